Context: an optimization exercise on an open-source flow, tuned for a short achievable clock period and few clock cycles. The choices shown serve that exercise and are no tape-out recipe.
At most, simulation tests tie the RTL to the original design; equivalence was not proved.
Order is by start time. A run may have started before the one above it ended, and the first run may already hold edits.
Some runs may be left out. An edit can pass the tests and still lose a function that they never use.
For run 2, only the layout was checked, not whether the RTL still works.
No activity file was given, so power comes from the tool's default toggle rates.

## design.v

```verilog
`default_nettype none
package isa_pkg;
	typedef logic [32-1:0] word_t;
	typedef logic [$clog2(32)-1:0] reg_idx_t;
	typedef enum logic [6:0] {
		OPC_OP     = 7'b0110011,
		OPC_OP_IMM = 7'b0010011,
		OPC_LOAD   = 7'b0000011,
		OPC_STORE  = 7'b0100011,
		OPC_BRANCH = 7'b1100011
	} opcode_e;
	typedef enum logic [3:0] {
		ALU_ADD = 4'd0,
		ALU_SUB = 4'd1,
		ALU_AND = 4'd2,
		ALU_OR  = 4'd3,
		ALU_XOR = 4'd4,
		ALU_SLT = 4'd5,
		ALU_SLL = 4'd6,
		ALU_SRL = 4'd7
	} alu_op_e;
endpackage
`default_nettype wire
`default_nettype none
package pipe_pkg;
	typedef struct packed {
		logic [3:0]       alu_op;
		logic             use_imm;
		logic             mem_read;
		logic             mem_write;
		logic             reg_write;
		logic             is_branch;
	} ctrl_t;
	typedef struct packed {
		logic           valid;
		logic [32-1:0] pc;
		logic [32-1:0] instr;
	} if_id_t;
	typedef struct packed {
		logic              valid;
		logic [32-1:0]  pc;
		ctrl_t             ctrl;
		logic [$clog2(32)-1:0] rs1;
		logic [$clog2(32)-1:0] rs2;
		logic [$clog2(32)-1:0] rd;
		logic [32-1:0]  rs1_val;
		logic [32-1:0]  rs2_val;
		logic [32-1:0]  imm;
	} id_ex_t;
	typedef struct packed {
		logic              valid;
		ctrl_t             ctrl;
		logic [$clog2(32)-1:0] rd;
		logic [32-1:0]  alu_result;
		logic [32-1:0]  store_data;
	} ex_mem_t;
	typedef struct packed {
		logic              valid;
		logic              reg_write;
		logic [$clog2(32)-1:0] rd;
		logic [32-1:0]  result;
	} mem_wb_t;
	typedef enum logic [1:0] {
		FWD_NONE = 2'b00,
		FWD_MEM  = 2'b01,
		FWD_WB   = 2'b10
	} fwd_sel_e;
endpackage
`default_nettype wire
`default_nettype none
module decoder (
	input  isa_pkg::word_t    instr_i,
	output pipe_pkg::ctrl_t   ctrl_o,
	output isa_pkg::word_t    imm_o,
	output isa_pkg::reg_idx_t rs1_o,
	output isa_pkg::reg_idx_t rs2_o,
	output isa_pkg::reg_idx_t rd_o
);
	logic [2:0]     funct3;
	logic           funct7_b5;
	logic           funct7_ok;
	isa_pkg::word_t imm_i_type;
	isa_pkg::word_t imm_s_type;
	isa_pkg::word_t imm_b_type;
	assign funct3    = instr_i[14:12];
	assign funct7_b5 = instr_i[30];
	assign funct7_ok = ({instr_i[31], instr_i[29:25]} == '0);
	assign rs1_o = instr_i[19:15];
	assign rs2_o = instr_i[24:20];
	assign rd_o  = instr_i[11:7];
	assign imm_i_type = {{(32-12){instr_i[31]}}, instr_i[31:20]};
	assign imm_s_type = {{(32-12){instr_i[31]}}, instr_i[31:25], instr_i[11:7]};
	assign imm_b_type = {{(32-13){instr_i[31]}}, instr_i[31], instr_i[7],
		instr_i[30:25], instr_i[11:8], 1'b0};
	always_comb begin
		ctrl_o        = '0;
		ctrl_o.alu_op = isa_pkg::ALU_ADD;
		imm_o         = imm_i_type;
		case (instr_i[6:0])
			isa_pkg::OPC_OP: begin
				ctrl_o.reg_write = funct7_ok;
				case ({funct7_b5, funct3})
					4'b0_000: ctrl_o.alu_op = isa_pkg::ALU_ADD;
					4'b1_000: ctrl_o.alu_op = isa_pkg::ALU_SUB;
					4'b0_111: ctrl_o.alu_op = isa_pkg::ALU_AND;
					4'b0_110: ctrl_o.alu_op = isa_pkg::ALU_OR;
					4'b0_100: ctrl_o.alu_op = isa_pkg::ALU_XOR;
					4'b0_010: ctrl_o.alu_op = isa_pkg::ALU_SLT;
					4'b0_001: ctrl_o.alu_op = isa_pkg::ALU_SLL;
					4'b0_101: ctrl_o.alu_op = isa_pkg::ALU_SRL;
					default:  ctrl_o.reg_write = 1'b0;
				endcase
			end
			isa_pkg::OPC_OP_IMM: begin
				ctrl_o.use_imm   = 1'b1;
				ctrl_o.reg_write = 1'b1;
				case (funct3)
					3'b000:  ctrl_o.alu_op = isa_pkg::ALU_ADD;
					3'b111:  ctrl_o.alu_op = isa_pkg::ALU_AND;
					3'b110:  ctrl_o.alu_op = isa_pkg::ALU_OR;
					3'b100:  ctrl_o.alu_op = isa_pkg::ALU_XOR;
					3'b010:  ctrl_o.alu_op = isa_pkg::ALU_SLT;
					default: ctrl_o = '0;
				endcase
			end
			isa_pkg::OPC_LOAD: begin
				if (funct3 == 3'b010) begin
					ctrl_o.use_imm   = 1'b1;
					ctrl_o.mem_read  = 1'b1;
					ctrl_o.reg_write = 1'b1;
				end
			end
			isa_pkg::OPC_STORE: begin
				imm_o = imm_s_type;
				if (funct3 == 3'b010) begin
					ctrl_o.use_imm   = 1'b1;
					ctrl_o.mem_write = 1'b1;
				end
			end
			isa_pkg::OPC_BRANCH: begin
				imm_o = imm_b_type;
				if (funct3 == 3'b000) begin
					ctrl_o.alu_op    = isa_pkg::ALU_SUB;
					ctrl_o.is_branch = 1'b1;
				end
			end
			default: ctrl_o = '0;
		endcase
		if (rd_o == '0)
			ctrl_o.reg_write = 1'b0;
	end
endmodule
`default_nettype wire
`default_nettype none
module regfile (
	input  logic              clk,
	input  logic              rst_n,
	input  isa_pkg::reg_idx_t rs1_i,
	input  isa_pkg::reg_idx_t rs2_i,
	output isa_pkg::word_t    rs1_data_o,
	output isa_pkg::word_t    rs2_data_o,
	input  logic              we_i,
	input  isa_pkg::reg_idx_t rd_i,
	input  isa_pkg::word_t    rd_data_i
);
	isa_pkg::word_t regs [1:32-1];
	function automatic isa_pkg::word_t read_port(input isa_pkg::reg_idx_t idx);
		if (idx == 5'd0)
			read_port = 32'd0;
		else if (we_i && rd_i == idx)
			read_port = rd_data_i;
		else
			read_port = regs[idx];
	endfunction
	always_comb begin
		rs1_data_o = read_port(rs1_i);
		rs2_data_o = read_port(rs2_i);
	end
	always_ff @(posedge clk or negedge rst_n) begin
		if (!rst_n) begin
			for (int i = 1; i < 32; i++)
				regs[i] <= '0;
		end else if (we_i && rd_i != 5'd0) begin
			regs[rd_i] <= rd_data_i;
		end
	end
endmodule
`default_nettype wire
`default_nettype none
module alu (
	input  isa_pkg::word_t   a_i,
	input  isa_pkg::word_t   b_i,
	input  isa_pkg::alu_op_e op_i,
	output isa_pkg::word_t   result_o,
	output logic             zero_o
);
	logic [$clog2(32)-1:0] shamt;
	assign shamt = b_i[$clog2(32)-1:0];
	always_comb begin
		case (op_i)
			isa_pkg::ALU_ADD: result_o = a_i + b_i;
			isa_pkg::ALU_SUB: result_o = a_i - b_i;
			isa_pkg::ALU_AND: result_o = a_i & b_i;
			isa_pkg::ALU_OR:  result_o = a_i | b_i;
			isa_pkg::ALU_XOR: result_o = a_i ^ b_i;
			isa_pkg::ALU_SLT: result_o = isa_pkg::word_t'($signed(a_i) < $signed(b_i));
			isa_pkg::ALU_SLL: result_o = a_i << shamt;
			isa_pkg::ALU_SRL: result_o = a_i >> shamt;
			default:          result_o = '0;
		endcase
	end
	assign zero_o = (result_o == '0);
endmodule
`default_nettype wire
`default_nettype none
module data_mem (
	input  logic           clk,
	input  logic           rst_n,
	input  logic           read_i,
	input  logic           write_i,
	input  isa_pkg::word_t addr_i,
	input  isa_pkg::word_t wdata_i,
	output isa_pkg::word_t rdata_o
);
	localparam int IDX_W = $clog2(64);
	isa_pkg::word_t   mem [64];
	logic [IDX_W-1:0] idx;
	assign idx = addr_i[IDX_W+1:2];
	always_ff @(posedge clk or negedge rst_n) begin
		if (!rst_n) begin
			for (int i = 0; i < 64; i++)
				mem[i] <= '0;
		end else if (write_i) begin
			mem[idx] <= wdata_i;
		end
	end
	assign rdata_o = read_i ? mem[idx] : '0;
endmodule
`default_nettype wire
`default_nettype none
module hazard_unit (
	input  isa_pkg::reg_idx_t  id_rs1_i,
	input  isa_pkg::reg_idx_t  id_rs2_i,
	input  isa_pkg::reg_idx_t  ex_rs1_i,
	input  isa_pkg::reg_idx_t  ex_rs2_i,
	input  logic               ex_mem_read_i,
	input  logic               mem_reg_write_i,
	input  logic               wb_reg_write_i,
	input  isa_pkg::reg_idx_t  ex_rd_i,
	input  isa_pkg::reg_idx_t  mem_rd_i,
	input  isa_pkg::reg_idx_t  wb_rd_i,
	input  logic               branch_taken_i,
	output pipe_pkg::fwd_sel_e fwd_a_o,
	output pipe_pkg::fwd_sel_e fwd_b_o,
	output logic               stall_o,
	output logic               flush_o
);
	logic load_use;
	function automatic pipe_pkg::fwd_sel_e pick_source(
		input isa_pkg::reg_idx_t src,
		input logic              mem_we,
		input isa_pkg::reg_idx_t mem_rd,
		input logic              wb_we,
		input isa_pkg::reg_idx_t wb_rd
	);
		if (mem_we && mem_rd != 5'd0 && mem_rd == src)
			pick_source = pipe_pkg::FWD_MEM;
		else if (wb_we && wb_rd != 5'd0 && wb_rd == src)
			pick_source = pipe_pkg::FWD_WB;
		else
			pick_source = pipe_pkg::FWD_NONE;
	endfunction
	assign fwd_a_o = pick_source(ex_rs1_i, mem_reg_write_i, mem_rd_i, wb_reg_write_i, wb_rd_i);
	assign fwd_b_o = pick_source(ex_rs2_i, mem_reg_write_i, mem_rd_i, wb_reg_write_i, wb_rd_i);
	assign load_use = ex_mem_read_i && ex_rd_i != 5'd0
		&& (ex_rd_i == id_rs1_i || ex_rd_i == id_rs2_i);
	assign flush_o = branch_taken_i;
	assign stall_o = load_use;
endmodule
`default_nettype wire
`default_nettype none
module core (
	input  logic              clk,
	input  logic              rst_n,
	output isa_pkg::word_t    imem_addr_o,
	input  isa_pkg::word_t    imem_data_i,
	output logic              wb_valid_o,
	output isa_pkg::reg_idx_t wb_rd_o,
	output isa_pkg::word_t    wb_data_o
);
	isa_pkg::word_t     pc;
	pipe_pkg::if_id_t   if_id;
	pipe_pkg::id_ex_t   id_ex;
	pipe_pkg::ex_mem_t  ex_mem;
	pipe_pkg::mem_wb_t  mem_wb;
	pipe_pkg::ctrl_t    dec_ctrl;
	pipe_pkg::ctrl_t    id_ctrl;
	isa_pkg::word_t     dec_imm;
	isa_pkg::reg_idx_t  dec_rs1;
	isa_pkg::reg_idx_t  dec_rs2;
	isa_pkg::reg_idx_t  dec_rd;
	isa_pkg::word_t     rs1_val;
	isa_pkg::word_t     rs2_val;
	pipe_pkg::fwd_sel_e fwd_a;
	pipe_pkg::fwd_sel_e fwd_b;
	isa_pkg::word_t     op_a;
	isa_pkg::word_t     op_b;
	isa_pkg::word_t     alu_out;
	logic               alu_zero;
	logic               branch_taken;
	isa_pkg::word_t     branch_target;
	logic               stall;
	logic               flush;
	isa_pkg::word_t     mem_rdata;
	isa_pkg::word_t     mem_result;
	function automatic isa_pkg::word_t fwd_mux(
		input pipe_pkg::fwd_sel_e sel,
		input isa_pkg::word_t     reg_val,
		input isa_pkg::word_t     mem_val,
		input isa_pkg::word_t     wb_val
	);
		case (sel)
			pipe_pkg::FWD_MEM: fwd_mux = mem_val;
			pipe_pkg::FWD_WB:  fwd_mux = wb_val;
			default:           fwd_mux = reg_val;
		endcase
	endfunction
	assign imem_addr_o = pc;
	always_ff @(posedge clk or negedge rst_n) begin
		if (!rst_n)
			pc <= 32'h0000_0000;
		else if (flush)
			pc <= branch_target;
		else if (!stall)
			pc <= pc + 4;
	end
	always_ff @(posedge clk or negedge rst_n) begin
		if (!rst_n)
			if_id <= '0;
		else if (flush)
			if_id.valid <= 1'b0;
		else if (!stall) begin
			if_id.valid <= 1'b1;
			if_id.pc    <= pc;
			if_id.instr <= imem_data_i;
		end
	end
	decoder decoder_inst (
		.instr_i(if_id.instr),
		.ctrl_o (dec_ctrl),
		.imm_o  (dec_imm),
		.rs1_o  (dec_rs1),
		.rs2_o  (dec_rs2),
		.rd_o   (dec_rd)
	);
	regfile regfile_inst (
		.clk       (clk),
		.rst_n     (rst_n),
		.rs1_i     (dec_rs1),
		.rs2_i     (dec_rs2),
		.rs1_data_o(rs1_val),
		.rs2_data_o(rs2_val),
		.we_i      (wb_valid_o),
		.rd_i      (mem_wb.rd),
		.rd_data_i (mem_wb.result)
	);
	assign id_ctrl = if_id.valid ? dec_ctrl : '0;
	always_ff @(posedge clk or negedge rst_n) begin
		if (!rst_n) begin
			id_ex <= '0;
		end else if (flush || stall) begin
			id_ex <= '0;
		end else begin
			id_ex.valid   <= if_id.valid;
			id_ex.pc      <= if_id.pc;
			id_ex.ctrl    <= id_ctrl;
			id_ex.rs1     <= dec_rs1;
			id_ex.rs2     <= dec_rs2;
			id_ex.rd      <= dec_rd;
			id_ex.rs1_val <= rs1_val;
			id_ex.rs2_val <= rs2_val;
			id_ex.imm     <= dec_imm;
		end
	end
	hazard_unit hazard_unit_inst (
		.id_rs1_i       (dec_rs1),
		.id_rs2_i       (dec_rs2),
		.ex_rs1_i       (id_ex.rs1),
		.ex_rs2_i       (id_ex.rs2),
		.ex_mem_read_i  (id_ex.valid & id_ex.ctrl.mem_read),
		.mem_reg_write_i(ex_mem.valid & ex_mem.ctrl.reg_write),
		.wb_reg_write_i (mem_wb.valid & mem_wb.reg_write),
		.ex_rd_i        (id_ex.rd),
		.mem_rd_i       (ex_mem.rd),
		.wb_rd_i        (mem_wb.rd),
		.branch_taken_i (branch_taken),
		.fwd_a_o        (fwd_a),
		.fwd_b_o        (fwd_b),
		.stall_o        (stall),
		.flush_o        (flush)
	);
	assign op_a = fwd_mux(fwd_a, id_ex.rs1_val, ex_mem.alu_result, mem_wb.result);
	assign op_b = fwd_mux(fwd_b, id_ex.rs2_val, ex_mem.alu_result, mem_wb.result);
	alu alu_inst (
		.a_i     (op_a),
		.b_i     (id_ex.ctrl.use_imm ? id_ex.imm : op_b),
		.op_i    (id_ex.ctrl.alu_op),
		.result_o(alu_out),
		.zero_o  (alu_zero)
	);
	assign branch_taken  = id_ex.valid & id_ex.ctrl.is_branch & alu_zero;
	assign branch_target = id_ex.pc + id_ex.imm;
	always_ff @(posedge clk or negedge rst_n) begin
		if (!rst_n)
			ex_mem <= '0;
		else begin
			ex_mem.valid      <= id_ex.valid;
			ex_mem.ctrl       <= id_ex.ctrl;
			ex_mem.rd         <= id_ex.rd;
			ex_mem.alu_result <= alu_out;
			ex_mem.store_data <= op_b;
		end
	end
	data_mem data_mem_inst (
		.clk    (clk),
		.rst_n  (rst_n),
		.read_i (ex_mem.valid & ex_mem.ctrl.mem_read),
		.write_i(ex_mem.valid & ex_mem.ctrl.mem_write),
		.addr_i (ex_mem.alu_result),
		.wdata_i(ex_mem.store_data),
		.rdata_o(mem_rdata)
	);
	assign mem_result = ex_mem.ctrl.mem_read ? mem_rdata : ex_mem.alu_result;
	always_ff @(posedge clk or negedge rst_n) begin
		if (!rst_n)
			mem_wb <= '0;
		else begin
			mem_wb.valid     <= ex_mem.valid;
			mem_wb.reg_write <= ex_mem.ctrl.reg_write;
			mem_wb.rd        <= ex_mem.rd;
			mem_wb.result    <= mem_result;
		end
	end
	assign wb_valid_o = mem_wb.valid & mem_wb.reg_write;
	assign wb_rd_o    = mem_wb.rd;
	assign wb_data_o  = mem_wb.result;
endmodule
`default_nettype wire
```

## run.sh

```bash
#!/bin/bash
# synth_recipe.tcl (not shown) runs the flow's synth.tcl, then flattens the netlist and writes it again
# the make line also repeats each setting of config.mk as NAME=value (left out here)
make -C /OpenROAD-flow-scripts/flow DESIGN_CONFIG=/design/flow/config.mk WORK_HOME=/design/flow/orfs CLKGATE_MAP_FILE= SYNTH_SCRIPT=/design/flow/synth_recipe.tcl finish
```

## config.mk

```make
export PLATFORM = sky130hd
export DESIGN_NAME = core
export DESIGN_NICKNAME = core
export VERILOG_FILES = /design/flow/design.v
export SDC_FILE = /design/flow/constraint.sdc
export NUM_CORES = 4
export LEC_CHECK = 0
export CAP_MARGIN = 20
export CORE_MARGIN = 2
export CORE_UTILIZATION = 45
export PLACE_DENSITY = 0.6
export SLEW_MARGIN = 20
```

## constraint.sdc

```tcl
create_clock -name core_clock -period 8.5 [get_ports {clk}]
set_input_delay 1.7000 -clock core_clock [delete_from_list [all_inputs] [get_ports {clk}]]
set_output_delay 1.7000 -clock core_clock [all_outputs]
set_load 0.01 [all_outputs]
```

==> impl_metrics.ini, run 1 <==
[final_layout]
fin_area_mm2 = 0.1827
fin_util_pct = 50.96
fin_cells = 18000
area_delta_synth_final_pct = 13.00
fin_nets = 13080
drive_above_1_share_pct = 34.91

[hold_path]
worstHoldPathType = reg -> reg

[sta]
worst_slack_ns = 0.3056
clock_skew_ns = 0.09189
rsz0062_at_grt = false
drv_slew = 0
hold_viol = 0
setup_viol = 0
finalCritPeriodShare_pct = 96.40
period_needed_ns = 8.194
clock.fmax_mhz = 122.0
slew_headroom_pct = 9.791
worst_pin_slew_ns = 1.350
final.setup.tns_ns = 0
holdWs_ns = 0.3603

[critical_path]
cp_top_family = compound AO/OA/AOI/OAI gates
crit_type = reg -> reg
critPathRequiredTime_ns = 9.26
cp.arrival_ns = 8.95
crit_buf_inv = 7
cp_slowest_stage_delay_ns = 0.59
cp-end-kind = flip-flop
crit_path_top_delay_cell = or4_1
path_max_fanout = 24
cp_common_cell = buf_4
startpoint_type = flip-flop

[power_and_ir_drop]
internal_power_mw = 26.43
power_mw = 35.14
pwr-share-clk_pct = 47.6
p_per_area_mw_per_mm2 = 192.4
p_leak_nw = 86.51
p_seq_share_pct = 46.6
netSwitchingPower_mw = 8.712
combPwrFrac_pct = 5.9
vdd_drop_max_mv = 0.1658
swShare_pct = 24.79

[synthesis]
synth.distinct_cells = 97
ys.flop_type = dfrtp_1
yosysTopAreaCell = dfrtp_1
avgSynthCellArea_um2 = 12.28
yosysWarnings = 8
async_reset_ff_share_pct = 100.0
synth_top_area_share_pct = 52.36
syn_inst = 13160
yosysSeqAreaShare_pct = 52.36
synth_area_mm2 = 0.1616
ys_ff_latch = 3382
yosys-top-cells-count = dfrtp_1 (3382), mux2_2 (3092), a22oi_1 (970)
synth.most_common_cell = dfrtp_1
yosys-top-cells-area = dfrtp_1 (52%), mux2_2 (22%), a22oi_1 (4.5%), a221oi_1 (2.6%), a22o_1 (2.2%)
synth_edf_count = 0

[clocking]
clock-root-buffer = clkbuf_16
cts_buffer_depth = 4
numCtsBuffers = 364
path_clk_slew_ns = 0.06
cts_tree = done
htree_levels = 5
clock_sinks = 3382
clock_latency_ns = 1.01

[detailed_routing]
drt_iter0_markers = 22240
vias_per_cell = 7.402
num_vias = 133300
drc_errors = 0
detail_route.wl_per_cell_um = 44.34
dr.pass1.iters = 11
drt_wl_total_um = 798300
ant_nets = 0

[floorplan]
die_area_mm2 = 0.3640
core_mm2 = 0.3584
rows = 220
initial_utilization_pct = 45.10
ioPinCount = 104
die-width_um = 603.3
die_h_um = 603.3

[place]
hpwl_um = 463300
place_area_mm2 = 0.1700
pre_cts_ws_ns = 0.05201
gp_congestion = 1.019
dp.cells = 17310
io_buffers = 103

[status]
status = no timing/DRC/antenna violations

[grt]
track_usage_pct = 42.84
grt_max_degree = 189
first_global_vias = 129800
grt_overflow_total = 0
grt_pass1_wl_um = 1085000
antenna_found_initial = 58

[job]
cap_violations = 0
[state kept, by name, summed over array words and instances (netlist names)]
| register | count |
|---|---|
| data_mem_inst.mem | 2048 |
| regfile_inst.regs | 992 |
| id_ex | 133 |
| ex_mem | 73 |
| if_id | 65 |
| mem_wb | 39 |
| pc | 32 |
[kinds of logic (layout without fill, tap and decap cells)]
kind of cell | after synthesis | count (layout) | share of synthesized area [%]
flip-flops | 3382 | 3382 | 52.36
multiplexers | 3257 | 3257 | 22.70
AO/OA/AOI/OAI | 2919 | 2919 | 13.82
AND/OR/NAND/NOR | 1919 | 1920 | 5.924
buffers and inverters | 1426 | 1466 | 3.471
adder cells (fa/ha/maj) | 136 | 136 | 1.067
XOR/XNOR | 122 | 122 | 0.6610
other | 0 | 28 | 0
[final timing paths]
check	start	slack [ns]	depth (start not counted)	endpoint
min	id_ex[112]	0.36	0	ex_mem[70]
min in group asynchronous	rst_n	0.63	1	data_mem_inst.mem[62][11]
max reg2reg	mem_wb[35]	0.31	28	id_ex[58]
min reg2reg	id_ex[112]	0.36	0	ex_mem[70]
max	mem_wb[35]	0.31	28	id_ex[58]
max in group asynchronous	rst_n	5.64	3	regfile_inst.regs[10][24]
[cells in the final DEF (no fill, tap or decap), types with 227 or more instances in the layout]
master     count
nand2_1      365
a221oi_1     480
buf_4        535
mux2_2      3092
clkbuf_16    376
a21oi_1      227
a22o_1       406
a22oi_1      970
dfrtp_1     3351
nand4_1      327
o21ai_0      256
nand3_1      292
[final cells by class]
type	instances	area (µm²)
clock buffers	524	10750
inverters	129	484.2
repair buffers	680	5911
well taps	4773	5972
clock inverters	133	1634
fillers	30950	175700
multi-input cells	8354	73130
flip-flops and latches	3382	84710
diodes	28	70.07
[routing by layer]
metal / vias up / track usage [%] / part of all wire, %
li1: 49440 / - / -
met1: 68850 / 53.63 / 36
met2: 11160 / 61.65 / 42
met3: 3729 / 13.58 / 13
met4: 74 / 32.70 / 9.3
met5: - / 0.6342 / 0.11
[power groups by stage]
stage / sequential, mW / combinational [mW] / clock, mW
2_1_floorplan: 16.6 / 0.823 / 0
3_3_place_gp: 16.7 / 1.96 / 0
3_5_place_dp: 16.7 / 1.97 / 0
4_1_cts: 16.4 / 1.98 / 16.7
5_1_grt: 16.4 / 2.13 / 17.4
6_report: 16.4 / 2.06 / 16.7
[what timing repair did]
item                       4_1_cts  5_1_grt
hold buffers                     0        0
setup buffers                    0        2
setup endpoints to repair        0      229
gates resized for setup          0        9
Testbench counts, summed over its fixed seeds: cycles 73,461.
==> run 2, diff against run 1 <==
==> design.v (replaced) <==
`default_nettype none
package isa_pkg;
	typedef logic [32-1:0] word_t;
	typedef logic [$clog2(32)-1:0] reg_idx_t;
	typedef enum logic [6:0] {
		OPC_OP     = 7'b0110011,
		OPC_OP_IMM = 7'b0010011,
		OPC_LOAD   = 7'b0000011,
		OPC_STORE  = 7'b0100011,
		OPC_BRANCH = 7'b1100011
	} opcode_e;
	typedef enum logic [3:0] {
		ALU_ADD = 4'd0,
		ALU_SUB = 4'd1,
		ALU_AND = 4'd2,
		ALU_OR  = 4'd3,
		ALU_XOR = 4'd4,
		ALU_SLT = 4'd5,
		ALU_SLL = 4'd6,
		ALU_SRL = 4'd7
	} alu_op_e;
endpackage
`default_nettype wire
`default_nettype none
package pipe_pkg;
	typedef struct packed {
		logic [3:0]       alu_op;
		logic             use_imm;
		logic             mem_read;
		logic             mem_write;
		logic             reg_write;
		logic             is_branch;
	} ctrl_t;
	typedef struct packed {
		logic           valid;
		logic [32-1:0] pc;
		logic [32-1:0] instr;
	} if_id_t;
	typedef struct packed {
		logic              valid;
		logic [32-1:0]  pc;
		ctrl_t             ctrl;
		logic [$clog2(32)-1:0] rs1;
		logic [$clog2(32)-1:0] rs2;
		logic [$clog2(32)-1:0] rd;
		logic [32-1:0]  rs1_val;
		logic [32-1:0]  rs2_val;
		logic [32-1:0]  imm;
	} id_ex_t;
	typedef struct packed {
		logic              valid;
		ctrl_t             ctrl;
		logic [$clog2(32)-1:0] rd;
		logic [32-1:0]  alu_result;
		logic [32-1:0]  store_data;
	} ex_mem_t;
	typedef struct packed {
		logic              valid;
		logic              reg_write;
		logic [$clog2(32)-1:0] rd;
		logic [32-1:0]  result;
	} mem_wb_t;
	typedef enum logic [1:0] {
		FWD_NONE = 2'b00,
		FWD_MEM  = 2'b01,
		FWD_WB   = 2'b10
	} fwd_sel_e;
endpackage
`default_nettype wire
`default_nettype none
module core (
	input  logic              clk,
	input  logic              rst_n,
	output isa_pkg::word_t    imem_addr_o,
	input  isa_pkg::word_t    imem_data_i,
	output logic              wb_valid_o,
	output isa_pkg::reg_idx_t wb_rd_o,
	output isa_pkg::word_t    wb_data_o
);
	localparam int XLEN = 32;
	localparam int DMW  = 64;
	localparam int IDXW = $clog2(64);
	logic [XLEN-1:0] pc;
	logic [XLEN-1:0] fi;
	logic            f_abr;
	logic [XLEN-1:0] f_immb;
	logic [XLEN-1:0] f_tgt;
	logic            e_taken;
	logic [XLEN-1:0] e_tgt;
	assign imem_addr_o = pc;
	assign fi          = imem_data_i;
	assign f_abr  = (fi[6:0] == 7'b1100011) && (fi[14:12] == 3'b000) && (fi[19:15] == fi[24:20]);
	assign f_immb = {{(XLEN-13){fi[31]}}, fi[31], fi[7], fi[30:25], fi[11:8], 1'b0};
	assign f_tgt  = pc + f_immb;
	always_ff @(posedge clk or negedge rst_n) begin
		if (!rst_n)
			pc <= 32'h0000_0000;
		else if (e_taken)
			pc <= e_tgt;
		else if (f_abr)
			pc <= f_tgt;
		else
			pc <= pc + 32'd4;
	end
	logic            d_valid;
	logic [XLEN-1:0] d_instr;
	logic [XLEN-1:0] d_pc;
	always_ff @(posedge clk or negedge rst_n) begin
		if (!rst_n)
			d_valid <= 1'b0;
		else
			d_valid <= !e_taken && !f_abr;
	end
	always_ff @(posedge clk) begin
		d_instr <= fi;
		d_pc    <= pc;
	end
	logic [6:0]  d_opc;
	logic [2:0]  d_f3;
	logic [4:0]  d_rs1;
	logic [4:0]  d_rs2;
	logic [4:0]  d_rd;
	logic        d_f7ok;
	logic        d_is_op;
	logic        d_is_opi;
	logic        d_is_lw;
	logic        d_is_sw;
	logic        d_is_cbr;
	logic [7:0]  d_op;       
	logic        d_wr;
	logic        d_use_imm;
	logic [XLEN-1:0] d_imm;
	logic [XLEN-1:0] d_immb;
	assign d_opc = d_instr[6:0];
	assign d_f3  = d_instr[14:12];
	assign d_rs1 = d_instr[19:15];
	assign d_rs2 = d_instr[24:20];
	assign d_rd  = d_instr[11:7];
	assign d_f7ok = (d_instr[31] == 1'b0) && (d_instr[29:25] == 5'd0);
	assign d_is_op  = (d_opc == 7'b0110011) && d_f7ok;
	assign d_is_opi = (d_opc == 7'b0010011);
	assign d_is_lw  = (d_opc == 7'b0000011) && (d_f3 == 3'b010);
	assign d_is_sw  = (d_opc == 7'b0100011) && (d_f3 == 3'b010);
	assign d_is_cbr = (d_opc == 7'b1100011) && (d_f3 == 3'b000);
	always_comb begin
		d_op = 8'd0;
		if (d_is_op) begin
			case ({d_instr[30], d_f3})
				4'b0_000: d_op[0] = 1'b1;
				4'b1_000: d_op[1] = 1'b1;
				4'b0_111: d_op[2] = 1'b1;
				4'b0_110: d_op[3] = 1'b1;
				4'b0_100: d_op[4] = 1'b1;
				4'b0_010: d_op[5] = 1'b1;
				4'b0_001: d_op[6] = 1'b1;
				4'b0_101: d_op[7] = 1'b1;
				default: ;
			endcase
		end else if (d_is_opi) begin
			case (d_f3)
				3'b000: d_op[0] = 1'b1;
				3'b111: d_op[2] = 1'b1;
				3'b110: d_op[3] = 1'b1;
				3'b100: d_op[4] = 1'b1;
				3'b010: d_op[5] = 1'b1;
				default: ;
			endcase
		end
	end
	assign d_wr      = ((|d_op) || d_is_lw) && (d_rd != 5'd0);
	assign d_use_imm = d_is_opi || d_is_lw || d_is_sw;
	assign d_imm     = d_is_sw ? {{(XLEN-12){d_instr[31]}}, d_instr[31:25], d_instr[11:7]}
	                           : {{(XLEN-12){d_instr[31]}}, d_instr[31:20]};
	assign d_immb    = {{(XLEN-13){d_instr[31]}}, d_instr[31], d_instr[7], d_instr[30:25],
		d_instr[11:8], 1'b0};
	logic [XLEN-1:0] regs [1:32-1];
	logic            w_valid;
	logic [4:0]      w_rd;
	logic [XLEN-1:0] w_data;
	logic [XLEN-1:0] d_rv1;
	logic [XLEN-1:0] d_rv2;
	function automatic logic [XLEN-1:0] rf_read(input logic [4:0] idx);
		if (idx == 5'd0)
			rf_read = '0;
		else if (w_valid && w_rd == idx)
			rf_read = w_data;
		else
			rf_read = regs[idx];
	endfunction
	assign d_rv1 = rf_read(d_rs1);
	assign d_rv2 = rf_read(d_rs2);
	always_ff @(posedge clk or negedge rst_n) begin
		if (!rst_n) begin
			for (int i = 1; i < 32; i++)
				regs[i] <= '0;
		end else if (w_valid) begin
			regs[w_rd] <= w_data;
		end
	end
	logic            e_valid;
	logic [XLEN-1:0] e_a;
	logic [XLEN-1:0] e_b;
	logic [XLEN-1:0] e_sd;
	logic            e_fa;
	logic            e_fb;
	logic            e_fsd;
	logic [7:0]      e_op;
	logic            e_ld;
	logic            e_st;
	logic            e_cbr;
	logic            e_wr;
	logic [4:0]      e_rd;
	logic [XLEN-1:0] res;    
	always_ff @(posedge clk or negedge rst_n) begin
		if (!rst_n)
			e_valid <= 1'b0;
		else
			e_valid <= d_valid && !e_taken;
	end
	always_ff @(posedge clk) begin
		e_a   <= d_rv1;
		e_b   <= d_use_imm ? d_imm : d_rv2;
		e_sd  <= d_rv2;
		e_fa  <= e_valid && e_wr && (e_rd == d_rs1);
		e_fb  <= e_valid && e_wr && (e_rd == d_rs2) && !d_use_imm;
		e_fsd <= e_valid && e_wr && (e_rd == d_rs2);
		e_op  <= d_op;
		e_ld  <= d_is_lw;
		e_st  <= d_is_sw;
		e_cbr <= d_is_cbr;
		e_wr  <= d_wr;
		e_rd  <= d_rd;
		e_tgt <= d_pc + d_immb;
	end
	logic [XLEN-1:0] ea;
	logic [XLEN-1:0] eb;
	logic [XLEN-1:0] esd;
	logic [XLEN-1:0] e_sum;
	logic [XLEN-1:0] e_diff;
	logic            e_slt;
	logic [XLEN-1:0] e_sll;
	logic [XLEN-1:0] e_srl;
	logic [XLEN-1:0] e_alu;
	logic [7:0]      e_addr;
	logic [IDXW-1:0] e_idx;
	logic [XLEN-1:0] e_ldata;
	logic [XLEN-1:0] e_result;
	assign ea  = e_fa  ? res : e_a;
	assign eb  = e_fb  ? res : e_b;
	assign esd = e_fsd ? res : e_sd;
	assign e_sum  = ea + eb;
	assign e_diff = ea - eb;
	assign e_slt  = (ea[XLEN-1] != eb[XLEN-1]) ? ea[XLEN-1] : e_diff[XLEN-1];
	assign e_sll  = ea << eb[4:0];
	assign e_srl  = ea >> eb[4:0];
	assign e_alu = ({XLEN{e_op[0]}} & e_sum)
	             | ({XLEN{e_op[1]}} & e_diff)
	             | ({XLEN{e_op[2]}} & (ea & eb))
	             | ({XLEN{e_op[3]}} & (ea | eb))
	             | ({XLEN{e_op[4]}} & (ea ^ eb))
	             | ({XLEN{e_op[5]}} & {{(XLEN-1){1'b0}}, e_slt})
	             | ({XLEN{e_op[6]}} & e_sll)
	             | ({XLEN{e_op[7]}} & e_srl);
	logic [XLEN-1:0] dmem [DMW];
	assign e_addr  = ea[7:0] + e_b[7:0];
	assign e_idx   = e_addr[IDXW+1:2];
	assign e_ldata = dmem[e_idx];
	always_ff @(posedge clk or negedge rst_n) begin
		if (!rst_n) begin
			for (int i = 0; i < DMW; i++)
				dmem[i] <= '0;
		end else if (e_valid && e_st) begin
			dmem[e_idx] <= esd;
		end
	end
	assign e_result = e_ld ? e_ldata : e_alu;
	assign e_taken  = e_valid && e_cbr && (ea == eb);
	always_ff @(posedge clk) begin
		res <= e_result;
	end
	always_ff @(posedge clk or negedge rst_n) begin
		if (!rst_n)
			w_valid <= 1'b0;
		else
			w_valid <= e_valid && e_wr;
	end
	always_ff @(posedge clk) begin
		if (e_valid && e_wr) begin
			w_rd   <= e_rd;
			w_data <= e_result;
		end
	end
	assign wb_valid_o = w_valid;
	assign wb_rd_o    = w_rd;
	assign wb_data_o  = w_data;
endmodule
`default_nettype wire
--- a/config.mk
+++ b/config.mk
@@ -6,7 +6,9 @@
 export NUM_CORES = 4
 export LEC_CHECK = 0
+export ABC_CLOCK_PERIOD_IN_PS = 3000
 export CAP_MARGIN = 20
 export CORE_MARGIN = 2
 export CORE_UTILIZATION = 45
 export PLACE_DENSITY = 0.6
+export SETUP_SLACK_MARGIN = 4.5
 export SLEW_MARGIN = 20
==> impl_metrics.ini, run 2 <==
[status]
status = stopped before the end
failed_stage = global routing (5_1_grt)
tool.error = [ERROR GRT-0232] Routing congestion too high. Check the congestion heatmap in the GUI.

[grt]
grt_overflow_total = 2
track_usage_pct = 49.30
grt_max_degree = 195

[place]
pre_cts_ws_ns = 1.283
io_buffers = 103
hpwl_um = 458500
place_area_mm2 = 0.1628
gp_congestion = 1.046

[synthesis]
synth_top_area_share_pct = 49.84
ys.flop_type = dfrtp_1
synth.distinct_cells = 94
synth_area_mm2 = 0.1544
syn_inst = 15330
avgSynthCellArea_um2 = 10.08
yosysSeqAreaShare_pct = 53.82
ys_ff_latch = 3364
yosys-top-cells-count = dfrtp_1 (3075), nor2_1 (1553), a21oi_1 (1526)
synth_edf_count = 37
yosysTopAreaCell = dfrtp_1
yosys-top-cells-area = dfrtp_1 (50%), mux2_2 (7.4%), a22oi_1 (5.0%), a21oi_1 (4.9%), o21ai_0 (4.1%)
async_reset_ff_share_pct = 91.41
yosysWarnings = 3
synth.most_common_cell = dfrtp_1

[clocking]
htree_levels = 5
clock-root-buffer = clkbuf_16
numCtsBuffers = 364
hold_buffers = 0
cts_buffer_depth = 4
clock_sinks = 3364

[floorplan]
die-width_um = 589.8
die_h_um = 589.8
initial_utilization_pct = 45.12
ioPinCount = 104
rows = 215
[run 2: changes by cell type after synthesis, moves of 107 or more]
cell	delta
clkbuf_1	+289
a221oi_1	-107
a21oi_1	+1296
nor2_1	+1196
dfxtp_1	+252
a22o_1	-159
buf_1	-145
o21ai_0	+1007
mux2_2	-2081
nand2_1	+1004
a222oi_1	+136
dfrtp_1	-307
[run 2: through the flow]
stage,util [%],hold slack (ns),instances,power (mW)
2_1_floorplan,-,0.3096,15330,17.23
3_3_place_gp,47.50,0.3097,19100,18.22
3_5_place_dp,47.58,0.3121,19120,18.22
4_1_cts,55.47,0.3267,20470,35.01
[run 2: worst max-delay path by stage]
stage                     startpoint          to  slack, ns  cells past startpoint
after CTS                       e_fa  w_data[12]       3.32                     19
after detailed placement        e_fa   w_data[5]       1.28                     18
after global placement          e_fa   w_data[5]       0.81                     18
after floorplan                 e_fb  w_data[31]       3.76                     24
[run 2: routing by layer]
layer	GRT overflow	track usage, %
met2	0	64.31
met3	0	28.96
met1	0	56.23
met5	0	9.332
met4	2	41.92
[run 2: power by group through the flow]
| stage | Sequential [mW] | Combinational (mW) | Clock (mW) |
|---|---|---|---|
| after global placement | 16.5 | 1.72 | 0 |
| after floorplan | 16.5 | 0.769 | 0 |
| after detailed placement | 16.5 | 1.73 | 0 |
| after CTS | 16.2 | 2.02 | 16.8 |
[run 2: cell families after synthesis]
family	share of synthesized area, %
AO/OA/AOI/OAI	21.32
XOR/XNOR	0.6612
adder cells (fa/ha/maj)	1.459
buffers and inverters	3.730
flip-flops	53.82
multiplexers	8.246
AND/OR/NAND/NOR	10.76
[run 2: timing repair]
| item | in CTS |
|---|---|
| cloned | 174 |
| endpoints found under the setup margin | 2243 |
| gates resized for setup | 1265 |
| setup buffers | 526 |
| pin swaps | 295 |
| hold endpoints to repair | 0 |
==> run 3, diff against run 2 <==
--- a/design.v
+++ b/design.v
@@ -69,4 +69,37 @@
 `default_nettype wire
 `default_nettype none
+module ks_adder #(
+	parameter int XLEN = 32
+) (
+	input  logic [XLEN-1:0] a_i,
+	input  logic [XLEN-1:0] b_i,
+	input  logic            cin_i,
+	output logic [XLEN-1:0] sum_o
+);
+	localparam int LVLS = $clog2(XLEN);
+	logic [XLEN-1:0] p;
+	logic [XLEN-1:0] g;
+	logic [XLEN-1:0] t;
+	logic [XLEN-1:0] hh [0:LVLS];
+	logic [XLEN-1:0] tt [0:LVLS];
+	assign p = a_i ^ b_i;
+	assign g = a_i & b_i;
+	assign t = a_i | b_i;
+	assign hh[0] = {g[XLEN-1:1], g[0] | cin_i};
+	assign tt[0] = {t[XLEN-2:0], 1'b1};
+	for (genvar l = 1; l <= LVLS; l++) begin : g_lvl
+		localparam int D = 1 << (l - 1);
+		assign hh[l][D-1:0] = hh[l-1][D-1:0];
+		assign tt[l][D-1:0] = tt[l-1][D-1:0];
+		assign hh[l][XLEN-1:D] = hh[l-1][XLEN-1:D] | (tt[l-1][XLEN-1:D] & hh[l-1][XLEN-1-D:0]);
+		assign tt[l][XLEN-1:D] = tt[l-1][XLEN-1:D] & tt[l-1][XLEN-1-D:0];
+	end
+	assign sum_o[0] = p[0] ^ cin_i;
+	for (genvar i = 1; i < XLEN; i++) begin : g_sum
+		assign sum_o[i] = hh[LVLS][i-1] ? (p[i] ^ t[i-1]) : p[i];
+	end
+endmodule
+`default_nettype wire
+`default_nettype none
 module core (
 	input  logic              clk,
@@ -81,4 +114,35 @@
 	localparam int DMW  = 64;
 	localparam int IDXW = $clog2(64);
+	function automatic logic [XLEN-1:0] ks_add(input logic [XLEN-1:0] a,
+		input logic [XLEN-1:0] b, input logic cin);
+		logic [XLEN-1:0] p;
+		logic [XLEN-1:0] g;
+		logic [XLEN-1:0] gg;
+		logic [XLEN-1:0] pp;
+		logic [XLEN-1:0] ng;
+		logic [XLEN-1:0] np;
+		p  = a ^ b;
+		g  = a & b;
+		gg = g;
+		pp = p;
+		gg[0] = g[0] | (p[0] & cin);
+		for (int d = 1; d < XLEN; d = d * 2) begin
+			ng = gg;
+			np = pp;
+			for (int i = d; i < XLEN; i++) begin
+				ng[i] = gg[i] | (pp[i] & gg[i-d]);
+				np[i] = pp[i] & pp[i-d];
+			end
+			gg = ng;
+			pp = np;
+		end
+		ks_add = p ^ {gg[XLEN-2:0], cin};
+	endfunction
+	function automatic logic [XLEN-1:0] inc4(input logic [XLEN-1:0] a);
+		inc4[1:0] = a[1:0];
+		inc4[2]   = ~a[2];
+		for (int i = 3; i < XLEN; i++)
+			inc4[i] = a[i] ^ (&(a >> 2 | ~({XLEN{1'b1}} >> (XLEN + 2 - i))));
+	endfunction
 	logic [XLEN-1:0] pc;
 	logic [XLEN-1:0] fi;
@@ -88,9 +152,14 @@
 	logic            e_taken;
 	logic [XLEN-1:0] e_tgt;
+	logic            d_stall;
 	assign imem_addr_o = pc;
 	assign fi          = imem_data_i;
 	assign f_abr  = (fi[6:0] == 7'b1100011) && (fi[14:12] == 3'b000) && (fi[19:15] == fi[24:20]);
 	assign f_immb = {{(XLEN-13){fi[31]}}, fi[31], fi[7], fi[30:25], fi[11:8], 1'b0};
-	assign f_tgt  = pc + f_immb;
+	assign f_tgt  = ks_add(pc, f_immb, 1'b0);
+	logic [32-1:0] f_oh1;
+	logic [32-1:0] f_oh2;
+	assign f_oh1 = {{(32-1){1'b0}}, 1'b1} << fi[19:15];
+	assign f_oh2 = {{(32-1){1'b0}}, 1'b1} << fi[24:20];
 	always_ff @(posedge clk or negedge rst_n) begin
 		if (!rst_n)
@@ -98,8 +167,10 @@
 		else if (e_taken)
 			pc <= e_tgt;
+		else if (d_stall)
+			pc <= pc;
 		else if (f_abr)
 			pc <= f_tgt;
 		else
-			pc <= pc + 32'd4;
+			pc <= inc4(pc);
 	end
 	logic            d_valid;
@@ -109,10 +180,30 @@
 		if (!rst_n)
 			d_valid <= 1'b0;
-		else
-			d_valid <= !e_taken && !f_abr;
+		else if (e_taken)
+			d_valid <= 1'b0;
+		else if (!d_stall)
+			d_valid <= !f_abr;
 	end
+	logic [32-1:0] d_oh1;
+	logic [32-1:0] d_oh2;
+	logic                  d_byp1;    
+	logic                  d_byp2;
+	logic                  d_fa;
+	logic                  d_fsd;
+	logic                  e_valid;
+	logic                  e_wr;
+	logic [4:0]            e_rd;
 	always_ff @(posedge clk) begin
-		d_instr <= fi;
-		d_pc    <= pc;
+		if (!d_stall) begin
+			d_instr <= fi;
+			d_pc    <= pc;
+			d_oh1   <= f_oh1;
+			d_oh2   <= f_oh2;
+			d_byp1  <= e_valid && e_wr && (e_rd == fi[19:15]);
+			d_byp2  <= e_valid && e_wr && (e_rd == fi[24:20]);
+		end else begin
+			d_byp1  <= d_fa;
+			d_byp2  <= d_fsd;
+		end
 	end
 	logic [6:0]  d_opc;
@@ -180,14 +271,11 @@
 	logic [XLEN-1:0] d_rv1;
 	logic [XLEN-1:0] d_rv2;
-	function automatic logic [XLEN-1:0] rf_read(input logic [4:0] idx);
-		if (idx == 5'd0)
-			rf_read = '0;
-		else if (w_valid && w_rd == idx)
-			rf_read = w_data;
-		else
-			rf_read = regs[idx];
+	function automatic logic [XLEN-1:0] rf_read(input logic [32-1:0] oh);
+		rf_read = '0;
+		for (int k = 1; k < 32; k++)
+			rf_read = rf_read | ({XLEN{oh[k]}} & regs[k]);
 	endfunction
-	assign d_rv1 = rf_read(d_rs1);
-	assign d_rv2 = rf_read(d_rs2);
+	assign d_rv1 = d_byp1 ? w_data : rf_read(d_oh1);
+	assign d_rv2 = d_byp2 ? w_data : rf_read(d_oh2);
 	always_ff @(posedge clk or negedge rst_n) begin
 		if (!rst_n) begin
@@ -198,31 +286,37 @@
 		end
 	end
-	logic            e_valid;
 	logic [XLEN-1:0] e_a;
 	logic [XLEN-1:0] e_b;
 	logic [XLEN-1:0] e_sd;
-	logic            e_fa;
-	logic            e_fb;
-	logic            e_fsd;
 	logic [7:0]      e_op;
 	logic            e_ld;
 	logic            e_st;
 	logic            e_cbr;
-	logic            e_wr;
-	logic [4:0]      e_rd;
-	logic [XLEN-1:0] res;    
+	logic [IDXW-1:0] e_idx;
+	logic [XLEN-1:0] e_result;
+	logic            d_fb;
+	logic            d_inv;
+	logic            e_cin;
+	logic [IDXW-1:0] d_idx;
+	logic            d_c2;
+	assign d_fa  = e_valid && e_wr && (e_rd == d_rs1);
+	assign d_fb  = e_valid && e_wr && (e_rd == d_rs2) && !d_use_imm;
+	assign d_fsd = e_valid && e_wr && (e_rd == d_rs2);
+	assign d_stall = d_valid && (d_is_lw || d_is_sw) && d_fa;
+	assign d_c2 = (d_rv1[1] & d_imm[1]) | ((d_rv1[1] | d_imm[1]) & d_rv1[0] & d_imm[0]);
+	ks_adder #(.XLEN(IDXW)) idx_add (.a_i(d_rv1[IDXW+1:2]), .b_i(d_imm[IDXW+1:2]),
+		.cin_i(d_c2), .sum_o(d_idx));
+	assign d_inv = d_op[1] || d_op[5];
 	always_ff @(posedge clk or negedge rst_n) begin
 		if (!rst_n)
 			e_valid <= 1'b0;
 		else
-			e_valid <= d_valid && !e_taken;
+			e_valid <= d_valid && !e_taken && !d_stall;
 	end
 	always_ff @(posedge clk) begin
-		e_a   <= d_rv1;
-		e_b   <= d_use_imm ? d_imm : d_rv2;
-		e_sd  <= d_rv2;
-		e_fa  <= e_valid && e_wr && (e_rd == d_rs1);
-		e_fb  <= e_valid && e_wr && (e_rd == d_rs2) && !d_use_imm;
-		e_fsd <= e_valid && e_wr && (e_rd == d_rs2);
+		e_a   <= d_fa  ? e_result : d_rv1;
+		e_b   <= (d_fb ? e_result : (d_use_imm ? d_imm : d_rv2)) ^ {XLEN{d_inv}};
+		e_cin <= d_inv;
+		e_sd  <= d_fsd ? e_result : d_rv2;
 		e_op  <= d_op;
 		e_ld  <= d_is_lw;
@@ -231,38 +325,17 @@
 		e_wr  <= d_wr;
 		e_rd  <= d_rd;
-		e_tgt <= d_pc + d_immb;
+		e_tgt <= ks_add(d_pc, d_immb, 1'b0);
+		e_idx <= d_idx;
 	end
-	logic [XLEN-1:0] ea;
-	logic [XLEN-1:0] eb;
-	logic [XLEN-1:0] esd;
 	logic [XLEN-1:0] e_sum;
-	logic [XLEN-1:0] e_diff;
 	logic            e_slt;
 	logic [XLEN-1:0] e_sll;
 	logic [XLEN-1:0] e_srl;
-	logic [XLEN-1:0] e_alu;
-	logic [7:0]      e_addr;
-	logic [IDXW-1:0] e_idx;
 	logic [XLEN-1:0] e_ldata;
-	logic [XLEN-1:0] e_result;
-	assign ea  = e_fa  ? res : e_a;
-	assign eb  = e_fb  ? res : e_b;
-	assign esd = e_fsd ? res : e_sd;
-	assign e_sum  = ea + eb;
-	assign e_diff = ea - eb;
-	assign e_slt  = (ea[XLEN-1] != eb[XLEN-1]) ? ea[XLEN-1] : e_diff[XLEN-1];
-	assign e_sll  = ea << eb[4:0];
-	assign e_srl  = ea >> eb[4:0];
-	assign e_alu = ({XLEN{e_op[0]}} & e_sum)
-	             | ({XLEN{e_op[1]}} & e_diff)
-	             | ({XLEN{e_op[2]}} & (ea & eb))
-	             | ({XLEN{e_op[3]}} & (ea | eb))
-	             | ({XLEN{e_op[4]}} & (ea ^ eb))
-	             | ({XLEN{e_op[5]}} & {{(XLEN-1){1'b0}}, e_slt})
-	             | ({XLEN{e_op[6]}} & e_sll)
-	             | ({XLEN{e_op[7]}} & e_srl);
+	ks_adder add_inst (.a_i(e_a), .b_i(e_b), .cin_i(e_cin), .sum_o(e_sum));
+	assign e_slt  = (e_a[XLEN-1] == e_b[XLEN-1]) ? e_a[XLEN-1] : e_sum[XLEN-1];
+	assign e_sll  = e_a << e_b[4:0];
+	assign e_srl  = e_a >> e_b[4:0];
 	logic [XLEN-1:0] dmem [DMW];
-	assign e_addr  = ea[7:0] + e_b[7:0];
-	assign e_idx   = e_addr[IDXW+1:2];
 	assign e_ldata = dmem[e_idx];
 	always_ff @(posedge clk or negedge rst_n) begin
@@ -271,22 +344,27 @@
 				dmem[i] <= '0;
 		end else if (e_valid && e_st) begin
-			dmem[e_idx] <= esd;
+			dmem[e_idx] <= e_sd;
 		end
 	end
-	assign e_result = e_ld ? e_ldata : e_alu;
-	assign e_taken  = e_valid && e_cbr && (ea == eb);
-	always_ff @(posedge clk) begin
-		res <= e_result;
-	end
+	assign e_result = ({XLEN{e_op[0] | e_op[1]}} & e_sum)
+	                | ({XLEN{e_op[2]}} & (e_a & e_b))
+	                | ({XLEN{e_op[3]}} & (e_a | e_b))
+	                | ({XLEN{e_op[4]}} & (e_a ^ e_b))
+	                | ({XLEN{e_op[5]}} & {{(XLEN-1){1'b0}}, e_slt})
+	                | ({XLEN{e_op[6]}} & e_sll)
+	                | ({XLEN{e_op[7]}} & e_srl)
+	                | ({XLEN{e_ld}}    & e_ldata);
+	assign e_taken = e_valid && e_cbr && (e_a == e_b);
 	always_ff @(posedge clk or negedge rst_n) begin
-		if (!rst_n)
+		if (!rst_n) begin
 			w_valid <= 1'b0;
-		else
+			w_rd    <= '0;
+			w_data  <= '0;
+		end else begin
 			w_valid <= e_valid && e_wr;
-	end
-	always_ff @(posedge clk) begin
-		if (e_valid && e_wr) begin
-			w_rd   <= e_rd;
-			w_data <= e_result;
+			if (e_valid && e_wr) begin
+				w_rd   <= e_rd;
+				w_data <= e_result;
+			end
 		end
 	end
==> config.mk (replaced) <==
export PLATFORM = sky130hd
export DESIGN_NAME = core
export DESIGN_NICKNAME = core
export VERILOG_FILES = /design/flow/design.v
export SDC_FILE = /design/flow/constraint.sdc
export NUM_CORES = 4
export LEC_CHECK = 0
export CAP_MARGIN = 20
export CORE_MARGIN = 2
export CORE_UTILIZATION = 35
export PLACE_DENSITY = 0.55
export SETUP_SLACK_MARGIN = 5
export SLEW_MARGIN = 20
export SYNTH_HIERARCHICAL = 1
export SYNTH_MINIMUM_KEEP_SIZE = 0
==> impl_metrics.ini, run 3 <==
[status]
status = no timing/DRC/antenna violations

[synthesis]
synth_area_mm2 = 0.1591
syn_inst = 13470
synth.distinct_cells = 97
yosysSeqAreaShare_pct = 53.37
yosys-top-cells-count = dfrtp_1 (3112), mux2_2 (2599), a22oi_1 (1502)
ys_ff_latch = 3400
async_reset_ff_share_pct = 91.53
avgSynthCellArea_um2 = 11.81
yosysWarnings = 15
synth.most_common_cell = dfrtp_1
synth_top_area_share_pct = 48.95
synth_edf_count = 126
yosys-top-cells-area = dfrtp_1 (49%), mux2_2 (18%), a22oi_1 (7.1%), nand2_1 (2.4%), edfxtp_1 (2.4%)
ys.flop_type = dfrtp_1
yosysTopAreaCell = dfrtp_1

[clocking]
cts_buffer_depth = 4
clock_latency_ns = 1.02
clock_sinks = 3400
hold_buffers = 0
numCtsBuffers = 356
htree_levels = 5
path_clk_slew_ns = 0.06
clock-root-buffer = clkbuf_16
cts_tree = done

[grt]
first_global_vias = 123800
grt_overflow_total = 0
antenna_found_initial = 60
grt_pass1_wl_um = 1049000
grt_max_degree = 181
track_usage_pct = 32.39

[power_and_ir_drop]
vdd_drop_max_mv = 0.1971
p_per_area_mw_per_mm2 = 184.0
power_mw = 34.72
p_leak_nw = 87.27

[floorplan]
initial_utilization_pct = 35.14
ioPinCount = 104
die_h_um = 678.2
core_mm2 = 0.4528
rows = 247
die-width_um = 678.2
die_area_mm2 = 0.4600

[critical_path]
r2r_setup_slack_ns = 4.37
reg2regPathDepth = 12
path_max_fanout = 21
setup.worst_path.end = e_b[8]
startpoint_type = flip-flop
critPathRequiredTime_ns = 9.28
rr_endpoint = e_b[8]
cp.arrival_ns = 4.91
crit_type = reg -> reg
critPathLaunch = e_idx[4]
cp-end-kind = flip-flop
rr_startpoint = e_idx[4]

[final_layout]
layout_commonest_cell = dfrtp_1
drive_above_1_share_pct = 35.75
reg_top3 = dmem: 2048 flops, regs: 992 flops
mostFrequentLayoutCells = dfrtp_1 (3065), mux2_2 (2598), a22oi_1 (1380), nand2_1 (953), o21ai_0 (639)
nFillCells = 42400
largest_register_ffs = 2048
top_register = dmem
fin_nets = 13770
area_delta_synth_final_pct = 18.64

[sta]
period_needed_ns = 4.132
worst_pin_slew_ns = 1.322
clock_skew_ns = 0.06912
slew_headroom_pct = 11.83
finalCritPeriodShare_pct = 48.61
final.setup.tns_ns = 0
clock.fmax_mhz = 242.0
drv_slew = 0
rsz0062_at_grt = true
worst_slack_ns = 4.368
setup_viol = 0
hold_viol = 0

[place]
pre_cts_ws_ns = 3.660
gp_congestion = 0.9801
hpwl_um = 422800
io_buffers = 103

[job]
cap_violations = 0

[detailed_routing]
drt_wl_total_um = 773700
vias_per_cell = 6.628
ant_nets = 0
detail_route.wl_per_cell_um = 39.03
dr.pass1.iters = 11
drc_errors = 0
drt_iter0_markers = 21710
num_vias = 131400

[hold_path]
worstHoldPathType = reg -> reg
-- run 3: through the flow --
| step | instances | cell area, µm² | hold slack [ns] | utilization (%) |
|---|---|---|---|---|
| finish | 19820 | 188700 | 0.3438 | 41.69 |
| global route | 19790 | 188700 | 0.3524 | 41.67 |
| floorplan | 13470 | 159400 | 0.3233 | - |
| CTS | 19690 | 186400 | 0.3463 | 41.16 |
| global placement | 18640 | 166900 | 0.3264 | 36.87 |
| detailed placement | 18640 | 167000 | 0.3316 | 36.89 |
-- run 3: layout make-up --
class	instances	area (µm²)	area share, %
clock inverter	135	1712	0.9069
sequential	3400	85170	45.12
antenna	32	80.08	0.04243
clock buffer	516	10550	5.588
inverter	202	773.2	0.4097
multi-input combinational	8604	72680	38.51
timing repair buffer	955	10310	5.460
tap	5976	7477	3.962
-- run 3: timing repair --
item | in CTS | in global routing
resized for setup | 989 | 308
endpoints found under the setup margin | 1469 | 182
setup buffers | 359 | 99
cloned | 34 | 2
pin swaps | 227 | 174
-- run 3: kinds of logic (layout without fill, tap and decap cells) --
kind of cell             after synthesis  in the layout  synth area share (%)
other                                  0             32                     0
AND/OR/NAND/NOR                     2261           2272                 6.687
XOR/XNOR                             138            138                0.7597
adder cells (fa/ha/maj)              213            213                 1.692
AO/OA/AOI/OAI                       3270           3270                 14.38
multiplexers                        2711           2711                 19.53
flip-flops                          3400           3400                 53.37
buffers and inverters               1473           1808                 3.585
-- run 3: where the power goes --
group | leakage (nW) | internal, mW | switching [mW] | total, mW
Clock | 6.04 | 9.59 | 7.16 | 16.8
Sequential | 46.2 | 16.4 | 0.0883 | 16.4
Combinational | 35.1 | 0.470 | 1.06 | 1.53
Total | 87.3 | 26.4 | 8.31 | 34.7
-- run 3: Yosys stat by module (local to each module, per instance), a selection --
| module | copies in the design | flops+latches | cell area (µm²) | cells inside |
|---|---|---|---|---|
| core | 1 | 3400 | 156300 | 13080 |
| ks_adder | 1 | 0 | 2399 | 347 |
-- run 3: worst min-delay path by stage --
stage	start	to	slack, ns	cells after the start
floorplan	d_pc[0]	e_tgt[0]	0.32	0
global placement	d_pc[0]	e_tgt[0]	0.33	0
detailed placement	d_pc[0]	e_tgt[0]	0.33	0
CTS	d_pc[0]	e_tgt[0]	0.35	0
global route	d_pc[0]	e_tgt[0]	0.35	0
finish	d_pc[0]	e_tgt[0]	0.34	0
-- run 3: worst max-delay path, stage by stage, from the launching register on --
cell and delay (ns):
dfxtp_4 0.40, buf_6 0.15, and4bb_4 0.26, and2_4 0.24, buf_12 0.26, a22oi_1 0.21, nand2_1 0.11, nor4_4 0.50
nand4_1 0.59, a21oi_2 0.39, o22ai_1 0.25, mux2i_1 0.36, xnor2_1 0.19
-- run 3: layer usage --
metal | GRT usage, % | vias to the layer above | routed length (µm)
met3 | 12.47 | 3057 | 109600
met4 | 19.93 | 44 | 61210
met1 | 42.25 | 67630 | 291900
met5 | 0.09372 | - | 418
met2 | 44.98 | 10500 | 310600
li1 | - | 50140 | -
Testbench counts for the RTL of run 3, summed over its fixed seeds: cycles 63,552.
==> run 4, diff against run 3 <==
--- a/design.v
+++ b/design.v
@@ -69,4 +69,24 @@
 `default_nettype wire
 `default_nettype none
+module rf_read #(
+	parameter int XLEN = 32,
+	parameter int REGS = 32
+) (
+	input  logic [REGS-1:0]        oh_i,
+	input  logic [(REGS-1)*XLEN-1:0] regs_i,
+	input  logic                   byp_i,
+	input  logic [XLEN-1:0]        wdata_i,
+	output logic [XLEN-1:0]        data_o
+);
+	logic [XLEN-1:0] rd;
+	always_comb begin
+		rd = '0;
+		for (int k = 1; k < REGS; k++)
+			rd = rd | ({XLEN{oh_i[k]}} & regs_i[(k-1)*XLEN +: XLEN]);
+	end
+	assign data_o = rd | ({XLEN{byp_i}} & wdata_i);
+endmodule
+`default_nettype wire
+`default_nettype none
 module ks_adder #(
 	parameter int XLEN = 32
@@ -101,4 +121,93 @@
 endmodule
 `default_nettype wire
+module alu_rest #(
+	parameter int XLEN = 32
+) (
+	input  logic [XLEN-1:0] a_i,
+	input  logic [XLEN-1:0] b_i,
+	input  logic            op_and_i,
+	input  logic            op_or_i,
+	input  logic            op_xor_i,
+	input  logic            op_slt_i,
+	input  logic            op_sll_i,
+	input  logic            op_srl_i,
+	output logic [XLEN-1:0] rest_o
+);
+	logic [XLEN-1:0] sll;
+	logic [XLEN-1:0] srl;
+	assign sll = a_i << b_i[4:0];
+	assign srl = a_i >> b_i[4:0];
+	assign rest_o = ({XLEN{op_and_i}} & (a_i & b_i))
+	              | ({XLEN{op_or_i}}  & (a_i | b_i))
+	              | ({XLEN{op_xor_i}} & (a_i ^ b_i))
+	              | ({XLEN{op_sll_i}} & sll)
+	              | ({XLEN{op_srl_i}} & srl)
+	              | {{(XLEN-1){1'b0}}, op_slt_i & (a_i[XLEN-1] != b_i[XLEN-1]) & a_i[XLEN-1]};
+endmodule
+module fwd_merge #(
+	parameter int XLEN = 32
+) (
+	input  logic [XLEN-1:0] sum_i,
+	input  logic [XLEN-1:0] ldata_i,
+	input  logic [XLEN-1:0] other_i,
+	input  logic            sel_sum_i,
+	input  logic            sel_slt_i,
+	input  logic            sel_ld_i,
+	output logic [XLEN-1:0] y_o
+);
+	assign y_o = ({XLEN{sel_sum_i}} & sum_i)
+	           | ({XLEN{sel_ld_i}} & ldata_i)
+	           | {{(XLEN-1){1'b0}}, sel_slt_i & sum_i[XLEN-1]}
+	           | other_i;
+endmodule
+`default_nettype wire
+`default_nettype none
+module dmem_read #(
+	parameter int XLEN  = 32,
+	parameter int WORDS = 64
+) (
+	input  logic [WORDS-1:0]      oh_i,
+	input  logic [WORDS*XLEN-1:0] mem_i,
+	output logic [XLEN-1:0]       data_o
+);
+	always_comb begin
+		data_o = '0;
+		for (int k = 0; k < WORDS; k++)
+			data_o = data_o | ({XLEN{oh_i[k]}} & mem_i[k*XLEN +: XLEN]);
+	end
+endmodule
+`default_nettype wire
+`default_nettype none
+module sam_decode #(
+	parameter int WORDS = 64
+) (
+	input  logic [7:0]       a_i,
+	input  logic [7:0]       b_i,
+	output logic [WORDS-1:0] oh_o
+);
+	localparam int IW = $clog2(WORDS);
+	logic [IW-1:0] p;
+	logic [IW-1:0] g;
+	logic          c0;
+	logic [3:0]    z [IW];
+	assign p  = a_i[IW+1:2] ^ b_i[IW+1:2];
+	assign g  = a_i[IW+1:2] & b_i[IW+1:2];
+	assign c0 = (a_i[1] & b_i[1]) | ((a_i[1] | b_i[1]) & a_i[0] & b_i[0]);
+	always_comb begin
+		for (int kk = 0; kk < 4; kk++)
+			z[0][kk] = ~(p[0] ^ kk[1] ^ c0);
+		for (int i = 1; i < IW; i++)
+			for (int kk = 0; kk < 4; kk++)
+				z[i][kk] = ~(p[i] ^ kk[1] ^ (g[i-1] | (p[i-1] & ~kk[0])));
+	end
+	always_comb begin
+		for (int k = 0; k < WORDS; k++) begin
+			oh_o[k] = z[0][{k[0], 1'b0}];
+			for (int i = 1; i < IW; i++)
+				oh_o[k] = oh_o[k] & z[i][{k[i], k[i-1]}];
+		end
+	end
+endmodule
+`default_nettype wire
 `default_nettype none
 module core (
@@ -112,31 +221,7 @@
 );
 	localparam int XLEN = 32;
+	localparam int NREG = 32;
 	localparam int DMW  = 64;
 	localparam int IDXW = $clog2(64);
-	function automatic logic [XLEN-1:0] ks_add(input logic [XLEN-1:0] a,
-		input logic [XLEN-1:0] b, input logic cin);
-		logic [XLEN-1:0] p;
-		logic [XLEN-1:0] g;
-		logic [XLEN-1:0] gg;
-		logic [XLEN-1:0] pp;
-		logic [XLEN-1:0] ng;
-		logic [XLEN-1:0] np;
-		p  = a ^ b;
-		g  = a & b;
-		gg = g;
-		pp = p;
-		gg[0] = g[0] | (p[0] & cin);
-		for (int d = 1; d < XLEN; d = d * 2) begin
-			ng = gg;
-			np = pp;
-			for (int i = d; i < XLEN; i++) begin
-				ng[i] = gg[i] | (pp[i] & gg[i-d]);
-				np[i] = pp[i] & pp[i-d];
-			end
-			gg = ng;
-			pp = np;
-		end
-		ks_add = p ^ {gg[XLEN-2:0], cin};
-	endfunction
 	function automatic logic [XLEN-1:0] inc4(input logic [XLEN-1:0] a);
 		inc4[1:0] = a[1:0];
@@ -150,4 +235,6 @@
 	logic [XLEN-1:0] f_immb;
 	logic [XLEN-1:0] f_tgt;
+	logic [NREG-1:0] f_oh1;
+	logic [NREG-1:0] f_oh2;
 	logic            e_taken;
 	logic [XLEN-1:0] e_tgt;
@@ -157,9 +244,7 @@
 	assign f_abr  = (fi[6:0] == 7'b1100011) && (fi[14:12] == 3'b000) && (fi[19:15] == fi[24:20]);
 	assign f_immb = {{(XLEN-13){fi[31]}}, fi[31], fi[7], fi[30:25], fi[11:8], 1'b0};
-	assign f_tgt  = ks_add(pc, f_immb, 1'b0);
-	logic [32-1:0] f_oh1;
-	logic [32-1:0] f_oh2;
-	assign f_oh1 = {{(32-1){1'b0}}, 1'b1} << fi[19:15];
-	assign f_oh2 = {{(32-1){1'b0}}, 1'b1} << fi[24:20];
+	ks_adder f_tgt_add (.a_i(pc), .b_i(f_immb), .cin_i(1'b0), .sum_o(f_tgt));
+	assign f_oh1 = {{(NREG-1){1'b0}}, 1'b1} << fi[19:15];
+	assign f_oh2 = {{(NREG-1){1'b0}}, 1'b1} << fi[24:20];
 	always_ff @(posedge clk or negedge rst_n) begin
 		if (!rst_n)
@@ -177,4 +262,14 @@
 	logic [XLEN-1:0] d_instr;
 	logic [XLEN-1:0] d_pc;
+	logic [NREG-1:0] d_oh1;
+	logic [NREG-1:0] d_oh2;
+	logic            d_byp1;    
+	logic            d_byp2;
+	logic            d_fa;      
+	logic            d_fb;
+	logic            d_fsd;
+	logic            e_valid;
+	logic            e_wr;
+	logic [4:0]      e_rd;
 	always_ff @(posedge clk or negedge rst_n) begin
 		if (!rst_n)
@@ -185,22 +280,19 @@
 			d_valid <= !f_abr;
 	end
-	logic [32-1:0] d_oh1;
-	logic [32-1:0] d_oh2;
-	logic                  d_byp1;    
-	logic                  d_byp2;
-	logic                  d_fa;
-	logic                  d_fsd;
-	logic                  e_valid;
-	logic                  e_wr;
-	logic [4:0]            e_rd;
+	logic            f_byp1;
+	logic            f_byp2;
+	assign f_byp1 = e_valid && e_wr && (e_rd == fi[19:15]);
+	assign f_byp2 = e_valid && e_wr && (e_rd == fi[24:20]);
 	always_ff @(posedge clk) begin
 		if (!d_stall) begin
 			d_instr <= fi;
 			d_pc    <= pc;
-			d_oh1   <= f_oh1;
-			d_oh2   <= f_oh2;
-			d_byp1  <= e_valid && e_wr && (e_rd == fi[19:15]);
-			d_byp2  <= e_valid && e_wr && (e_rd == fi[24:20]);
+			d_oh1   <= f_oh1 & {NREG{!f_byp1}};
+			d_oh2   <= f_oh2 & {NREG{!f_byp2}};
+			d_byp1  <= f_byp1;
+			d_byp2  <= f_byp2;
 		end else begin
+			d_oh1   <= ({{(NREG-1){1'b0}}, 1'b1} << d_rs1) & {NREG{!d_fa}};
+			d_oh2   <= ({{(NREG-1){1'b0}}, 1'b1} << d_rs2) & {NREG{!d_fsd}};
 			d_byp1  <= d_fa;
 			d_byp2  <= d_fsd;
@@ -265,47 +357,46 @@
 	assign d_immb    = {{(XLEN-13){d_instr[31]}}, d_instr[31], d_instr[7], d_instr[30:25],
 		d_instr[11:8], 1'b0};
-	logic [XLEN-1:0] regs [1:32-1];
-	logic            w_valid;
-	logic [4:0]      w_rd;
-	logic [XLEN-1:0] w_data;
-	logic [XLEN-1:0] d_rv1;
-	logic [XLEN-1:0] d_rv2;
-	function automatic logic [XLEN-1:0] rf_read(input logic [32-1:0] oh);
-		rf_read = '0;
-		for (int k = 1; k < 32; k++)
-			rf_read = rf_read | ({XLEN{oh[k]}} & regs[k]);
-	endfunction
-	assign d_rv1 = d_byp1 ? w_data : rf_read(d_oh1);
-	assign d_rv2 = d_byp2 ? w_data : rf_read(d_oh2);
+	logic [XLEN-1:0]          regs [1:NREG-1];
+	logic [(NREG-1)*XLEN-1:0] regs_flat;
+	logic [NREG-1:0]          w_we;
+	logic [XLEN-1:0]          w_data;
+	logic [XLEN-1:0]          d_rv1;
+	logic [XLEN-1:0]          d_rv2;
+	always_comb begin
+		for (int k = 1; k < NREG; k++)
+			regs_flat[(k-1)*XLEN +: XLEN] = regs[k];
+	end
+	rf_read rf_rd1 (.oh_i(d_oh1), .regs_i(regs_flat), .byp_i(d_byp1), .wdata_i(w_data),
+		.data_o(d_rv1));
+	rf_read rf_rd2 (.oh_i(d_oh2), .regs_i(regs_flat), .byp_i(d_byp2), .wdata_i(w_data),
+		.data_o(d_rv2));
 	always_ff @(posedge clk or negedge rst_n) begin
 		if (!rst_n) begin
-			for (int i = 1; i < 32; i++)
+			for (int i = 1; i < NREG; i++)
 				regs[i] <= '0;
-		end else if (w_valid) begin
-			regs[w_rd] <= w_data;
+		end else begin
+			for (int i = 1; i < NREG; i++)
+				if (w_we[i])
+					regs[i] <= w_data;
 		end
 	end
-	logic [XLEN-1:0] e_a;
-	logic [XLEN-1:0] e_b;
-	logic [XLEN-1:0] e_sd;
-	logic [7:0]      e_op;
-	logic            e_ld;
-	logic            e_st;
-	logic            e_cbr;
-	logic [IDXW-1:0] e_idx;
-	logic [XLEN-1:0] e_result;
-	logic            d_fb;
-	logic            d_inv;
-	logic            e_cin;
-	logic [IDXW-1:0] d_idx;
-	logic            d_c2;
 	assign d_fa  = e_valid && e_wr && (e_rd == d_rs1);
 	assign d_fb  = e_valid && e_wr && (e_rd == d_rs2) && !d_use_imm;
 	assign d_fsd = e_valid && e_wr && (e_rd == d_rs2);
 	assign d_stall = d_valid && (d_is_lw || d_is_sw) && d_fa;
-	assign d_c2 = (d_rv1[1] & d_imm[1]) | ((d_rv1[1] | d_imm[1]) & d_rv1[0] & d_imm[0]);
-	ks_adder #(.XLEN(IDXW)) idx_add (.a_i(d_rv1[IDXW+1:2]), .b_i(d_imm[IDXW+1:2]),
-		.cin_i(d_c2), .sum_o(d_idx));
-	assign d_inv = d_op[1] || d_op[5];
+	logic [DMW-1:0]  d_woh;
+	sam_decode idx_dec (.a_i(d_rv1[7:0]), .b_i(d_imm[7:0]), .oh_o(d_woh));
+	logic [XLEN-1:0] d_tgt;
+	ks_adder d_tgt_add (.a_i(d_pc), .b_i(d_immb), .cin_i(1'b0), .sum_o(d_tgt));
+	logic [XLEN-1:0] e_a;
+	logic [XLEN-1:0] e_b;       
+	logic            e_inv;     
+	logic [XLEN-1:0] e_sd;
+	logic            e_arith;   
+	logic            e_slt;
+	logic [5:0]      e_rop;     
+	logic [DMW-1:0]  e_roh;     
+	logic [DMW-1:0]  e_woh;     
+	logic            e_cbr;
 	always_ff @(posedge clk or negedge rst_n) begin
 		if (!rst_n)
@@ -314,62 +405,96 @@
 			e_valid <= d_valid && !e_taken && !d_stall;
 	end
-	always_ff @(posedge clk) begin
-		e_a   <= d_fa  ? e_result : d_rv1;
-		e_b   <= (d_fb ? e_result : (d_use_imm ? d_imm : d_rv2)) ^ {XLEN{d_inv}};
-		e_cin <= d_inv;
-		e_sd  <= d_fsd ? e_result : d_rv2;
-		e_op  <= d_op;
-		e_ld  <= d_is_lw;
-		e_st  <= d_is_sw;
-		e_cbr <= d_is_cbr;
-		e_wr  <= d_wr;
-		e_rd  <= d_rd;
-		e_tgt <= ks_add(d_pc, d_immb, 1'b0);
-		e_idx <= d_idx;
-	end
 	logic [XLEN-1:0] e_sum;
-	logic            e_slt;
-	logic [XLEN-1:0] e_sll;
-	logic [XLEN-1:0] e_srl;
+	logic [XLEN-1:0] e_rest;
 	logic [XLEN-1:0] e_ldata;
-	ks_adder add_inst (.a_i(e_a), .b_i(e_b), .cin_i(e_cin), .sum_o(e_sum));
-	assign e_slt  = (e_a[XLEN-1] == e_b[XLEN-1]) ? e_a[XLEN-1] : e_sum[XLEN-1];
-	assign e_sll  = e_a << e_b[4:0];
-	assign e_srl  = e_a >> e_b[4:0];
-	logic [XLEN-1:0] dmem [DMW];
-	assign e_ldata = dmem[e_idx];
+	logic            e_slt_same;
+	logic [XLEN-1:0] nx_a;
+	logic [XLEN-1:0] nx_b;
+	logic [XLEN-1:0] nx_sd;
+	logic [XLEN-1:0] nx_w;
+	always_ff @(posedge clk) begin
+		e_a     <= nx_a;
+		e_b     <= nx_b;
+		e_sd    <= nx_sd;
+		e_inv   <= d_op[1] || d_op[5];
+		e_arith <= d_op[0] || d_op[1];
+		e_slt   <= d_op[5];
+		e_rop   <= {d_op[7:5], d_op[4:2]};
+		e_roh   <= d_woh & {DMW{d_is_lw}};
+		e_woh   <= d_woh & {DMW{d_is_sw}};
+		e_cbr   <= d_is_cbr;
+		e_wr    <= d_wr;
+		e_rd    <= d_rd;
+		e_tgt   <= d_tgt;
+	end
+	ks_adder add_inst (.a_i(e_a), .b_i(e_b ^ {XLEN{e_inv}}), .cin_i(e_inv), .sum_o(e_sum));
+	alu_rest rest_inst (
+		.a_i     (e_a),
+		.b_i     (e_b),
+		.op_and_i(e_rop[0]),
+		.op_or_i (e_rop[1]),
+		.op_xor_i(e_rop[2]),
+		.op_slt_i(e_rop[3]),
+		.op_sll_i(e_rop[4]),
+		.op_srl_i(e_rop[5]),
+		.rest_o  (e_rest)
+	);
+	assign e_slt_same = e_slt && (e_a[XLEN-1] == e_b[XLEN-1]);
+	logic [XLEN-1:0]     dmem [DMW];
+	logic [DMW*XLEN-1:0] dmem_flat;
+	always_comb begin
+		for (int k = 0; k < DMW; k++)
+			dmem_flat[k*XLEN +: XLEN] = dmem[k];
+	end
+	dmem_read dmem_rd (.oh_i(e_roh), .mem_i(dmem_flat), .data_o(e_ldata));
 	always_ff @(posedge clk or negedge rst_n) begin
 		if (!rst_n) begin
 			for (int i = 0; i < DMW; i++)
 				dmem[i] <= '0;
-		end else if (e_valid && e_st) begin
-			dmem[e_idx] <= e_sd;
+		end else if (e_valid) begin
+			for (int i = 0; i < DMW; i++)
+				if (e_woh[i])
+					dmem[i] <= e_sd;
 		end
 	end
-	assign e_result = ({XLEN{e_op[0] | e_op[1]}} & e_sum)
-	                | ({XLEN{e_op[2]}} & (e_a & e_b))
-	                | ({XLEN{e_op[3]}} & (e_a | e_b))
-	                | ({XLEN{e_op[4]}} & (e_a ^ e_b))
-	                | ({XLEN{e_op[5]}} & {{(XLEN-1){1'b0}}, e_slt})
-	                | ({XLEN{e_op[6]}} & e_sll)
-	                | ({XLEN{e_op[7]}} & e_srl)
-	                | ({XLEN{e_ld}}    & e_ldata);
+	fwd_merge mg_a (.sum_i(e_sum), .ldata_i(e_ldata),
+		.other_i  (d_fa ? e_rest : d_rv1),
+		.sel_sum_i(d_fa && e_arith), .sel_slt_i(d_fa && e_slt_same), .sel_ld_i(d_fa),
+		.y_o      (nx_a));
+	fwd_merge mg_b (.sum_i(e_sum), .ldata_i(e_ldata),
+		.other_i  (d_fb ? e_rest : (d_use_imm ? d_imm : d_rv2)),
+		.sel_sum_i(d_fb && e_arith), .sel_slt_i(d_fb && e_slt_same), .sel_ld_i(d_fb),
+		.y_o      (nx_b));
+	fwd_merge mg_sd (.sum_i(e_sum), .ldata_i(e_ldata),
+		.other_i  (d_fsd ? e_rest : d_rv2),
+		.sel_sum_i(d_fsd && e_arith), .sel_slt_i(d_fsd && e_slt_same), .sel_ld_i(d_fsd),
+		.y_o      (nx_sd));
+	fwd_merge mg_w (.sum_i(e_sum), .ldata_i(e_ldata),
+		.other_i  (e_rest),
+		.sel_sum_i(e_arith), .sel_slt_i(e_slt_same), .sel_ld_i(1'b1),
+		.y_o      (nx_w));
 	assign e_taken = e_valid && e_cbr && (e_a == e_b);
+	logic            o_valid;
+	logic [4:0]      o_rd;
+	logic [XLEN-1:0] o_data;
 	always_ff @(posedge clk or negedge rst_n) begin
 		if (!rst_n) begin
-			w_valid <= 1'b0;
-			w_rd    <= '0;
-			w_data  <= '0;
+			w_we    <= '0;
+			o_valid <= 1'b0;
 		end else begin
-			w_valid <= e_valid && e_wr;
-			if (e_valid && e_wr) begin
-				w_rd   <= e_rd;
-				w_data <= e_result;
-			end
+			w_we    <= ({{(NREG-1){1'b0}}, 1'b1} << e_rd) & {NREG{e_valid && e_wr}};
+			o_valid <= e_valid && e_wr;
+		end
+	end
+	always_ff @(posedge clk) begin
+		w_data <= nx_w;
+		if (e_valid && e_wr) begin
+			o_rd   <= e_rd;
+			o_data <= nx_w;
 		end
 	end
-	assign wb_valid_o = w_valid;
-	assign wb_rd_o    = w_rd;
-	assign wb_data_o  = w_data;
+	assign wb_valid_o = o_valid;
+	assign wb_rd_o    = o_rd;
+	assign wb_data_o  = o_data;
 endmodule
 `default_nettype wire
==> impl_metrics.ini, run 4 <==
[status]
status = no timing/DRC/antenna violations

[final_layout]
area_delta_synth_final_pct = 14.86
reg_top3 = dmem: 2048 flops, regs: 992 flops
fin_area_mm2 = 0.1934
nFillCells = 45160
layout_commonest_cell = mux2_2
multi_input_area_mm2 = 0.07653
regArea_mm2 = 0.08857
mostFrequentLayoutCells = mux2_2 (3153), dfrtp_1 (3042), a22oi_1 (1033), a22o_1 (510), a221oi_1 (442)
fin_util_pct = 40.38
largest_register_ffs = 2048
fin_nets = 13460
top_register = dmem
drive_above_1_share_pct = 37.12

[power_and_ir_drop]
pwr-share-clk_pct = 48.3
netSwitchingPower_mw = 8.373
internal_power_mw = 27.69
p_leak_nw = 89.56
vdd_drop_max_mv = 0.1915
p_seq_share_pct = 47.9
swShare_pct = 23.22
p_per_area_mw_per_mm2 = 186.5
combPwrFrac_pct = 3.8

[detailed_routing]
vias_per_cell = 6.036
drc_errors = 0
ant_nets = 0
detail_route.wl_per_cell_um = 31.02
drt_wl_total_um = 617300
num_vias = 120100
drt_iter0_markers = 12980
dr.pass1.iters = 9

[sta]
clock_skew_ns = 0.1145
setup_viol = 0
drv_slew = 0
finalCritPeriodShare_pct = 43.30
worst_pin_slew_ns = 1.176
slew_headroom_pct = 21.49
rsz0062_at_grt = true
hold_viol = 0
clock.fmax_mhz = 271.7
final.setup.tns_ns = 0
worst_slack_ns = 4.819
period_needed_ns = 3.681

[grt]
antenna_found_initial = 45
track_usage_pct = 24.40
first_global_vias = 118000
grt_max_degree = 189
grt_pass1_wl_um = 876400
grt_overflow_total = 0

[floorplan]
ioPinCount = 104
initial_utilization_pct = 35.16
die_h_um = 697.6
rows = 254
die_area_mm2 = 0.4867
die-width_um = 697.6
core_mm2 = 0.4789

[clocking]
clock_sinks = 3582
cts_buffer_depth = 4
clock_latency_ns = 1.03
path_clk_slew_ns = 0.06
htree_levels = 5
numCtsBuffers = 392
clock-root-buffer = clkbuf_16
cts_tree = done
hold_buffers = 0

[critical_path]
cp_cell_sequence = buf_4 -> clkbuf_16 -> a22o_1 -> a221oi_4 -> nand4_1 -> or4_4 -> a221o_1
cp_top_family = simple AND/OR/NAND/NOR gates
path_max_fanout = 16
crit_path_top_delay_cell = or4_4
critPathRequiredTime_ns = 9.19
cp_slowest_stage_delay_ns = 0.88
crit_buf_inv = 2
cp.arrival_ns = 4.37
cp-end-kind = flip-flop
startpoint_type = flip-flop
crit_type = reg -> reg

[synthesis]
syn_inst = 13330
yosysWarnings = 16
avgSynthCellArea_um2 = 12.63
synth_area_mm2 = 0.1684

[job]
cap_violations = 0

[place]
gp_congestion = 0.9421
place_area_mm2 = 0.1753
io_buffers = 103
pre_cts_ws_ns = 3.180
hpwl_um = 355200

[hold_path]
worstHoldPathType = reg -> reg
==> run 4: area by class of cell <==
type,count,share of cell area [%]
tap,6400,4.140
clock buffer,604,6.041
sequential,3582,45.80
inverter,296,0.5855
timing repair buffer,605,3.121
antenna,20,0.02588
clock inverter,123,0.7213
multi-input combinational,8267,39.57
==> run 4: metal layers <==
layer,track usage [%],wire length [µm],share of wire [%]
met5,0.3824,444,0.072
met4,11.43,33780,5.5
met3,6.496,56470,9.1
met2,37.64,272900,44
met1,31.87,253700,41
==> run 4: repair_timing <==
action	CTS	global route
pin swaps	107	122
resized for setup	541	275
gates cloned	10	11
endpoints found under the setup margin	469	254
setup buffers	90	45
==> run 4: per-stage QoR <==
step | cells | hold WS (ns) | total power [mW]
detailed placement | 18990 | 0.4183 | 18.83
global placement | 18990 | 0.4336 | 18.84
global route | 19880 | 0.4467 | 37.18
finish | 19900 | 0.4306 | 36.07
CTS | 19820 | 0.4331 | 36.28
floorplan | 13350 | 0.4064 | 18.16
==> run 4: path summary, 6_finish.rpt <==
path,slack (ns),depth (start not counted),from,endpoint
worst max-delay path,4.82,7,e_roh[55],o_data[9]
worst min-delay path,0.43,2,e_tgt[4],pc[4]
worst max register to register,4.82,7,e_roh[55],o_data[9]
worst min register to register,0.43,2,e_tgt[4],pc[4]
max in group asynchronous,5.73,3,rst_n,regs[31][17]
min in group asynchronous,0.57,1,rst_n,regs[26][9]
==> run 4: worst register-to-register path, delay by kind of cell, from the launching register on <==
family | cells | cell delay, ns
AO/OA/AOI/OAI | 3 | 1.00
buffers and inverters | 2 | 0.34
flip-flops | 1 | 0.35
AND/OR/NAND/NOR | 2 | 1.68
==> run 4: power by group through the flow <==
stage,Clock [mW],Sequential [mW],Combinational [mW]
2_1_floorplan,0,17.6,0.572
3_3_place_gp,0,17.6,1.21
3_5_place_dp,0,17.6,1.20
4_1_cts,17.7,17.3,1.32
5_1_grt,18.4,17.3,1.51
6_report,17.4,17.3,1.38
Testbench counts for the RTL of run 4, summed over its fixed seeds: cycles 63,552.
==> run 5, diff against run 4 <==
--- a/design.v
+++ b/design.v
@@ -482,15 +482,15 @@
 			w_we    <= '0;
 			o_valid <= 1'b0;
+			o_rd    <= '0;
+			o_data  <= '0;
 		end else begin
 			w_we    <= ({{(NREG-1){1'b0}}, 1'b1} << e_rd) & {NREG{e_valid && e_wr}};
 			o_valid <= e_valid && e_wr;
+			o_rd    <= e_rd;
+			o_data  <= nx_w;
 		end
 	end
 	always_ff @(posedge clk) begin
 		w_data <= nx_w;
-		if (e_valid && e_wr) begin
-			o_rd   <= e_rd;
-			o_data <= nx_w;
-		end
 	end
 	assign wb_valid_o = o_valid;
==> impl_metrics.ini, run 5 <==
[synthesis]
yosysWarnings = 16
syn_inst = 13340
avgSynthCellArea_um2 = 12.60
synth_area_mm2 = 0.1681

[detailed_routing]
vias_per_cell = 6.053
drt_iter0_markers = 13160
drt_wl_total_um = 629300
detail_route.wl_per_cell_um = 31.70
num_vias = 120200
dr.pass1.iters = 7
ant_nets = 0
drc_errors = 0

[clocking]
clock_sinks = 3582
htree_levels = 5
cts_buffer_depth = 4
path_clk_slew_ns = 0.06
numCtsBuffers = 388
cts_tree = done
clock-root-buffer = clkbuf_16
clock_latency_ns = 1.05
hold_buffers = 0

[final_layout]
layout_commonest_cell = mux2_2
nFillCells = 45700
area_delta_synth_final_pct = 13.61
top_register = dmem
reg_top3 = dmem: 2048 flops, regs: 992 flops
regArea_mm2 = 0.08832
largest_register_ffs = 2048
drive_above_1_share_pct = 35.89
multi_input_area_mm2 = 0.07543
fin_nets = 13420
mostFrequentLayoutCells = mux2_2 (3161), dfrtp_1 (3075), a22oi_1 (1046), a221oi_1 (516), a22o_1 (515)
fin_util_pct = 39.91

[sta]
setup_viol = 0
clock.fmax_mhz = 281.4
worst_pin_slew_ns = 1.196
clock_skew_ns = 0.1139
hold_viol = 0
slew_headroom_pct = 20.17
drv_slew = 0
rsz0062_at_grt = true
finalCritPeriodShare_pct = 41.80
period_needed_ns = 3.553
final.setup.tns_ns = 0

[critical_path]
crit_path_top_delay_cell = or4_4
cp.arrival_ns = 4.50
cp_top_family = simple AND/OR/NAND/NOR gates
path_max_fanout = 32
cp_slowest_stage_delay_ns = 0.70
cp_cell_sequence = buf_6 -> a22oi_1 -> nand4_1 -> or4_4 -> buf_4 -> ha_1 -> xor2_1 -> nor2_2 -> buf_4 -> nand2_2 -> nor3_1 -> and3_1
cp-end-kind = flip-flop
critPathRequiredTime_ns = 9.45
cp_common_cell = buf_4
crit_type = reg -> reg
crit_buf_inv = 3
startpoint_type = flip-flop

[place]
gp_congestion = 0.9720
io_buffers = 103
hpwl_um = 378500

[floorplan]
die_area_mm2 = 0.4859
ioPinCount = 104
rows = 254
core_mm2 = 0.4786
initial_utilization_pct = 35.13
die_h_um = 697.1
die-width_um = 697.1

[grt]
track_usage_pct = 25.01
grt_max_degree = 181
first_global_vias = 118600
grt_pass1_wl_um = 893100
grt_overflow_total = 0
antenna_found_initial = 52

[power_and_ir_drop]
p_leak_nw = 89.03
vdd_drop_max_mv = 0.1802
power_mw = 36.25
p_per_area_mw_per_mm2 = 189.8

[status]
status = no timing/DRC/antenna violations

[hold_path]
worstHoldPathType = reg -> reg

[job]
cap_violations = 0
[run 5: timing repair]
| item | CTS | global route |
|---|---|---|
| pin swaps | 54 | 83 |
| endpoints found under the setup margin | 480 | 311 |
| cloned | 7 | 4 |
| endpoints found under the hold margin | 0 | 0 |
| gates resized for setup | 383 | 199 |
| setup buffers | 64 | 42 |
[run 5: worst register-to-register path: cells and delay by family (launching register included)]
kind / cells / cell delay (ns)
xor gates and xnor gates: 1 / 0.18
AOI/OAI and AO/OA: 1 / 0.28
DFF: 1 / 0.30
adders and majority gates: 1 / 0.25
buffers and inverters: 3 / 0.62
and+or+nand+nor: 6 / 1.82
[run 5: path summary, 6_finish.rpt]
path	start	end	slack [ns]	depth (start not counted)
setup / recovery	d_oh1[9]	e_woh[10]	4.95	12
hold reg to reg	e_tgt[4]	pc[4]	0.44	1
max in group asynchronous	rst_n	dmem[27][27]	5.70	3
setup reg to reg	d_oh1[9]	e_woh[10]	4.95	12
min in group asynchronous	rst_n	o_data[7]	0.64	1
hold / removal	e_tgt[4]	pc[4]	0.44	1
[run 5: where the power goes]
part | leakage, nW | internal (mW) | switching (mW)
Sequential | 47.4 | 17.2 | 0.133
Clock | 6.33 | 9.88 | 7.35
Combinational | 35.3 | 0.532 | 1.16
Total | 89.0 | 27.6 | 8.64
[run 5: metrics by stage]
stage	std cells	worst slack (ns)	area, µm²	hold slack, ns
floorplan	13360	4.528	168300	0.3289
global placement	18990	3.444	175100	0.4197
detailed placement	19000	3.465	175200	0.4249
CTS	19780	4.905	189500	0.4392
global route	19830	4.913	190900	0.4554
finish	19850	4.947	191000	0.4372
[run 5: routing by layer]
layer  share of wire, %  vias up  global-route usage, %
li1                   -    50050                      -
met2                 45     5355                  38.95
met3                8.5     1491                  5.707
met5              0.030        -                      0
met4                6.6       28                  14.07
met1                 40    63260                  32.12
[run 5: layout make-up]
type | count | share of cell area (%)
Timing Repair Buffer | 564 | 2.707
Sequential cell | 3582 | 46.24
Tap cell | 6400 | 4.192
Multi-Input combinational cell | 8285 | 39.49
Clock inverter | 101 | 0.6518
Inverter | 283 | 0.5712
Antenna cell | 30 | 0.03930
Clock buffer | 609 | 6.110
Testbench counts for the RTL of run 5, summed over its fixed seeds: cycles 63,552.
==> run 6, diff against run 5 <==
==> flow/run.sh (new file) <==
#!/bin/bash
# Own layout flow: the standard synthesis, unchanged, then the standard flow's
# standard layout steps with two resizer settings changed: gates may be
# swapped for stronger ones of another footprint (MATCH_CELL_FOOTPRINT=0),
# and timing repair aims for 6.5 ns of setup slack instead of 5.
# Each step's full output goes to a log here (and ORFS's own logs under orfs/).
set -euo pipefail
bash standard.sh synth > synth.log 2>&1
bash standard.sh MATCH_CELL_FOOTPRINT=0 SETUP_SLACK_MARGIN=6.5 finish > layout.log 2>&1
==> standard.sh (new file) <==
#!/bin/bash
# synth_recipe.tcl (not shown) runs the flow's synth.tcl, then flattens the netlist and writes it again
# the make line also repeats each setting of config.mk as NAME=value (left out here)
make -C /OpenROAD-flow-scripts/flow DESIGN_CONFIG=/design/flow/config.mk WORK_HOME=/design/flow/orfs CLKGATE_MAP_FILE= SYNTH_SCRIPT=/design/flow/synth_recipe.tcl "${@:-finish}"
--- a/config.mk
+++ b/config.mk
@@ -10,5 +10,4 @@
 export CORE_UTILIZATION = 35
 export PLACE_DENSITY = 0.55
-export SETUP_SLACK_MARGIN = 5
 export SLEW_MARGIN = 20
 export SYNTH_HIERARCHICAL = 1
removed: run.sh
==> impl_metrics.ini, run 6 <==
[status]
status = no timing/DRC/antenna violations

[clocking]
cts_tree = done
htree_levels = 5
numCtsBuffers = 390
clock-root-buffer = clkbuf_16
clock_sinks = 3582
cts_buffer_depth = 4
path_clk_slew_ns = 0.07
clock_latency_ns = 1.03

[critical_path]
crit_type = reg -> reg
cp-end-kind = flip-flop
crit_buf_inv = 3
path_max_fanout = 5
rr_startpoint = e_inv
rr_endpoint = o_data[27]
crit_path_top_delay_cell = or4_4
r2r_setup_slack_ns = 5.01
critPathRequiredTime_ns = 9.31
cp_top_family = simple AND/OR/NAND/NOR gates
cp_slowest_stage_delay_ns = 0.56
startpoint_type = flip-flop
cp_cell_sequence = buf_12 -> xor2_2 -> inv_1 -> ha_4 -> or4_4 -> nor3_4 -> o311ai_2 -> a21oi_2 -> buf_6 -> nor3b_2 -> or3_4 -> xnor2_4 -> a221o_2
reg2regPathDepth = 13
cp.arrival_ns = 4.30

[synthesis]
yosysWarnings = 16
syn_inst = 13340
synth_area_mm2 = 0.1681
avgSynthCellArea_um2 = 12.60

[floorplan]
die_h_um = 697.1
die-width_um = 697.1
rows = 254
core_mm2 = 0.4786
die_area_mm2 = 0.4859
ioPinCount = 104
initial_utilization_pct = 35.13

[grt]
use_met3_pct = 5.618
antenna_found_initial = 28
grt_max_degree = 164
first_global_vias = 120400
use_met2_pct = 37.26
track_usage_pct = 25.25
grt_overflow_total = 0
busiest_layer = met2
grt.met1_usage_pct = 35.01
grt_pass1_wl_um = 906400

[detailed_routing]
drt_iter0_markers = 12860
dr.pass1.iters = 6
ant_nets = 0
detail_route.wl_per_cell_um = 31.65
num_vias = 123100
drc_errors = 0
drt_wl_total_um = 643600
vias_per_cell = 6.052

[sta]
clock.fmax_mhz = 286.9
rsz0062_at_grt = true
slew_headroom_pct = 22.31
hold_viol = 0
worst_pin_slew_ns = 1.165
final.setup.tns_ns = 0
period_needed_ns = 3.486
clock_skew_ns = 0.08681
setup_viol = 0
drv_slew = 0
finalCritPeriodShare_pct = 41.01

[power_and_ir_drop]
p_seq_share_pct = 46.1
combPwrFrac_pct = 6.1
internal_power_mw = 28.51
p_per_area_mw_per_mm2 = 183.4
pwr-share-clk_pct = 47.8
netSwitchingPower_mw = 8.987
p_leak_nw = 94.49
swShare_pct = 23.96
vdd_drop_max_mv = 0.1690

[place]
place_area_mm2 = 0.1762
gp_congestion = 0.9715
io_buffers = 103
hpwl_um = 368200

[hold_path]
worstHoldStart = e_tgt[1]
holdPathEnd = pc[1]
worstHoldPathCells = 2
worstHoldPathType = reg -> reg

[final_layout]
area_delta_synth_final_pct = 21.63
fin_area_mm2 = 0.2045
fin_nets = 13880
largest_register_ffs = 2048
drive_above_1_share_pct = 43.57
mostFrequentLayoutCells = mux2_2 (3135), dfrtp_1 (3069), a22oi_1 (1028), a22o_1 (514), buf_4 (489)
layout_commonest_cell = mux2_2
top_register = dmem
reg_top3 = dmem: 2048 flops, regs: 992 flops

[job]
cap_violations = 0
-- run 6: layout make-up --
type / count / area (µm²)
multi-input cells: 8288 / 81170
clock inverters: 149 / 1868
repair inverters: 1 / 11.26
clock buffers: 574 / 11530
repair buffers: 1019 / 12170
diodes: 38 / 95.09
flip-flops and latches: 3582 / 88480
well taps: 6400 / 8008
inverters: 283 / 1142
fillers: 44140 / 274100
-- run 6: through the flow --
stage / hold slack, ns / instances / total power, mW / worst slack (ns) / utilization [%]
6_report: 0.4573 / 20330 / 37.50 / 5.014 / 42.72
5_1_grt: 0.4563 / 20300 / 38.61 / 5.047 / 42.70
4_1_cts: 0.4494 / 20170 / 37.42 / 5.070 / 42.07
3_5_place_dp: 0.4315 / 18970 / 19.11 / 3.321 / 36.81
3_3_place_gp: 0.4312 / 18970 / 19.12 / 3.332 / 36.79
2_1_floorplan: 0.3289 / 13360 / 18.40 / 4.528 / -
-- run 6: tightest hold or removal path, stage by stage (launching register included) --
cell and delay, ns:
dfxtp_1 0.32, nand2_1 0.05, o21ai_1 0.05
-- run 6: metal layers --
layer	share of wire, %	wire length [µm]
met4	5.7	36850
met2	43	276500
met1	42	272700
met5	0.023	149
met3	8.9	57380
-- run 6: repair_timing --
item | in CTS | in global routing
setup buffers | 392 | 104
pin swaps | 401 | 255
hold buffers | 0 | 0
resized for setup | 1708 | 397
hold endpoints to repair | 0 | 0
gates cloned | 84 | 18
setup endpoints to repair | 4802 | 2177
-- run 6: power by group through the flow --
stage               combinational [mW]  sequential, mW  clock (mW)
floorplan                        0.784            17.6           0
global placement                  1.48            17.6           0
detailed placement                1.47            17.6           0
CTS                               2.00            17.3        18.1
global route                      2.46            17.3        18.9
finish                            2.30            17.3        17.9
-- run 6: worst max path at each step --
stage	from	endpoint	cells after the start
global placement	imem_data_i[31]	pc[27]	13
floorplan	imem_data_i[31]	pc[27]	12
detailed placement	imem_data_i[31]	pc[27]	13
CTS	o_data[31]	wb_data_o[31]	1
finish	e_inv	o_data[27]	13
global route	e_inv	o_data[27]	13
==> run 7, diff against run 6 <==
--- a/design.v
+++ b/design.v
@@ -240,5 +240,5 @@
 	logic [XLEN-1:0] e_tgt;
 	logic            d_stall;
-	assign imem_addr_o = pc;
+	assign imem_addr_o = pc_o;
 	assign fi          = imem_data_i;
 	assign f_abr  = (fi[6:0] == 7'b1100011) && (fi[14:12] == 3'b000) && (fi[19:15] == fi[24:20]);
@@ -247,15 +247,27 @@
 	assign f_oh1 = {{(NREG-1){1'b0}}, 1'b1} << fi[19:15];
 	assign f_oh2 = {{(NREG-1){1'b0}}, 1'b1} << fi[24:20];
+	logic [XLEN-1:0] pc_next;
+	logic [XLEN-1:0] pc_o;
+	always_comb begin
+		if (e_taken)
+			pc_next = e_tgt;
+		else if (d_stall)
+			pc_next = pc;
+		else if (f_abr)
+			pc_next = f_tgt;
+		else
+			pc_next = inc4(pc);
+	end
 	always_ff @(posedge clk or negedge rst_n) begin
 		if (!rst_n)
 			pc <= 32'h0000_0000;
-		else if (e_taken)
-			pc <= e_tgt;
-		else if (d_stall)
-			pc <= pc;
-		else if (f_abr)
-			pc <= f_tgt;
 		else
-			pc <= inc4(pc);
+			pc <= pc_next;
+	end
+	always_ff @(posedge clk) begin
+		if (!rst_n)
+			pc_o <= 32'h0000_0000;
+		else
+			pc_o <= pc_next;
 	end
 	logic            d_valid;
@@ -392,9 +404,12 @@
 	logic [XLEN-1:0] e_b;       
 	logic            e_inv;     
+	logic [XLEN-1:0] e_bx;      
 	logic [XLEN-1:0] e_sd;
 	logic            e_arith;   
 	logic            e_slt;
 	logic [5:0]      e_rop;     
-	logic [DMW-1:0]  e_roh;     
+	logic            e_ld;
+	logic [DMW-1:0]  e_rsl;     
+	logic [DMW-1:0]  e_rsh;     
 	logic [DMW-1:0]  e_woh;     
 	logic            e_cbr;
@@ -416,4 +431,5 @@
 		e_a     <= nx_a;
 		e_b     <= nx_b;
+		e_bx    <= nx_b ^ {XLEN{d_op[1] || d_op[5]}};
 		e_sd    <= nx_sd;
 		e_inv   <= d_op[1] || d_op[5];
@@ -421,5 +437,6 @@
 		e_slt   <= d_op[5];
 		e_rop   <= {d_op[7:5], d_op[4:2]};
-		e_roh   <= d_woh & {DMW{d_is_lw}};
+		e_ld    <= d_is_lw;
+		e_rsl   <= d_woh;
 		e_woh   <= d_woh & {DMW{d_is_sw}};
 		e_cbr   <= d_is_cbr;
@@ -428,5 +445,5 @@
 		e_tgt   <= d_tgt;
 	end
-	ks_adder add_inst (.a_i(e_a), .b_i(e_b ^ {XLEN{e_inv}}), .cin_i(e_inv), .sum_o(e_sum));
+	ks_adder add_inst (.a_i(e_a), .b_i(e_bx), .cin_i(e_inv), .sum_o(e_sum));
 	alu_rest rest_inst (
 		.a_i     (e_a),
@@ -442,10 +459,22 @@
 	assign e_slt_same = e_slt && (e_a[XLEN-1] == e_b[XLEN-1]);
 	logic [XLEN-1:0]     dmem [DMW];
-	logic [DMW*XLEN-1:0] dmem_flat;
+	always_ff @(posedge clk or negedge rst_n) begin
+		if (!rst_n)
+			e_rsh <= '0;
+		else
+			e_rsh <= d_woh;
+	end
+	logic [DMW*XLEN/2-1:0] dmem_lo;
+	logic [DMW*XLEN/2-1:0] dmem_hi;
 	always_comb begin
-		for (int k = 0; k < DMW; k++)
-			dmem_flat[k*XLEN +: XLEN] = dmem[k];
+		for (int k = 0; k < DMW; k++) begin
+			dmem_lo[k*XLEN/2 +: XLEN/2] = dmem[k][XLEN/2-1:0];
+			dmem_hi[k*XLEN/2 +: XLEN/2] = dmem[k][XLEN-1:XLEN/2];
+		end
 	end
-	dmem_read dmem_rd (.oh_i(e_roh), .mem_i(dmem_flat), .data_o(e_ldata));
+	dmem_read #(.XLEN(XLEN/2)) dmem_rd_lo (.oh_i(e_rsl), .mem_i(dmem_lo),
+		.data_o(e_ldata[XLEN/2-1:0]));
+	dmem_read #(.XLEN(XLEN/2)) dmem_rd_hi (.oh_i(e_rsh), .mem_i(dmem_hi),
+		.data_o(e_ldata[XLEN-1:XLEN/2]));
 	always_ff @(posedge clk or negedge rst_n) begin
 		if (!rst_n) begin
@@ -460,17 +489,17 @@
 	fwd_merge mg_a (.sum_i(e_sum), .ldata_i(e_ldata),
 		.other_i  (d_fa ? e_rest : d_rv1),
-		.sel_sum_i(d_fa && e_arith), .sel_slt_i(d_fa && e_slt_same), .sel_ld_i(d_fa),
+		.sel_sum_i(d_fa && e_arith), .sel_slt_i(d_fa && e_slt_same), .sel_ld_i(d_fa && e_ld),
 		.y_o      (nx_a));
 	fwd_merge mg_b (.sum_i(e_sum), .ldata_i(e_ldata),
 		.other_i  (d_fb ? e_rest : (d_use_imm ? d_imm : d_rv2)),
-		.sel_sum_i(d_fb && e_arith), .sel_slt_i(d_fb && e_slt_same), .sel_ld_i(d_fb),
+		.sel_sum_i(d_fb && e_arith), .sel_slt_i(d_fb && e_slt_same), .sel_ld_i(d_fb && e_ld),
 		.y_o      (nx_b));
 	fwd_merge mg_sd (.sum_i(e_sum), .ldata_i(e_ldata),
 		.other_i  (d_fsd ? e_rest : d_rv2),
-		.sel_sum_i(d_fsd && e_arith), .sel_slt_i(d_fsd && e_slt_same), .sel_ld_i(d_fsd),
+		.sel_sum_i(d_fsd && e_arith), .sel_slt_i(d_fsd && e_slt_same), .sel_ld_i(d_fsd && e_ld),
 		.y_o      (nx_sd));
 	fwd_merge mg_w (.sum_i(e_sum), .ldata_i(e_ldata),
 		.other_i  (e_rest),
-		.sel_sum_i(e_arith), .sel_slt_i(e_slt_same), .sel_ld_i(1'b1),
+		.sel_sum_i(e_arith), .sel_slt_i(e_slt_same), .sel_ld_i(e_ld),
 		.y_o      (nx_w));
 	assign e_taken = e_valid && e_cbr && (e_a == e_b);
@@ -481,16 +510,15 @@
 		if (!rst_n) begin
 			w_we    <= '0;
+			w_data  <= '0;
 			o_valid <= 1'b0;
-			o_rd    <= '0;
-			o_data  <= '0;
 		end else begin
 			w_we    <= ({{(NREG-1){1'b0}}, 1'b1} << e_rd) & {NREG{e_valid && e_wr}};
+			w_data  <= nx_w;
 			o_valid <= e_valid && e_wr;
-			o_rd    <= e_rd;
-			o_data  <= nx_w;
 		end
 	end
 	always_ff @(posedge clk) begin
-		w_data <= nx_w;
+		o_rd   <= e_rd;
+		o_data <= nx_w;
 	end
 	assign wb_valid_o = o_valid;
--- a/config.mk
+++ b/config.mk
@@ -8,6 +8,6 @@
 export CAP_MARGIN = 20
 export CORE_MARGIN = 2
-export CORE_UTILIZATION = 35
-export PLACE_DENSITY = 0.55
+export CORE_UTILIZATION = 50
+export PLACE_DENSITY = 0.65
 export SLEW_MARGIN = 20
 export SYNTH_HIERARCHICAL = 1
==> impl_metrics.ini, run 7 <==
[status]
status = no timing/DRC/antenna violations

[job]
cap_violations = 0

[place]
hpwl_um = 376300
io_buffers = 103
place_area_mm2 = 0.1777
gp_congestion = 0.9412

[sta]
finalCritPeriodShare_pct = 40.60
rsz0062_at_grt = true
final.setup.tns_ns = 0
drv_slew = 0
setup_viol = 0
hold_viol = 0
clock_skew_ns = 0.09651
worst_pin_slew_ns = 1.235
period_needed_ns = 3.451
slew_headroom_pct = 17.67
clock.fmax_mhz = 289.7

[critical_path]
path_max_fanout = 6
startpoint_type = input port
critPathRequiredTime_ns = 9.35
cp.arrival_ns = 4.30
crit_type = in -> reg
cp-end-kind = flip-flop

[final_layout]
layout_commonest_cell = dfrtp_1
fin_nets = 14190
reg_top3 = dmem: 2048 flops, regs: 992 flops
top_register = dmem
drive_above_1_share_pct = 45.93
fin_area_mm2 = 0.2105
mostFrequentLayoutCells = dfrtp_1 (3127), mux2_2 (3072), a22oi_1 (1013), buf_4 (522), clkbuf_16 (518)
largest_register_ffs = 2048
area_delta_synth_final_pct = 22.60

[detailed_routing]
detail_route.wl_per_cell_um = 34.51
drt_iter0_markers = 15150
drc_errors = 0
dr.pass1.iters = 6
vias_per_cell = 6.855
drt_wl_total_um = 648500
num_vias = 128800
ant_nets = 0

[synthesis]
syn_inst = 13480
avgSynthCellArea_um2 = 12.74
synth_area_mm2 = 0.1717
yosysWarnings = 16

[power_and_ir_drop]
p_leak_nw = 98.28
p_per_area_mw_per_mm2 = 182.2
power_mw = 38.37
vdd_drop_max_mv = 0.1808

[floorplan]
die-width_um = 590.1
initial_utilization_pct = 50.15
die_area_mm2 = 0.3482
core_mm2 = 0.3424
rows = 215
die_h_um = 590.1
ioPinCount = 104

[clocking]
path_clk_slew_ns = 0.06
clock_sinks = 3711
htree_levels = 5
clock_latency_ns = 1.02
cts_buffer_depth = 4
cts_tree = done
hold_buffers = 0
clock-root-buffer = clkbuf_16
numCtsBuffers = 394

[hold_path]
worstHoldPathType = reg -> reg

[grt]
grt_max_degree = 152
antenna_found_initial = 41
first_global_vias = 128700
grt_overflow_total = 0
grt_pass1_wl_um = 911100
track_usage_pct = 35.56
## run 7: cell count changes in the layout (fill, tap and decap cells not counted), sizes merged, moves of 24 or more
cell and delta:
buf +233, nor2 -81, dfxtp +70, and3 -59, dfrtp +59, mux2 +28, clkbuf +26, xnor2 -24
## run 7: through the flow
stage / util [%] / hold WS [ns] / instances / setup WS, ns
2_1_floorplan: - / 0.3298 / 13490 / 4.551
3_3_place_gp: 51.89 / 0.4594 / 17180 / 3.209
3_5_place_dp: 51.90 / 0.4499 / 17180 / 3.233
4_1_cts: 59.98 / 0.4678 / 18540 / 5.123
5_1_grt: 61.47 / 0.4865 / 18770 / 4.972
6_report: 61.48 / 0.4586 / 18790 / 5.049
## run 7: cell type report
type                    count  area (µm²)
repair buffers           1257       15650
clock buffers             592       11920
inverters                 305        1215
well taps                4557        5702
clock inverters           141        1439
fillers                 25310      131900
multi-input cells        8204       83020
diodes                     22       55.05
flip-flops and latches   3711       91540
## run 7: critical path, stage by stage
cell,delay [ns]
buf_16,0.11
inv_8,0.03
ha_4,0.15
or4_4,0.57
nor3_4,0.26
nand3_2,0.12
a21oi_4,0.23
o31ai_4,0.12
nor3b_2,0.18
a2111oi_2,0.25
or3_1,0.17
o41ai_2,0.06
a21o_1,0.19
o22ai_1,0.14
## run 7: final timing paths
kind | startpoint | depth (start not counted) | to | slack (ns)
max | imem_data_i[31] | 14 | pc_o[29] | 5.05
min | e_tgt[29] | 2 | pc[29] | 0.46
max reg2reg | d_oh1[1] | 12 | e_woh[20] | 5.14
min reg2reg | e_tgt[29] | 2 | pc[29] | 0.46
max in group asynchronous | rst_n | 3 | e_rsh[22] | 6.48
min in group asynchronous | rst_n | 1 | regs[11][11] | 0.69
## run 7: metal layers
metal	wire length, µm	up-vias	share of wire (%)	track usage (%)
li1	-	51850	-	-
met1	256900	67550	40	48.92
met2	278900	7628	43	51.93
met3	74330	1754	11	9.676
met4	38210	24	5.9	17.43
met5	167	-	0.026	0
## run 7: what timing repair did
| action | 4_1_cts | 5_1_grt |
|---|---|---|
| endpoints found under the setup margin | 5309 | 3049 |
| resized for setup | 2047 | 560 |
| pin swaps | 435 | 344 |
| gates cloned | 113 | 39 |
| setup buffers | 506 | 190 |
## run 7: power breakdown
part	switching (mW)	internal, mW	total [mW]
Clock	7.50	10.3	17.8
Combinational	1.49	0.997	2.49
Sequential	0.262	17.8	18.1
Total	9.26	29.1	38.4
Testbench counts for the RTL of run 7, summed over its fixed seeds: cycles 63,552.
==> run 8, diff against run 7 <==
--- a/design.v
+++ b/design.v
@@ -161,4 +161,29 @@
 	           | other_i;
 endmodule
+module sum_eq #(
+	parameter int XLEN = 32
+) (
+	input  logic [XLEN-1:0] a_i,
+	input  logic [XLEN-1:0] b_i,
+	input  logic            cin_i,
+	input  logic [XLEN-1:0] k_i,
+	output logic            eq_o
+);
+	logic [XLEN-1:0] p;
+	logic [XLEN-1:0] c;
+	assign p = a_i ^ b_i;
+	assign c = {(a_i[XLEN-2:0] & b_i[XLEN-2:0]) | (p[XLEN-2:0] & ~k_i[XLEN-2:0]), cin_i};
+	assign eq_o = &(~(p ^ k_i ^ c));
+endmodule
+module zero_sum #(
+	parameter int XLEN = 32
+) (
+	input  logic [XLEN-1:0] p_i,
+	input  logic [XLEN-1:0] t_i,
+	input  logic            cin_i,
+	output logic            zero_o
+);
+	assign zero_o = &(~(p_i ^ {t_i[XLEN-2:0], cin_i}));
+endmodule
 `default_nettype wire
 `default_nettype none
@@ -239,4 +264,6 @@
 	logic            e_taken;
 	logic [XLEN-1:0] e_tgt;
+	logic            d_taken;    
+	logic [XLEN-1:0] d_tgt;
 	logic            d_stall;
 	assign imem_addr_o = pc_o;
@@ -252,4 +279,6 @@
 		if (e_taken)
 			pc_next = e_tgt;
+		else if (d_taken)
+			pc_next = d_tgt;
 		else if (d_stall)
 			pc_next = pc;
@@ -287,5 +316,5 @@
 		if (!rst_n)
 			d_valid <= 1'b0;
-		else if (e_taken)
+		else if (e_taken || d_taken)
 			d_valid <= 1'b0;
 		else if (!d_stall)
@@ -399,5 +428,4 @@
 	logic [DMW-1:0]  d_woh;
 	sam_decode idx_dec (.a_i(d_rv1[7:0]), .b_i(d_imm[7:0]), .oh_o(d_woh));
-	logic [XLEN-1:0] d_tgt;
 	ks_adder d_tgt_add (.a_i(d_pc), .b_i(d_immb), .cin_i(1'b0), .sum_o(d_tgt));
 	logic [XLEN-1:0] e_a;
@@ -440,5 +468,5 @@
 		e_rsl   <= d_woh;
 		e_woh   <= d_woh & {DMW{d_is_sw}};
-		e_cbr   <= d_is_cbr;
+		e_cbr   <= d_is_cbr && !d_br_res;
 		e_wr    <= d_wr;
 		e_rd    <= d_rd;
@@ -504,4 +532,9 @@
 		.y_o      (nx_w));
 	assign e_taken = e_valid && e_cbr && (e_a == e_b);
+	logic d_br_res;
+	logic e_sum_zero;
+	zero_sum eq_zero (.p_i(e_a ^ e_bx), .t_i(e_a | e_bx), .cin_i(e_inv), .zero_o(e_sum_zero));
+	assign d_br_res = e_arith && ((d_fa && d_rs2 == 5'd0) || (d_fsd && d_rs1 == 5'd0));
+	assign d_taken  = d_valid && d_is_cbr && d_br_res && e_sum_zero && !e_taken;
 	logic            o_valid;
 	logic [4:0]      o_rd;
==> impl_metrics.ini, run 8 <==
[final_layout]
reg_top3 = dmem: 2048 flops, regs: 992 flops
fin_nets = 14440
largest_register_ffs = 2048
mostFrequentLayoutCells = dfrtp_1 (3132), mux2_2 (3086), a22oi_1 (1007), buf_4 (581), a22o_1 (508)
fin_util_pct = 61.20
layout_commonest_cell = dfrtp_1
top_register = dmem
fin_cells = 19010
drive_above_1_share_pct = 45.29
area_delta_synth_final_pct = 22.09
fin_area_mm2 = 0.2116

[floorplan]
die-width_um = 592.7
rows = 216
ioPinCount = 104
die_h_um = 592.7
core_mm2 = 0.3457
initial_utilization_pct = 50.13
die_area_mm2 = 0.3513

[clocking]
clock_latency_ns = 1.04
hold_buffers = 0
path_clk_slew_ns = 0.06
clock-root-buffer = clkbuf_16
cts_buffer_depth = 4
htree_levels = 5
cts_tree = done
clock_sinks = 3711
numCtsBuffers = 391

[detailed_routing]
num_vias = 131000
drt_iter0_markers = 15870
drc_errors = 0
ant_nets = 0
detail_route.wl_per_cell_um = 34.82
vias_per_cell = 6.894
dr.pass1.iters = 14
drt_wl_total_um = 661900

[place]
pre_cts_ws_ns = 3.184
dp.cells = 17420
gp_congestion = 0.9834
place_area_mm2 = 0.1790
io_buffers = 103
hpwl_um = 389600

[sta]
clock_skew_ns = 0.1267
drv_slew = 0
slew_headroom_pct = 21.52
rsz0062_at_grt = true
worst_slack_ns = 4.984
final.setup.tns_ns = 0
period_needed_ns = 3.516
hold_viol = 0
setup_viol = 0
finalCritPeriodShare_pct = 41.37
clock.fmax_mhz = 284.4
holdWs_ns = 0.4492
worst_pin_slew_ns = 1.177

[grt]
grt_pass1_wl_um = 916800
grt_max_degree = 172
track_usage_pct = 35.53
grt_overflow_total = 0
antenna_found_initial = 44
first_global_vias = 130400

[job]
cap_violations = 0

[critical_path]
critPathRequiredTime_ns = 9.31
reg2regPathDepth = 7
cp.arrival_ns = 4.33
path_max_fanout = 9
cp-end-kind = flip-flop
startpoint_type = flip-flop
crit_type = reg -> reg

[synthesis]
syn_inst = 13720
synth_area_mm2 = 0.1733
avgSynthCellArea_um2 = 12.63
yosysWarnings = 16

[hold_path]
worstHoldPathType = reg -> reg
worstHoldPathCells = 2

[power_and_ir_drop]
vdd_drop_max_mv = 0.1871
p_per_area_mw_per_mm2 = 180.7
p_leak_nw = 98.41
power_mw = 38.22

[status]
status = no timing/DRC/antenna violations
==> run 8: cell types whose count changed in the layout (fill, tap and decap cells not counted), moves of 21 or more <==
cell and change:
nor2_1 +82, inv_1 +77, and3_1 +63, buf_4 +59
and2_1 -56, mux2_4 -54, a221oi_1 +48, a221oi_2 -42
nand2_1 -34, buf_6 -31, buf_8 -28, xor2_1 -26
o21ai_2 -24, dfxtp_1 -21
==> run 8: worst paths after layout <==
| check | from | to | slack (ns) |
|---|---|---|---|
| setup reg to reg | d_instr[21] | pc_o[7] | 4.98 |
| max in group asynchronous | rst_n | regs[17][6] | 6.39 |
| hold / removal | e_tgt[2] | pc[2] | 0.45 |
| setup / recovery | d_instr[21] | pc_o[7] | 4.98 |
| min in group asynchronous | rst_n | pc[15] | 0.68 |
| hold reg to reg | e_tgt[2] | pc[2] | 0.45 |
==> run 8: critical path, cell delays in order (launching register included) <==
cell and delay (ns):
edfxtp_1 0.56, or2_2 0.45, nor4_2 0.30, a32o_1 1.02, and2_4 0.48, buf_6 0.21, a221oi_4 0.08, a211oi_1 0.25
==> run 8: final cells by class <==
cell class,count,area [µm²]
Antenna cell,15,37.54
Clock buffer,580,11680
Clock inverter,140,1708
Fill cell,25560,134100
Inverter,392,1583
Multi-Input combinational cell,8347,84220
Sequential cell,3711,91580
Tap cell,4578,5728
Timing Repair Buffer,1247,15030
==> run 8: report_power, final <==
part | internal (mW) | switching, mW
Sequential | 17.8 | 0.248
Clock | 10.3 | 7.49
Combinational | 0.925 | 1.49
Total | 29.0 | 9.24
==> run 8: routing by layer <==
layer / global-route usage [%] / vias to the layer above / wire length (µm)
li1: - / 52610 / -
met3: 8.728 / 1934 / 76290
met5: 0.1759 / - / 726
met1: 48.95 / 68520 / 262200
met2: 52.26 / 7937 / 281800
met4: 17.93 / 51 / 40930
==> run 8: repair_timing <==
| action | CTS | global route |
|---|---|---|
| setup buffers | 513 | 213 |
| gates cloned | 79 | 49 |
| pin swaps | 465 | 340 |
| gates resized for setup | 2007 | 552 |
| setup endpoints to repair | 5312 | 3000 |
Testbench counts for the RTL of run 8, summed over its fixed seeds: cycles 62,734.
==> run 9, diff against run 8 <==
--- a/config.mk
+++ b/config.mk
@@ -8,6 +8,6 @@
 export CAP_MARGIN = 20
 export CORE_MARGIN = 2
-export CORE_UTILIZATION = 50
-export PLACE_DENSITY = 0.65
+export CORE_UTILIZATION = 35
+export PLACE_DENSITY = 0.55
 export SLEW_MARGIN = 20
 export SYNTH_HIERARCHICAL = 1
==> impl_metrics.ini, run 9 <==
[status]
status = no timing/DRC/antenna violations

[critical_path]
cp_slowest_stage_delay_ns = 0.73
crit_type = reg -> reg
crit_buf_inv = 4
cp_top_family = simple AND/OR/NAND/NOR gates
cp-end-kind = flip-flop
crit_path_top_delay_cell = or4_4
cp_cell_sequence = buf_12 -> buf_6 -> a22oi_1 -> nand4_1 -> or4_4 -> a31oi_4 -> nor2_4 -> xor2_4 -> clkbuf_16 -> nor3_4 -> buf_12 -> and3_4
startpoint_type = flip-flop
path_max_fanout = 11
critPathRequiredTime_ns = 9.43
cp.arrival_ns = 4.29
cp_common_cell = buf_12

[detailed_routing]
drt_wl_total_um = 666100
drc_errors = 0
vias_per_cell = 6.101
ant_nets = 0
dr.pass1.iters = 9
drt_iter0_markers = 14690
detail_route.wl_per_cell_um = 31.91
num_vias = 127400

[sta]
clock.fmax_mhz = 297.6
finalCritPeriodShare_pct = 39.54
setup_viol = 0
clock_skew_ns = 0.08078
hold_viol = 0
worst_pin_slew_ns = 1.142
worst_slack_ns = 5.139
period_needed_ns = 3.361
slew_headroom_pct = 23.87
final.setup.tns_ns = 0
drv_slew = 0
rsz0062_at_grt = true

[place]
io_buffers = 103
hpwl_um = 388100
gp_congestion = 0.9472
place_area_mm2 = 0.1817
pre_cts_ws_ns = 3.270
dp.cells = 19340

[grt]
track_usage_pct = 25.27
antenna_found_initial = 28
grt_max_degree = 162
grt_overflow_total = 0
grt_pass1_wl_um = 931900
first_global_vias = 124200

[power_and_ir_drop]
p_per_area_mw_per_mm2 = 181.5
p_leak_nw = 98.24
vdd_drop_max_mv = 0.1904

[floorplan]
initial_utilization_pct = 35.13
rows = 258
die_h_um = 707.6
die-width_um = 707.6
ioPinCount = 104
core_mm2 = 0.4933
die_area_mm2 = 0.5007

[clocking]
cts_buffer_depth = 4
htree_levels = 5
hold_buffers = 0
clock-root-buffer = clkbuf_16
path_clk_slew_ns = 0.06
cts_tree = done
clock_latency_ns = 1.06
clock_sinks = 3711
numCtsBuffers = 399

[synthesis]
synth_area_mm2 = 0.1733
avgSynthCellArea_um2 = 12.63
yosysWarnings = 16
syn_inst = 13720

[final_layout]
fin_area_mm2 = 0.2141
area_delta_synth_final_pct = 23.54
largest_register_ffs = 2048
mostFrequentLayoutCells = dfrtp_1 (3137), mux2_2 (3085), a22oi_1 (1019), buf_4 (539), a22o_1 (508)
reg_top3 = dmem: 2048 flops, regs: 992 flops
fin_cells = 20880
top_register = dmem
drive_above_1_share_pct = 45.96
fin_nets = 14370
layout_commonest_cell = dfrtp_1

[job]
cap_violations = 0

[hold_path]
worstHoldPathType = reg -> reg
run 9: cell count changes in the layout (fill, tap and decap cells not counted), sizes merged, moves of 3 or more:
| cell | before | now |
|---|---|---|
| bufinv | 23 | 27 |
| dlymetal6s2s | 3 | 6 |
| buf | 1124 | 1067 |
| clkinvlp | 11 | 17 |
| diode | 15 | 11 |
| clkdlybuf4s50 | 9 | 5 |
| inv | 402 | 411 |
| clkbuf | 691 | 695 |
| clkinv | 96 | 83 |
run 9: layout make-up:
class                           instances  area [µm²]
Multi-Input combinational cell       8344       84530
Timing Repair inverter                  6       115.1
Sequential cell                      3711       91760
Clock inverter                        140        1692
Antenna cell                           11       27.53
Fill cell                           44690      279200
Timing Repair Buffer                 1171       14200
Tap cell                             6500        8133
Clock buffer                          602       12010
Inverter                              392        1604
run 9: path summary, 6_finish.rpt:
check / cells past startpoint / end / startpoint / slack, ns
setup reg to reg: 12 / e_woh[40] / d_oh1[19] / 5.14
hold / removal: 2 / pc_o[1] / e_tgt[1] / 0.47
setup / recovery: 12 / e_woh[40] / d_oh1[19] / 5.14
hold reg to reg: 2 / pc_o[1] / e_tgt[1] / 0.47
max in group asynchronous: 3 / dmem[34][17] / rst_n / 6.59
min in group asynchronous: 1 / pc[14] / rst_n / 0.57
run 9: stage by stage:
step / hold WS (ns) / power, mW / utilization (%)
floorplan: 0.3257 / 19.12 / -
global placement: 0.4485 / 19.96 / 36.84
detailed placement: 0.4414 / 19.95 / 36.85
CTS: 0.4569 / 38.74 / 42.36
global route: 0.4663 / 39.97 / 43.40
finish: 0.4674 / 38.85 / 43.40
run 9: where the power goes:
| group | switching, mW | total (mW) | internal [mW] |
|---|---|---|---|
| Combinational | 1.53 | 2.49 | 0.963 |
| Sequential | 0.241 | 18.0 | 17.8 |
| Clock | 7.72 | 18.3 | 10.6 |
run 9: worst register-to-register path, stage by stage (launching register included):
cell and delay (ns):
dfxtp_4 0.36, buf_12 0.14, buf_6 0.17, a22oi_1 0.18, nand4_1 0.32, or4_4 0.73, a31oi_4 0.21, nor2_4 0.11
xor2_4 0.39, clkbuf_16 0.28, nor3_4 0.07, buf_12 0.15, and3_4 0.17
run 9: timing repair:
action | in CTS | in global routing
resized for setup | 2010 | 588
cloned | 75 | 33
pin swaps | 487 | 344
setup buffers | 477 | 197
setup endpoints to repair | 4816 | 3187
run 9: per-layer routing:
metal,up-vias,track usage [%],part of all wire (%)
met4,16,11.50,5.4
met3,1531,5.413,8.9
met2,6163,37.45,43
li1,52510,-,-
met5,-,0.1442,0.045
met1,67160,35.30,43
==> run 10, diff against run 9 <==
--- a/design.v
+++ b/design.v
@@ -161,29 +161,4 @@
 	           | other_i;
 endmodule
-module sum_eq #(
-	parameter int XLEN = 32
-) (
-	input  logic [XLEN-1:0] a_i,
-	input  logic [XLEN-1:0] b_i,
-	input  logic            cin_i,
-	input  logic [XLEN-1:0] k_i,
-	output logic            eq_o
-);
-	logic [XLEN-1:0] p;
-	logic [XLEN-1:0] c;
-	assign p = a_i ^ b_i;
-	assign c = {(a_i[XLEN-2:0] & b_i[XLEN-2:0]) | (p[XLEN-2:0] & ~k_i[XLEN-2:0]), cin_i};
-	assign eq_o = &(~(p ^ k_i ^ c));
-endmodule
-module zero_sum #(
-	parameter int XLEN = 32
-) (
-	input  logic [XLEN-1:0] p_i,
-	input  logic [XLEN-1:0] t_i,
-	input  logic            cin_i,
-	output logic            zero_o
-);
-	assign zero_o = &(~(p_i ^ {t_i[XLEN-2:0], cin_i}));
-endmodule
 `default_nettype wire
 `default_nettype none
@@ -264,6 +239,4 @@
 	logic            e_taken;
 	logic [XLEN-1:0] e_tgt;
-	logic            d_taken;    
-	logic [XLEN-1:0] d_tgt;
 	logic            d_stall;
 	assign imem_addr_o = pc_o;
@@ -279,6 +252,4 @@
 		if (e_taken)
 			pc_next = e_tgt;
-		else if (d_taken)
-			pc_next = d_tgt;
 		else if (d_stall)
 			pc_next = pc;
@@ -316,5 +287,5 @@
 		if (!rst_n)
 			d_valid <= 1'b0;
-		else if (e_taken || d_taken)
+		else if (e_taken)
 			d_valid <= 1'b0;
 		else if (!d_stall)
@@ -428,4 +399,5 @@
 	logic [DMW-1:0]  d_woh;
 	sam_decode idx_dec (.a_i(d_rv1[7:0]), .b_i(d_imm[7:0]), .oh_o(d_woh));
+	logic [XLEN-1:0] d_tgt;
 	ks_adder d_tgt_add (.a_i(d_pc), .b_i(d_immb), .cin_i(1'b0), .sum_o(d_tgt));
 	logic [XLEN-1:0] e_a;
@@ -468,5 +440,5 @@
 		e_rsl   <= d_woh;
 		e_woh   <= d_woh & {DMW{d_is_sw}};
-		e_cbr   <= d_is_cbr && !d_br_res;
+		e_cbr   <= d_is_cbr;
 		e_wr    <= d_wr;
 		e_rd    <= d_rd;
@@ -532,9 +504,4 @@
 		.y_o      (nx_w));
 	assign e_taken = e_valid && e_cbr && (e_a == e_b);
-	logic d_br_res;
-	logic e_sum_zero;
-	zero_sum eq_zero (.p_i(e_a ^ e_bx), .t_i(e_a | e_bx), .cin_i(e_inv), .zero_o(e_sum_zero));
-	assign d_br_res = e_arith && ((d_fa && d_rs2 == 5'd0) || (d_fsd && d_rs1 == 5'd0));
-	assign d_taken  = d_valid && d_is_cbr && d_br_res && e_sum_zero && !e_taken;
 	logic            o_valid;
 	logic [4:0]      o_rd;
==> impl_metrics.ini, run 10 <==
[grt]
grt_max_degree = 155
grt_overflow_total = 0
first_global_vias = 121700
grt_pass1_wl_um = 909300
antenna_found_initial = 35
track_usage_pct = 24.72

[sta]
clock.fmax_mhz = 295.7
finalCritPeriodShare_pct = 39.78
hold_viol = 0
final.setup.tns_ns = 0
worst_slack_ns = 5.118
period_needed_ns = 3.382
clock_skew_ns = 0.05870
setup_viol = 0
rsz0062_at_grt = true
drv_slew = 0
worst_pin_slew_ns = 1.209
slew_headroom_pct = 19.10

[final_layout]
top_register = dmem
reg_top3 = dmem: 2048 flops, regs: 992 flops
area_delta_synth_final_pct = 22.12
layout_commonest_cell = dfrtp_1
drive_above_1_share_pct = 45.28
largest_register_ffs = 2048
fin_util_pct = 42.85
mostFrequentLayoutCells = dfrtp_1 (3124), mux2_2 (3086), a22oi_1 (1010), a22o_1 (509), clkbuf_16 (467)
fin_nets = 13980

[place]
pre_cts_ws_ns = 3.215
io_buffers = 103
gp_congestion = 0.9406
hpwl_um = 377300

[job]
cap_violations = 0

[synthesis]
synth_area_mm2 = 0.1717
avgSynthCellArea_um2 = 12.74
yosysWarnings = 16
syn_inst = 13480

[clocking]
htree_levels = 5
clock-root-buffer = clkbuf_16
cts_tree = done
numCtsBuffers = 395
path_clk_slew_ns = 0.06
cts_buffer_depth = 4
clock_sinks = 3711
hold_buffers = 0
clock_latency_ns = 1.02

[detailed_routing]
ant_nets = 0
dr.pass1.iters = 9
drc_errors = 0
num_vias = 124200
drt_iter0_markers = 13530
drt_wl_total_um = 640800
vias_per_cell = 6.061
detail_route.wl_per_cell_um = 31.28

[critical_path]
cp-end-kind = flip-flop
path_max_fanout = 7
cp.arrival_ns = 4.24
crit_type = reg -> reg
critPathRequiredTime_ns = 9.36
startpoint_type = flip-flop

[status]
status = no timing/DRC/antenna violations

[floorplan]
rows = 257
die_area_mm2 = 0.4963
initial_utilization_pct = 35.09
core_mm2 = 0.4894
ioPinCount = 104
die_h_um = 704.5
die-width_um = 704.5

[power_and_ir_drop]
p_leak_nw = 96.53
p_per_area_mw_per_mm2 = 182.7
vdd_drop_max_mv = 0.1879

[hold_path]
worstHoldPathType = reg -> reg
run 10: cell types whose count changed in the layout (fill, tap and decap cells not counted), sizes merged, moves of 40 or more:
cell	delta
and2	+64
nand2	+47
clkbuf	-41
nor2	-86
mux2	+40
and3	-66
inv	-94
buf	-111
run 10: path summary, 6_finish.rpt:
kind	start	end	slack, ns	cells past startpoint
min	e_tgt[31]	pc[31]	0.46	2
min in group asynchronous	rst_n	regs[13][5]	0.65	1
max reg2reg	e_b[0]	e_bx[29]	5.12	13
max in group asynchronous	rst_n	dmem[55][7]	6.38	3
max	e_b[0]	e_bx[29]	5.12	13
min reg2reg	e_tgt[31]	pc[31]	0.46	2
run 10: final cells by class:
| type | count | area, µm² |
|---|---|---|
| fillers | 44740 | 279700 |
| flip-flops and latches | 3711 | 91660 |
| multi-input cells | 8207 | 82650 |
| repair buffers | 1046 | 12660 |
| clock buffers | 581 | 11720 |
| well taps | 6475 | 8102 |
| clock inverters | 152 | 1688 |
| inverters | 305 | 1199 |
| diodes | 11 | 27.53 |
run 10: metal layers:
metal	share of wire, %	global-route usage [%]	up-vias
met2	43	36.98	5601
met3	8.3	5.161	1445
li1	-	-	51430
met1	43	34.41	65690
met4	5.5	11.17	16
met5	0.033	0.1730	-
run 10: where the power goes:
part           switching [mW]  internal (mW)
clock                    7.63           10.3
combinational            1.41          0.878
sequential              0.250           17.8
total                    9.29           29.0
run 10: stage by stage:
step / power [mW] / hold slack, ns / cell area [µm²] / std cells
final: 38.32 / 0.4558 / 209700 / 20490
after detailed placement: 20.03 / 0.4435 / 180300 / 19080
after global placement: 20.05 / 0.4461 / 180300 / 19080
after floorplan: 19.22 / 0.3298 / 174600 / 13490
after global routing: 39.48 / 0.4744 / 209700 / 20480
after CTS: 38.43 / 0.4584 / 206300 / 20300
run 10: critical path: stages, from the launching register on:
cell	delay [ns]
dfxtp_4	0.37
buf_12	0.13
buf_16	0.15
buf_16	0.13
buf_12	0.10
mux4_2	0.55
mux2_4	0.32
nor2_4	0.09
a211oi_2	0.04
or3_4	0.38
mux2_4	0.28
mux2_4	0.25
a221o_1	0.29
xor2_1	0.15
run 10: timing repair:
action / 4_1_cts / 5_1_grt
setup buffers: 410 / 164
endpoints found under the setup margin: 4896 / 3128
resized for setup: 1953 / 384
pin swaps: 437 / 282
cloned: 73 / 15
Testbench counts for the RTL of run 10, summed over its fixed seeds: cycles 63,552.

[what the ideal ports hide]
How much do the figures lean on ideal ports? The routed layouts below were timed once more, with nothing changed but the port constraints. Step 1 assumes that a clkbuf_16 drives the clock port and a buf_2 every other input. Step 2 also shifts input and output timing later by t, the mid clock arrival at the registers, as if the neighbouring blocks saw the same clock. Slacks: ideal ports / drivers / drivers and shift; pairs: ideal ports / drivers.
run	shift t [ns]	setup slack, ns	worst setup path at the end
run 1	1.066	0.306 / 0.306 / 0.306	register to register
run 3	1.105	4.368 / 4.368 / 4.105	input to register
run 4	1.087	4.819 / 4.819 / 4.021	input to register
run 5	1.119	4.947 / 4.921 / 3.944	input to register
run 6	1.117	5.014 / 4.974 / 4.033	input to register
run 7	1.070	5.049 / 4.939 / 3.869	input to register
run 8	1.078	4.984 / 4.958 / 3.880	input to register
run 9	1.137	5.139 / 5.083 / 3.946	input to register
run 10	1.099	5.118 / 5.029 / 3.930	input to register
After both steps every run listed still meets setup and hold. For run 9, which loses most, drivers alone change the setup slack by -0.056 ns; drivers and shift together by -1.193 ns.
